This is an optimization exercise on Yosys and OpenROAD, whose aim is a short achievable clock period and few clock cycles per item, not a production implementation.
RTL that was checked went through simulation tests only; none was proved equivalent to the original.
The runs stand in the order in which they began. Some may have run side by side, so a run need not build on the results above it, and the first need not be the original design.
Some runs may be left out. An edit can pass the tests and still lose a function that they never use.
Only the layout flow was run in run 3; the RTL was not checked for function there.
No activity file was given, so power comes from the tool's default toggle rates.

==> flow/config.mk <==
export PLATFORM = sky130hd
export DESIGN_NAME = rv_top
export DESIGN_NICKNAME = rv_top
export VERILOG_FILES = /design/flow/design.v
export SDC_FILE = /design/flow/constraint.sdc
export NUM_CORES = 4
export LEC_CHECK = 0
export CAP_MARGIN = 20
export CORE_MARGIN = 2
export CORE_UTILIZATION = 40
export SLEW_MARGIN = 20
==> flow/constraint.sdc <==
create_clock -name core_clock -period 16.0 [get_ports {clk}]
set_input_delay 3.2000 -clock core_clock [delete_from_list [all_inputs] [get_ports {clk}]]
set_output_delay 3.2000 -clock core_clock [all_outputs]
set_load 0.01 [all_outputs]
==> flow/design.v <==
`default_nettype none
package rv_pkg;
    localparam int xlen = 32;
    typedef logic [xlen-1:0] word_t;
    typedef logic [4:0]      reg_addr_t;
    typedef logic [6:0]      opcode_t;
    typedef logic [2:0]      funct3_t;
    localparam opcode_t OPC_LUI    = 7'b0110111;
    localparam opcode_t OPC_AUIPC  = 7'b0010111;
    localparam opcode_t OPC_JAL    = 7'b1101111;
    localparam opcode_t OPC_JALR   = 7'b1100111;
    localparam opcode_t OPC_BRANCH = 7'b1100011;
    localparam opcode_t OPC_OP_IMM = 7'b0010011;
    localparam opcode_t OPC_OP     = 7'b0110011;
    localparam opcode_t OPC_SYSTEM = 7'b1110011;
    typedef enum logic [3:0] {
        ALU_ADD      = 4'b0000,
        ALU_SUB      = 4'b0001,
        ALU_SLL      = 4'b0010,
        ALU_SLT      = 4'b0011,
        ALU_SLTU     = 4'b0100,
        ALU_XOR      = 4'b0101,
        ALU_SRL      = 4'b0110,
        ALU_SRA      = 4'b0111,
        ALU_OR       = 4'b1000,
        ALU_AND      = 4'b1001,
        ALU_PASS_IMM = 4'b1010   
    } alu_op_e;
    typedef struct packed {
        reg_addr_t rs1_addr;
        reg_addr_t rs2_addr;
        reg_addr_t rd_addr;
        word_t     imm;
        alu_op_e   alu_op;
        logic      use_imm;      
        logic      use_pc;       
        logic      is_branch;
        logic      is_jal;
        logic      is_jalr;
        funct3_t   branch_type;
        logic      rd_wen;       
        logic      is_ebreak;
    } dec_t;
    typedef struct packed {
        logic      valid;
        word_t     pc;
        logic      rd_wen;
        reg_addr_t rd_addr;
        word_t     rd_data;
    } retire_t;
    localparam word_t RESET_PC_DEFAULT = 32'h8000_0000;
endpackage
`default_nettype wire
`timescale 1ns/1ps
`default_nettype none
module rv_decoder (
    input  rv_pkg::word_t inst,
    output rv_pkg::dec_t  dec
);
    localparam rv_pkg::word_t EBREAK_WORD = 32'h0010_0073;
    rv_pkg::opcode_t opcode;
    rv_pkg::funct3_t funct3;
    rv_pkg::word_t   imm_i;
    rv_pkg::word_t   imm_u;
    rv_pkg::word_t   imm_b;
    rv_pkg::word_t   imm_j;
    rv_pkg::alu_op_e arith_op;
    logic            writes_rd;
    assign opcode = inst[6:0];
    assign funct3 = inst[14:12];
    assign imm_i = {{20{inst[31]}}, inst[31:20]};
    assign imm_u = {inst[31:12], 12'b0};
    assign imm_b = {{20{inst[31]}}, inst[7], inst[30:25], inst[11:8], 1'b0};
    assign imm_j = {{12{inst[31]}}, inst[19:12], inst[20], inst[30:21], 1'b0};
    always_comb begin
        case (funct3)
            3'b000: begin
                if (opcode == rv_pkg::OPC_OP && inst[30]) begin
                    arith_op = rv_pkg::ALU_SUB;
                end else begin
                    arith_op = rv_pkg::ALU_ADD;   
                end
            end
            3'b001:  arith_op = rv_pkg::ALU_SLL;
            3'b010:  arith_op = rv_pkg::ALU_SLT;
            3'b011:  arith_op = rv_pkg::ALU_SLTU;
            3'b100:  arith_op = rv_pkg::ALU_XOR;
            3'b101: begin
                if (inst[30]) begin
                    arith_op = rv_pkg::ALU_SRA;
                end else begin
                    arith_op = rv_pkg::ALU_SRL;
                end
            end
            3'b110:  arith_op = rv_pkg::ALU_OR;
            default: arith_op = rv_pkg::ALU_AND;
        endcase
    end
    always_comb begin
        dec             = '0;
        dec.rs1_addr    = inst[19:15];
        dec.rs2_addr    = inst[24:20];
        dec.rd_addr     = inst[11:7];
        dec.branch_type = funct3;
        dec.alu_op      = rv_pkg::ALU_ADD;
        writes_rd       = 1'b0;
        case (opcode)
            rv_pkg::OPC_LUI: begin
                dec.imm     = imm_u;
                dec.alu_op  = rv_pkg::ALU_PASS_IMM;
                dec.use_imm = 1'b1;
                writes_rd   = 1'b1;
            end
            rv_pkg::OPC_AUIPC: begin
                dec.imm     = imm_u;
                dec.use_imm = 1'b1;
                dec.use_pc  = 1'b1;
                writes_rd   = 1'b1;
            end
            rv_pkg::OPC_JAL: begin
                dec.imm    = imm_j;
                dec.is_jal = 1'b1;
                writes_rd  = 1'b1;
            end
            rv_pkg::OPC_JALR: begin
                dec.imm     = imm_i;
                dec.use_imm = 1'b1;
                dec.is_jalr = 1'b1;
                writes_rd   = 1'b1;
            end
            rv_pkg::OPC_BRANCH: begin
                dec.imm       = imm_b;
                dec.is_branch = 1'b1;
            end
            rv_pkg::OPC_OP_IMM: begin
                dec.imm     = imm_i;
                dec.alu_op  = arith_op;
                dec.use_imm = 1'b1;
                writes_rd   = 1'b1;
            end
            rv_pkg::OPC_OP: begin
                dec.alu_op = arith_op;
                writes_rd  = 1'b1;
            end
            rv_pkg::OPC_SYSTEM: begin
                dec.is_ebreak = (inst == EBREAK_WORD);
            end
            default: begin
                writes_rd = 1'b0;   
            end
        endcase
        dec.rd_wen = writes_rd && (dec.rd_addr != '0);
    end
endmodule
`default_nettype wire
`timescale 1ns/1ps
`default_nettype none
module rv_regfile (
    input  logic              clk,
    input  logic              reset,
    input  rv_pkg::reg_addr_t rs1_addr,
    input  rv_pkg::reg_addr_t rs2_addr,
    input  logic              wen,
    input  rv_pkg::reg_addr_t waddr,
    input  rv_pkg::word_t     wdata,
    output rv_pkg::word_t     rs1_data,
    output rv_pkg::word_t     rs2_data
);
    rv_pkg::word_t regs [1:31];   
    always_ff @(posedge clk) begin
        if (reset) begin
            for (int i = 1; i < 32; i++) begin
                regs[i] <= '0;
            end
        end else if (wen) begin
            regs[waddr] <= wdata;   
        end
    end
    assign rs1_data = (rs1_addr == '0) ? '0 : regs[rs1_addr];
    assign rs2_data = (rs2_addr == '0) ? '0 : regs[rs2_addr];
endmodule
`default_nettype wire
`timescale 1ns/1ps
`default_nettype none
module rv_alu (
    input  rv_pkg::dec_t  dec,
    input  rv_pkg::word_t pc,
    input  rv_pkg::word_t rs1_data,
    input  rv_pkg::word_t rs2_data,
    output rv_pkg::word_t alu_result
);
    rv_pkg::word_t op_a;
    rv_pkg::word_t op_b;
    logic [4:0]    shamt;
    assign op_a  = dec.use_pc ? pc : rs1_data;   
    assign op_b  = dec.use_imm ? dec.imm : rs2_data;
    assign shamt = op_b[4:0];
    always_comb begin
        case (dec.alu_op)
            rv_pkg::ALU_ADD: begin
                alu_result = op_a + op_b;
            end
            rv_pkg::ALU_SUB: begin
                alu_result = op_a - op_b;
            end
            rv_pkg::ALU_SLL: begin
                alu_result = op_a << shamt;
            end
            rv_pkg::ALU_SLT: begin
                alu_result = rv_pkg::word_t'($signed(op_a) < $signed(op_b));
            end
            rv_pkg::ALU_SLTU: begin
                alu_result = rv_pkg::word_t'(op_a < op_b);
            end
            rv_pkg::ALU_XOR: begin
                alu_result = op_a ^ op_b;
            end
            rv_pkg::ALU_SRL: begin
                alu_result = op_a >> shamt;
            end
            rv_pkg::ALU_SRA: begin
                alu_result = rv_pkg::word_t'($signed(op_a) >>> shamt);
            end
            rv_pkg::ALU_OR: begin
                alu_result = op_a | op_b;
            end
            rv_pkg::ALU_AND: begin
                alu_result = op_a & op_b;
            end
            rv_pkg::ALU_PASS_IMM: begin
                alu_result = dec.imm;
            end
            default: begin
                alu_result = '0;
            end
        endcase
    end
endmodule
`default_nettype wire
`timescale 1ns/1ps
`default_nettype none
module rv_branch_unit (
    input  rv_pkg::dec_t  dec,
    input  rv_pkg::word_t pc,
    input  rv_pkg::word_t rs1_data,
    input  rv_pkg::word_t rs2_data,
    output logic          redirect,
    output rv_pkg::word_t target
);
    logic          taken;
    rv_pkg::word_t base;
    rv_pkg::word_t sum;
    always_comb begin
        case (dec.branch_type)
            3'b000:  taken = (rs1_data == rs2_data);                     
            3'b001:  taken = (rs1_data != rs2_data);                     
            3'b100:  taken = ($signed(rs1_data) < $signed(rs2_data));    
            3'b101:  taken = ($signed(rs1_data) >= $signed(rs2_data));   
            3'b110:  taken = (rs1_data < rs2_data);                      
            3'b111:  taken = (rs1_data >= rs2_data);                     
            default: taken = 1'b0;
        endcase
    end
    assign base = dec.is_jalr ? rs1_data : pc;
    assign sum  = base + dec.imm;
    assign target = dec.is_jalr ? {sum[rv_pkg::xlen-1:1], 1'b0} : sum;
    assign redirect = dec.is_jal || dec.is_jalr || (dec.is_branch && taken);
endmodule
`default_nettype wire
`timescale 1ns/1ps
`default_nettype none
module rv_commit #(
    parameter rv_pkg::word_t RESET_PC = rv_pkg::RESET_PC_DEFAULT
) (
    input  logic            clk,
    input  logic            reset,
    input  rv_pkg::dec_t    dec,
    input  logic            inst_valid,
    input  rv_pkg::word_t   alu_result,
    input  logic            redirect,
    input  rv_pkg::word_t   target,
    output rv_pkg::word_t   pc,
    output logic            halted,
    output logic            rf_wen,
    output rv_pkg::word_t   rf_wdata,
    output rv_pkg::retire_t retire
);
    rv_pkg::word_t pc_plus4;
    rv_pkg::word_t next_pc;
    logic          fire;
    assign fire     = inst_valid && !halted;   
    assign pc_plus4 = pc + 32'd4;
    assign next_pc  = redirect ? target : pc_plus4;
    assign rf_wen   = fire && dec.rd_wen;
    assign rf_wdata = (dec.is_jal || dec.is_jalr) ? pc_plus4 : alu_result;   
    always_ff @(posedge clk) begin
        if (reset) begin
            pc     <= RESET_PC;
            halted <= 1'b0;
        end else if (fire) begin
            pc <= next_pc;
            if (dec.is_ebreak) begin
                halted <= 1'b1;   
            end
        end
    end
    assign retire.valid   = fire;
    assign retire.pc      = pc;
    assign retire.rd_wen  = rf_wen;
    assign retire.rd_addr = dec.rd_addr;
    assign retire.rd_data = rf_wdata;
endmodule
`default_nettype wire
`timescale 1ns/1ps
`default_nettype none
module rv_core #(
    parameter rv_pkg::word_t RESET_PC = rv_pkg::RESET_PC_DEFAULT
) (
    input  logic            clk,
    input  logic            reset,
    output rv_pkg::word_t   inst_addr,
    input  rv_pkg::word_t   inst_data,
    input  logic            inst_valid,
    output logic            halted,
    output rv_pkg::retire_t retire
);
    rv_pkg::dec_t  dec;
    rv_pkg::word_t rs1_data;
    rv_pkg::word_t rs2_data;
    rv_pkg::word_t alu_result;
    rv_pkg::word_t target;
    rv_pkg::word_t rf_wdata;
    logic          redirect;
    logic          rf_wen;
    rv_decoder u_decoder (
        .inst (inst_data),
        .dec  (dec)
    );
    rv_regfile u_regfile (
        .clk      (clk),
        .reset    (reset),
        .rs1_addr (dec.rs1_addr),
        .rs2_addr (dec.rs2_addr),
        .wen      (rf_wen),
        .waddr    (dec.rd_addr),
        .wdata    (rf_wdata),
        .rs1_data (rs1_data),
        .rs2_data (rs2_data)
    );
    rv_alu u_alu (
        .dec        (dec),
        .pc         (inst_addr),
        .rs1_data   (rs1_data),
        .rs2_data   (rs2_data),
        .alu_result (alu_result)
    );
    rv_branch_unit u_branch_unit (
        .dec      (dec),
        .pc       (inst_addr),
        .rs1_data (rs1_data),
        .rs2_data (rs2_data),
        .redirect (redirect),
        .target   (target)
    );
    rv_commit #(
        .RESET_PC (RESET_PC)
    ) u_commit (
        .clk        (clk),
        .reset      (reset),
        .dec        (dec),
        .inst_valid (inst_valid),
        .alu_result (alu_result),
        .redirect   (redirect),
        .target     (target),
        .pc         (inst_addr),   
        .halted     (halted),
        .rf_wen     (rf_wen),
        .rf_wdata   (rf_wdata),
        .retire     (retire)
    );
endmodule
`default_nettype wire
`timescale 1ns/1ps
`default_nettype none
module rv_top (
    input  logic        clk,
    input  logic        reset,
    output logic [31:0] inst_addr,
    input  logic [31:0] inst_data,
    input  logic        inst_valid,
    output logic        halted,
    output logic        retire_valid,
    output logic [31:0] retire_pc,
    output logic        retire_rd_wen,
    output logic [4:0]  retire_rd_addr,
    output logic [31:0] retire_rd_data
);
    rv_pkg::retire_t retire;
    rv_core u_core (
        .clk        (clk),
        .reset      (reset),
        .inst_addr  (inst_addr),
        .inst_data  (inst_data),
        .inst_valid (inst_valid),
        .halted     (halted),
        .retire     (retire)
    );
    assign retire_valid   = retire.valid;
    assign retire_pc      = retire.pc;
    assign retire_rd_wen  = retire.rd_wen;
    assign retire_rd_addr = retire.rd_addr;
    assign retire_rd_data = retire.rd_data;
endmodule
`default_nettype wire
==> flow/run.sh <==
#!/bin/bash
# synth_recipe.tcl (not shown) runs the flow's synth.tcl, then flattens the netlist and writes it again
# the make line also repeats each setting of config.mk as NAME=value (left out here)
make -C /OpenROAD-flow-scripts/flow DESIGN_CONFIG=/design/flow/config.mk WORK_HOME=/design/flow/orfs CLKGATE_MAP_FILE= SYNTH_SCRIPT=/design/flow/synth_recipe.tcl finish
==> results of run 1 <==
critical path: stages:
cell	delay, ns
clkdlybuf4s50_1	1.12
nand3b_1	0.76
o22ai_1	0.13
a2111oi_0	0.93
nor3_1	0.28
buf_4	0.26
a21oi_1	0.40
inv_1	0.18
ha_1	0.36
nor2b_1	0.24
o2111ai_1	0.22
nand3_1	0.27
a21oi_1	0.27
o31ai_1	0.54
a21oi_1	0.25
o31ai_1	0.69
a2111oi_0	0.24
a41o_1	0.30
a2111oi_4	0.92
nor2_2	0.10
clkdlybuf4s50_1	0.52
layer usage:
layer | wire (µm) | vias to the layer above | global-route usage (%)
met5 | 66 | - | 0
met4 | 23700 | 4 | 21.6
met3 | 40400 | 1008 | 10.4
met2 | 147000 | 4587 | 54.8
met1 | 118000 | 30300 | 44.7
li1 | - | 23800 | -
sequential cells by signal, indices dropped and copies added (netlist names):
name	flops
u_core.u_regfile.regs	1024
u_core.u_commit.pc	32
u_core.u_commit.halted	1
cell usage after synthesis, types with 41 or more instances:
cell | n | area share (%)
a211oi_1 | 112 | 1.2
a21o_1 | 83 | 0.88
a21oi_1 | 226 | 1.6
a22o_1 | 61 | 0.76
a22oi_1 | 49 | 0.52
buf_1 | 55 | 0.29
buf_2 | 152 | 1.1
buf_4 | 55 | 0.59
clkbuf_1 | 350 | 1.9
edfxtp_1 | 1024 | 44
ha_1 | 164 | 2.9
inv_1 | 165 | 0.88
mux2i_1 | 227 | 3.2
mux4_2 | 478 | 15
nand2_1 | 314 | 1.7
nand2b_1 | 58 | 0.51
nand3_1 | 111 | 0.79
nand4_1 | 45 | 0.40
nor2_1 | 969 | 5.2
nor2_2 | 50 | 0.44
nor3_1 | 190 | 1.3
nor3b_1 | 42 | 0.45
o211ai_1 | 59 | 0.63
o21ai_0 | 229 | 1.6
o221ai_1 | 58 | 0.72
o22ai_1 | 93 | 0.82
xnor2_1 | 41 | 0.51
worst paths after layout:
path | start | to | slack, ns | depth (start not counted)
setup / recovery | inst_data[18] | retire_rd_data[29] | 0.56 | 21
setup reg to reg | u_core.u_regfile.regs[9][1] | u_core.u_regfile.regs[6][29] | 7.49 | 20
hold reg to reg | u_core.u_commit.halted | u_core.u_commit.halted | 0.53 | 2
hold / removal | u_core.u_commit.halted | u_core.u_commit.halted | 0.53 | 2
power groups by stage:
stage	combinational [W]	sequential, W	clock (W)
after floorplan	0.00153	0.00324	0
after global placement	0.00258	0.00326	0
after detailed placement	0.00258	0.00327	0
after CTS	0.00259	0.00321	0.00268
after global routing	0.00278	0.00322	0.00277
final	0.00270	0.00321	0.00267
per-stage QoR:
stage / util [%] / instance area [µm²]
5_1_grt: 44.5 / 78300
2_1_floorplan: - / 70700
4_1_cts: 44.5 / 78300
3_3_place_gp: 42.4 / 74600
6_report: 44.6 / 78300
3_5_place_dp: 42.5 / 74600
cells by family (layout without fill, tap and decap cells):
| logic type | Yosys count | after routing | synth area share [%] |
|---|---|---|---|
| mux | 735 | 735 | 19.0 |
| xor+xnor | 65 | 65 | 0.807 |
| buf+inv | 829 | 803 | 5.47 |
| fa+ha+maj | 167 | 167 | 2.99 |
| simple gates | 2017 | 2017 | 13.3 |
| flops | 1057 | 1057 | 44.5 |
| other cells | 1 | 38 | 0.00531 |
| compound gates | 1376 | 1376 | 14.0 |
area by class of cell:
type / count / area, µm² / area share [%]
Antenna cell: 6 / 15.0 / 0.0192
Multi-Input combinational cell: 4392 / 36100 / 46.1
Sequential cell: 1057 / 31400 / 40.1
Inverter: 175 / 657 / 0.839
Timing Repair Buffer: 415 / 3580 / 4.57
Clock inverter: 73 / 594 / 0.759
Tap cell: 2340 / 2930 / 3.74
Clock buffer: 140 / 3060 / 3.90
==> impl_metrics.py, run 1 <==
metrics = {
    "run_status": {
        "status": "finished clean",
    },
    "timing": {
        "period_needed_ns": 15.44,
        "worst_pin_slew_ns": 1.21,
        "rsz0062_at_grt": "no",
        "whs_ns": 0.532,
        "fin_ws_ns": 0.562,
        "setup_violations": 0,
        "fin_skew_ns": 0.0775,
        "fin_tns_setup_ns": 0,
        "fmax_mhz": 64.8,
        "finalHoldViolCount": 0,
        "max-slew-margin-rel_pct": 18.5,
        "post-route-period-util_pct": 96.5,
        "maxSlewViolCount": 0,
    },
    "worst_setup_path": {
        "crit_path_start_kind": "primary input",
        "cp_data_arrival_time_ns": 12.24,
        "worst_ep_required_time_ns": 12.80,
        "worstSetupEndpointType": "primary output",
        "path_class": "in2out",
        "crit_path_max_fanout": 14,
    },
    "yosys": {
        "syn-cell-area_um2": 70600,
        "ys.flop_type": "edfxtp_1",
        "synth.distinct_cells": 113,
        "ys_warn_count": 5,
        "ys_seq_area_share_pct": 44.5,
        "synth_cells": 6247,
        "async_flop_share_pct": 0,
        "synth_seq_cells": 1057,
        "synth_edf_count": 1024,
        "syn_area_per_cell_um2": 11.3,
    },
    "clocking": {
        "post_cts_buffers": 0,
        "cts_tree": "done",
        "h-tree-depth": 3,
        "numCtsBuffers": 116,
        "cts_hold_buf": 0,
        "cts_sinks": 1057,
        "clk_pin_slew_ns": 0.06,
        "cts_root_buffer": "clkbuf_16",
        "clk_latency_ns": 0.81,
        "ctsResizeCount": 0,
        "cts.path.max_buffers": 3,
    },
    "cells_and_area": {
        "finalNetCount": 6359,
        "drive_gt1_share_pct": 19.7,
        "layout.cells.non_filler": 8598,
        "fillers": 16300,
        "layout_commonest_cell": "edfxtp_1",
        "layout_common_cells": "1024 x edfxtp_1, 964 x nor2_1, 478 x mux4_2",
        "area_delta_synth_final_pct": 10.9,
    },
    "floorplan": {
        "core_um2": 176000,
        "rows": 154,
        "dieArea_um2": 180000,
        "die_width_um": 424,
        "initial_core_util_pct": 40.2,
        "boundaryPins": 139,
        "die_h_um": 424,
    },
    "placed_design": {
        "io_buffer_count": 138,
        "post-place-ws_ns": 1.16,
        "dpl.hpwl_mm": 225,
        "routabilityCongestion": 1.06,
        "place_inst": 8378,
    },
    "drt": {
        "vias_per_cell": 6.95,
        "drt_iter0_drc": 9748,
        "drc": 0,
        "drt_wl_total_mm": 330,
        "drtAntennaViolNets": 0,
        "vias": 59700,
        "wl_per_cell_um": 38.4,
        "firstDrtPassIters": 9,
    },
    "global_route": {
        "grt_use_total_pct": 35.8,
        "antenna_found_initial": 11,
        "grt_start_max_net_pins": 121,
        "grt_pass1_wl_mm": 454,
        "grt_pass1_vias": 57600,
        "grt_overflow": 0,
    },
    "worst_hold_path": {
        "hp-class": "reg2reg",
    },
    "power_and_ir_drop": {
        "p_seq_share_pct": 37.4,
        "finalPower_w": 0.00858,
        "peakVddDrop_v": 0.000114,
        "comb_power_share_pct": 31.5,
        "p_int_w": 0.00540,
        "p_sw_share_pct": 37.1,
        "switchingPower_w": 0.00319,
        "powerDensity_nw_per_um2": 110,
        "p_clk_share_pct": 31.1,
        "cellLeakagePower_nw": 28.9,
    },
    "run": {
        "cap_viol_max_count": 0,
    },
}
Testbench counts, summed over its fixed seeds: cycles 11,312, instructions 11,280.
==> inputs of run 2 (changes only) <==
==> flow/design.v (replaced) <==
`default_nettype none
package rv_pkg;
    localparam int xlen = 32;
    typedef logic [xlen-1:0] word_t;
    typedef logic [4:0]      reg_addr_t;
    typedef logic [6:0]      opcode_t;
    typedef logic [2:0]      funct3_t;
    localparam opcode_t OPC_LUI    = 7'b0110111;
    localparam opcode_t OPC_AUIPC  = 7'b0010111;
    localparam opcode_t OPC_JAL    = 7'b1101111;
    localparam opcode_t OPC_JALR   = 7'b1100111;
    localparam opcode_t OPC_BRANCH = 7'b1100011;
    localparam opcode_t OPC_OP_IMM = 7'b0010011;
    localparam opcode_t OPC_OP     = 7'b0110011;
    localparam opcode_t OPC_SYSTEM = 7'b1110011;
    localparam word_t EBREAK_WORD = 32'h0010_0073;
    typedef struct packed {
        reg_addr_t rs1_addr;
        reg_addr_t rs2_addr;
        reg_addr_t rd_addr;
        funct3_t   funct3;
        logic      is_lui;
        logic      is_auipc;
        logic      is_jal;
        logic      is_jalr;
        logic      is_branch;
        logic      is_op;
        logic      is_op_imm;
        logic      is_ebreak;
        logic      rd_wen;       
        logic      use_imm;      
        logic      alt;          
        word_t     imm;          
        word_t     imm_pc;       
    } dec_t;
    typedef struct packed {
        logic      valid;
        word_t     pc;
        logic      rd_wen;
        reg_addr_t rd_addr;
        word_t     rd_data;
    } retire_t;
    localparam word_t RESET_PC_DEFAULT = 32'h8000_0000;
endpackage
`default_nettype wire
`timescale 1ns/1ps
`default_nettype none
module rv_decoder (
    input  rv_pkg::word_t inst,
    output rv_pkg::dec_t  dec
);
    rv_pkg::opcode_t opcode;
    logic            writes_rd;
    assign opcode = inst[6:0];
    always_comb begin
        dec           = '0;
        dec.rs1_addr  = inst[19:15];
        dec.rs2_addr  = inst[24:20];
        dec.rd_addr   = inst[11:7];
        dec.funct3    = inst[14:12];
        dec.is_lui    = (opcode == rv_pkg::OPC_LUI);
        dec.is_auipc  = (opcode == rv_pkg::OPC_AUIPC);
        dec.is_jal    = (opcode == rv_pkg::OPC_JAL);
        dec.is_jalr   = (opcode == rv_pkg::OPC_JALR);
        dec.is_branch = (opcode == rv_pkg::OPC_BRANCH);
        dec.is_op     = (opcode == rv_pkg::OPC_OP);
        dec.is_op_imm = (opcode == rv_pkg::OPC_OP_IMM);
        dec.is_ebreak = (inst == rv_pkg::EBREAK_WORD);
        writes_rd = dec.is_lui || dec.is_auipc || dec.is_jal || dec.is_jalr ||
                    dec.is_op || dec.is_op_imm;
        dec.rd_wen  = writes_rd && (inst[11:7] != 5'd0);
        dec.use_imm = !(dec.is_op || dec.is_branch);
        dec.alt = inst[30] && ((inst[14:12] == 3'b101 && (dec.is_op || dec.is_op_imm)) ||
                               (inst[14:12] == 3'b000 && dec.is_op));
        if (dec.is_lui || dec.is_auipc) begin
            dec.imm = {inst[31:12], 12'b0};
        end else begin
            dec.imm = {{20{inst[31]}}, inst[31:20]};
        end
        if (dec.is_jal) begin
            dec.imm_pc = {{12{inst[31]}}, inst[19:12], inst[20], inst[30:21], 1'b0};
        end else begin
            dec.imm_pc = {{20{inst[31]}}, inst[7], inst[30:25], inst[11:8], 1'b0};
        end
    end
endmodule
`default_nettype wire
`timescale 1ns/1ps
`default_nettype none
module rv_regfile (
    input  logic              clk,
    input  logic              reset,
    input  rv_pkg::reg_addr_t rs1_addr,
    input  rv_pkg::reg_addr_t rs2_addr,
    input  logic              wen,
    input  rv_pkg::reg_addr_t waddr,
    input  rv_pkg::word_t     wdata,
    output rv_pkg::word_t     rs1_data,
    output rv_pkg::word_t     rs2_data
);
    rv_pkg::word_t regs [1:31];   
    always_ff @(posedge clk) begin
        if (reset) begin
            for (int i = 1; i < 32; i++) begin
                regs[i] <= '0;
            end
        end else if (wen) begin
            regs[waddr] <= wdata;   
        end
    end
    assign rs1_data = (rs1_addr == '0) ? '0 : regs[rs1_addr];
    assign rs2_data = (rs2_addr == '0) ? '0 : regs[rs2_addr];
endmodule
`default_nettype wire
`timescale 1ns/1ps
`default_nettype none
module rv_alu (
    input  rv_pkg::word_t   a,
    input  rv_pkg::word_t   b,
    input  rv_pkg::funct3_t funct3,
    input  logic            alt,         
    output rv_pkg::word_t   sum,         
    output rv_pkg::word_t   result,
    output logic            br_taken     
);
    logic lt;
    logic ltu;
    logic eq;
    assign sum = alt ? (a - b) : (a + b);
    assign lt  = $signed(a) < $signed(b);
    assign ltu = a < b;
    assign eq  = (a == b);
    always_comb begin
        case (funct3)
            3'b000:  result = sum;
            3'b001:  result = a << b[4:0];
            3'b010:  result = {31'b0, lt};
            3'b011:  result = {31'b0, ltu};
            3'b100:  result = a ^ b;
            3'b101:  result = alt ? rv_pkg::word_t'($signed(a) >>> b[4:0]) : (a >> b[4:0]);
            3'b110:  result = a | b;
            default: result = a & b;
        endcase
    end
    always_comb begin
        case (funct3)
            3'b000:  br_taken = eq;
            3'b001:  br_taken = !eq;
            3'b100:  br_taken = lt;
            3'b101:  br_taken = !lt;
            3'b110:  br_taken = ltu;
            3'b111:  br_taken = !ltu;
            default: br_taken = 1'b0;
        endcase
    end
endmodule
`default_nettype wire
`timescale 1ns/1ps
`default_nettype none
module rv_branch_unit #(
    parameter int PW = 3   
) (
    input  logic          clk,
    input  logic          reset,
    input  rv_pkg::word_t pc,
    output logic          pred_taken,
    output rv_pkg::word_t pred_target,
    input  logic          upd_valid,
    input  rv_pkg::word_t upd_pc,
    input  logic          upd_taken,
    input  logic          upd_cond,
    input  rv_pkg::word_t upd_target
);
    localparam int N = 1 << PW;
    logic          valid  [N];
    rv_pkg::word_t tag    [N];
    rv_pkg::word_t target [N];
    logic          cond   [N];
    logic [1:0]    ctr    [N];
    logic [PW-1:0] ptr;
    logic [N-1:0] take;
    always_comb begin
        pred_target = '0;
        for (int i = 0; i < N; i++) begin
            take[i] = valid[i] && (tag[i] == pc) && (!cond[i] || ctr[i][1]);
            pred_target = pred_target | (take[i] ? target[i] : '0);
        end
        pred_taken = |take;
    end
    logic [N-1:0] hit;
    always_comb begin
        for (int i = 0; i < N; i++) begin
            hit[i] = valid[i] && (tag[i] == upd_pc);
        end
    end
    always_ff @(posedge clk) begin
        if (reset) begin
            ptr <= '0;
            for (int i = 0; i < N; i++) begin
                valid[i] <= 1'b0;
            end
        end else if (upd_valid) begin
            if (|hit) begin
                for (int i = 0; i < N; i++) begin
                    if (hit[i]) begin
                        target[i] <= upd_taken ? upd_target : target[i];
                        if (upd_taken && ctr[i] != 2'b11) ctr[i] <= ctr[i] + 2'd1;
                        if (!upd_taken && ctr[i] != 2'b00) ctr[i] <= ctr[i] - 2'd1;
                    end
                end
            end else if (upd_taken) begin
                valid[ptr]  <= 1'b1;
                tag[ptr]    <= upd_pc;
                target[ptr] <= upd_target;
                cond[ptr]   <= upd_cond;
                ctr[ptr]    <= 2'b10;
                ptr         <= ptr + 1'b1;
            end
        end
    end
endmodule
`default_nettype wire
`timescale 1ns/1ps
`default_nettype none
module rv_commit (
    input  logic              clk,
    input  logic              reset,
    input  logic              valid,
    input  rv_pkg::word_t     pc,
    input  logic              wen,
    input  rv_pkg::reg_addr_t rd,
    input  rv_pkg::word_t     result,
    input  logic              ebreak,
    output logic              halted,
    output rv_pkg::retire_t   retire
);
    always_ff @(posedge clk) begin
        if (reset) begin
            retire.valid  <= 1'b0;
            retire.rd_wen <= 1'b0;
            halted        <= 1'b0;
        end else begin
            retire.valid  <= valid;
            retire.rd_wen <= wen;
            if (valid && ebreak) begin
                halted <= 1'b1;   
            end
        end
        retire.pc      <= pc;
        retire.rd_addr <= rd;
        retire.rd_data <= result;
    end
endmodule
`default_nettype wire
`timescale 1ns/1ps
`default_nettype none
module rv_core #(
    parameter rv_pkg::word_t RESET_PC = rv_pkg::RESET_PC_DEFAULT
) (
    input  logic            clk,
    input  logic            reset,
    output rv_pkg::word_t   inst_addr,
    input  rv_pkg::word_t   inst_data,
    input  logic            inst_valid,
    output logic            halted,
    output rv_pkg::retire_t retire
);
    rv_pkg::word_t f_pc;
    logic          f_pred_taken;
    rv_pkg::word_t f_pred_target;
    logic          d_valid;
    rv_pkg::word_t d_inst;
    rv_pkg::word_t d_pc;
    logic          d_pred_taken;
    rv_pkg::word_t d_pred_target;
    rv_pkg::dec_t  dec;
    rv_pkg::word_t rf_rs1;
    rv_pkg::word_t rf_rs2;
    rv_pkg::word_t d_pc4;
    rv_pkg::word_t d_target;
    logic          d_redirect;
    rv_pkg::word_t d_redirect_pc;
    logic          d_jump_fix;
    logic          d_cond_fix;
    logic          d_ctrl;
    logic            e_valid;
    rv_pkg::word_t   e_pc;
    rv_pkg::word_t   e_a;
    rv_pkg::word_t   e_b;
    rv_pkg::word_t   e_pc4;
    rv_pkg::word_t   e_target;
    rv_pkg::word_t   e_pred_npc;
    logic            e_pred_taken;
    rv_pkg::funct3_t e_funct3;
    logic            e_alt;
    logic            e_link;
    logic            e_jal;
    logic            e_jalr;
    logic            e_branch;
    logic            e_ebreak;
    logic            e_wen;       
    rv_pkg::reg_addr_t e_rd;
    rv_pkg::word_t e_sum;
    rv_pkg::word_t e_alu;
    rv_pkg::word_t e_result;
    rv_pkg::word_t e_jalr_target;
    logic          e_taken;
    logic          e_redirect;
    rv_pkg::word_t e_redirect_pc;
    rv_branch_unit u_btb (
        .clk         (clk),
        .reset       (reset),
        .pc          (f_pc),
        .pred_taken  (f_pred_taken),
        .pred_target (f_pred_target),
        .upd_valid   (u_valid),
        .upd_pc      (u_pc),
        .upd_taken   (u_taken),
        .upd_cond    (u_cond),
        .upd_target  (u_target)
    );
    assign inst_addr = f_pc;
    always_ff @(posedge clk) begin
        if (reset) begin
            f_pc <= RESET_PC;
        end else if (e_redirect) begin
            f_pc <= e_redirect_pc;
        end else if (d_redirect) begin
            f_pc <= d_redirect_pc;
        end else if (inst_valid) begin
            f_pc <= f_pred_taken ? f_pred_target : f_pc + 32'd4;
        end
    end
    always_ff @(posedge clk) begin
        if (reset) begin
            d_valid <= 1'b0;
        end else begin
            d_valid <= inst_valid && !e_redirect && !d_redirect && !halted;
        end
        d_inst        <= inst_data;
        d_pc          <= f_pc;
        d_pred_taken  <= f_pred_taken;
        d_pred_target <= f_pred_target;
    end
    rv_decoder u_decoder (
        .inst (d_inst),
        .dec  (dec)
    );
    rv_regfile u_regfile (
        .clk      (clk),
        .reset    (reset),
        .rs1_addr (dec.rs1_addr),
        .rs2_addr (dec.rs2_addr),
        .wen      (e_wen),
        .waddr    (e_rd),
        .wdata    (e_result),
        .rs1_data (rf_rs1),
        .rs2_data (rf_rs2)
    );
    assign d_pc4    = d_pc + 32'd4;
    assign d_target = d_pc + dec.imm_pc;
    assign d_ctrl   = dec.is_jal || dec.is_jalr || dec.is_branch;
    assign d_jump_fix    = !d_pred_taken && (dec.is_jal || (dec.is_branch && d_inst[31]));
    assign d_cond_fix    = d_pred_taken && !d_ctrl;
    assign d_redirect    = d_valid && (d_jump_fix || d_cond_fix);
    assign d_redirect_pc = d_cond_fix ? d_pc4 : d_target;
    logic          fwd_a;
    logic          fwd_b;
    rv_pkg::word_t a_other;
    rv_pkg::word_t b_other;
    rv_pkg::word_t a_next;
    rv_pkg::word_t b_next;
    assign fwd_a   = e_wen && (e_rd == dec.rs1_addr) && !dec.is_lui && !dec.is_auipc;
    assign fwd_b   = e_wen && (e_rd == dec.rs2_addr) && !dec.use_imm;
    assign a_other = dec.is_lui ? '0 : (dec.is_auipc ? d_pc : rf_rs1);
    assign b_other = dec.use_imm ? dec.imm : rf_rs2;
    assign a_next  = fwd_a ? e_result : a_other;
    assign b_next  = fwd_b ? e_result : b_other;
    always_ff @(posedge clk) begin
        if (reset) begin
            e_valid <= 1'b0;
            e_wen   <= 1'b0;
        end else begin
            e_valid <= d_valid && !e_redirect && !halted;
            e_wen   <= d_valid && !e_redirect && !halted && dec.rd_wen;
        end
        e_pc         <= d_pc;
        e_a          <= a_next;
        e_b          <= b_next;
        e_pc4        <= d_pc4;
        e_target     <= d_target;
        e_pred_npc   <= d_pred_taken ? d_pred_target : d_pc4;
        e_pred_taken <= d_cond_fix ? 1'b0 : (d_pred_taken || d_jump_fix);
        e_funct3     <= (dec.is_op || dec.is_op_imm || dec.is_branch) ? dec.funct3 : 3'b000;
        e_alt        <= dec.alt;
        e_link       <= dec.is_jal || dec.is_jalr;
        e_jal        <= dec.is_jal;
        e_jalr       <= dec.is_jalr;
        e_branch     <= dec.is_branch;
        e_ebreak     <= dec.is_ebreak;
        e_rd         <= dec.rd_addr;
    end
    rv_alu u_alu (
        .a        (e_a),
        .b        (e_b),
        .funct3   (e_funct3),
        .alt      (e_alt),
        .sum      (e_sum),
        .result   (e_alu),
        .br_taken (e_taken)
    );
    assign e_result      = e_link ? e_pc4 : e_alu;
    assign e_jalr_target = {e_sum[31:1], 1'b0};
    assign e_redirect = e_valid && (e_ebreak ||
                                    (e_branch && (e_taken != e_pred_taken)) ||
                                    (e_jalr && (e_jalr_target != e_pred_npc)));
    assign e_redirect_pc = e_jalr ? e_jalr_target : (e_taken ? e_target : e_pc4);
    logic          u_valid;
    rv_pkg::word_t u_pc;
    logic          u_taken;
    logic          u_cond;
    rv_pkg::word_t u_target;
    always_ff @(posedge clk) begin
        if (reset) begin
            u_valid <= 1'b0;
        end else begin
            u_valid <= e_valid && (e_branch || e_jal || e_jalr);
        end
        u_pc     <= e_pc;
        u_taken  <= e_jal || e_jalr || (e_branch && e_taken);
        u_cond   <= e_branch;
        u_target <= e_jalr ? e_jalr_target : e_target;
    end
    rv_commit u_commit (
        .clk     (clk),
        .reset   (reset),
        .valid   (e_valid),
        .pc      (e_pc),
        .wen     (e_wen),
        .rd      (e_rd),
        .result  (e_result),
        .ebreak  (e_ebreak),
        .halted  (halted),
        .retire  (retire)
    );
endmodule
`default_nettype wire
`timescale 1ns/1ps
`default_nettype none
module rv_top (
    input  logic        clk,
    input  logic        reset,
    output logic [31:0] inst_addr,
    input  logic [31:0] inst_data,
    input  logic        inst_valid,
    output logic        halted,
    output logic        retire_valid,
    output logic [31:0] retire_pc,
    output logic        retire_rd_wen,
    output logic [4:0]  retire_rd_addr,
    output logic [31:0] retire_rd_data
);
    rv_pkg::retire_t retire;
    rv_core u_core (
        .clk        (clk),
        .reset      (reset),
        .inst_addr  (inst_addr),
        .inst_data  (inst_data),
        .inst_valid (inst_valid),
        .halted     (halted),
        .retire     (retire)
    );
    assign retire_valid   = retire.valid;
    assign retire_pc      = retire.pc;
    assign retire_rd_wen  = retire.rd_wen;
    assign retire_rd_addr = retire.rd_addr;
    assign retire_rd_data = retire.rd_data;
endmodule
`default_nettype wire
==> run 2 against run 1 <==
Net effect: combinational power decreased by 2%; setup slack improved by 8.6 ns; die area increased by 44%; non-clock buffer count decreased by 63; critical path depth decreased by 5; clock skew decreased by 0.019 ns; routed wire length increased by 22%; via count increased by 23%; sequential power increased by 86%; synthesized area increased by 44%; final cell count increased by 35%; power increased by 58%.
==> impl_metrics.py, run 2 <==
metrics = {
    "run_status": {
        "status": "finished clean",
    },
    "worst_setup_path": {
        "reg2reg_slack_ns": 9.11,
        "crit_path_start_kind": "register",
        "crit_path_max_fanout": 53,
        "cp_data_arrival_time_ns": 7.61,
        "worstSetupEndpointType": "register",
        "worst_ep_required_time_ns": 16.73,
        "reg2reg_to": "u_core.f_pc[19]",
        "crit_start": "u_core.e_b[2]",
        "worst_r2r_path_depth": 16,
        "reg2reg_from": "u_core.e_b[2]",
        "path_class": "reg2reg",
    },
    "floorplan": {
        "dieArea_um2": 258000,
        "initial_core_util_pct": 40.2,
        "rows": 185,
        "boundaryPins": 139,
        "die_h_um": 508,
        "die_width_um": 508,
        "core_um2": 253000,
    },
    "yosys": {
        "synth_area_leaders": "edfxtp_1 46%, mux4_2 14%, dfxtp_1 9.2%",
        "ys_seq_area_share_pct": 54.8,
        "synth.most_common_cell": "edfxtp_1",
        "synth_seq_cells": 2014,
        "ys.flop_type": "edfxtp_1",
        "async_flop_share_pct": 0,
        "synth_edf_count": 1544,
        "yosysTopAreaCellShare_pct": 45.6,
        "syn_area_per_cell_um2": 12.5,
        "synth_area_leader_cell": "edfxtp_1",
        "synth_cells": 8127,
        "synth.distinct_cells": 97,
        "ys_warn_count": 6,
        "syn-cell-area_um2": 102000,
        "yosys-top-cells-count": "1544 x edfxtp_1, 1352 x nor2_1, 652 x mux4_2",
    },
    "worst_hold_path": {
        "min-delay-start": "u_core.e_pc[26]",
        "hp-class": "reg2reg",
        "hold_path_end": "u_core.u_pc[26]",
        "hold_depth": 0,
    },
    "clocking": {
        "ctsResizeCount": 0,
        "post_cts_buffers": 0,
        "h-tree-depth": 4,
        "cts_sinks": 2014,
        "cts.path.max_buffers": 3,
        "cts_tree": "done",
        "numCtsBuffers": 210,
        "clk_latency_ns": 0.89,
        "clk_pin_slew_ns": 0.07,
        "cts_root_buffer": "clkbuf_16",
        "cts_hold_buf": 0,
    },
    "timing": {
        "maxSlewViolCount": 0,
        "setup_violations": 0,
        "period_needed_ns": 6.89,
        "fin_skew_ns": 0.0589,
        "fmax_mhz": 145,
        "worst_pin_slew_ns": 1.35,
        "max-slew-margin-rel_pct": 9.96,
        "finalHoldViolCount": 0,
        "whs_ns": 0.324,
        "fin_tns_setup_ns": 0,
        "rsz0062_at_grt": "no",
        "post-route-period-util_pct": 43.0,
    },
    "global_route": {
        "grt_overflow": 0,
        "grt_pass1_vias": 69800,
        "grt_use_total_pct": 30.5,
        "grt_start_max_net_pins": 134,
        "antenna_found_initial": 32,
        "grt_pass1_wl_mm": 551,
    },
    "drt": {
        "drt_wl_total_mm": 401,
        "drt_iter0_drc": 12100,
        "drtAntennaViolNets": 0,
        "drc": 0,
        "wl_per_cell_um": 34.6,
        "vias": 73500,
        "vias_per_cell": 6.34,
        "firstDrtPassIters": 7,
    },
    "cells_and_area": {
        "drive_gt1_share_pct": 17.7,
        "layout.cells.non_filler": 11600,
        "regMostFlops": "u_core.u_regfile.regs",
        "layout_common_cells": "1544 x edfxtp_1, 1347 x nor2_1, 652 x mux4_2",
        "stdcell_area_um2": 114000,
        "largest_reg_flops": 1024,
        "reg.largest.list": "u_core.u_regfile.regs x1024, u_core.u_btb.tag x256, u_core.u_btb.target x256",
        "layout_commonest_cell": "edfxtp_1",
        "area_delta_synth_final_pct": 12.2,
        "finalNetCount": 8186,
    },
    "placed_design": {
        "io_buffer_count": 138,
        "place_inst": 11200,
        "place_area_um2": 107000,
        "routabilityCongestion": 1.05,
        "dpl.hpwl_mm": 271,
    },
    "run": {
        "cap_viol_max_count": 0,
    },
    "power_and_ir_drop": {
        "powerDensity_nw_per_um2": 119,
        "peakVddDrop_v": 0.000107,
        "cellLeakagePower_nw": 41.0,
    },
}
-- run 2: routing by layer --
| layer | global-route usage (%) | vias up | routed length, µm |
|---|---|---|---|
| met5 | 0 | - | 29 |
| met4 | 17.9 | 4 | 28500 |
| met3 | 8.06 | 868 | 49500 |
| met2 | 43.7 | 5001 | 169000 |
| met1 | 41.5 | 37400 | 154000 |
| li1 | - | 30200 | - |
-- run 2: per-stage QoR --
stage,total power (W),worst slack (ns),utilization [%]
after global placement,0.00859,8.75,42.3
after floorplan,0.00730,9.54,-
after CTS,0.0135,9.22,45.0
final,0.0136,9.11,45.0
after detailed placement,0.00861,8.73,42.3
after global routing,0.0139,8.79,45.0
-- run 2: worst max-delay path by stage --
stage	end	cells after the start
finish	u_core.f_pc[19]	16
global route	u_core.f_pc[19]	16
CTS	u_core.f_pc[19]	16
detailed placement	u_core.u_regfile.regs[25][5]	6
global placement	u_core.u_regfile.regs[18][10]	7
floorplan	u_core.u_btb.target[2][0]	4
-- run 2: cell type report --
cell class	instances	area [µm²]
antenna	14	35.0
timing repair buffer	352	3070
fill	22700	139000
inverter	173	651
multi-input combinational	5266	43400
clock buffer	276	5740
tap	3366	4210
sequential	2014	55800
clock inverter	122	1250
-- run 2: logic make-up after synthesis --
logic type / after synthesis / share of synthesized area [%]
compound gates: 1211 / 7.69
xor+xnor: 651 / 5.70
fa+ha+maj: 134 / 1.67
buf+inv: 847 / 3.18
flops: 2014 / 54.8
mux: 869 / 16.7
simple gates: 2401 / 10.3
-- run 2: power breakdown --
group	internal [W]	leakage, nW	switching, W
logic	0.000721	18.5	0.00192
clock network	0.00283	3.40	0.00217
registers	0.00580	19.1	0.000168
total	0.00935	41.0	0.00425
-- run 2: worst max-delay path: stages, from the launching register on --
cell	delay (ns)
dfxtp_1	0.30
buf_4	0.26
inv_2	0.09
buf_4	0.63
ha_1	0.49
a211o_1	0.38
a221o_1	0.35
a21oi_1	0.30
o21ai_0	0.35
a2111oi_0	0.68
a21oi_1	0.31
xnor2_1	0.26
a221oi_1	0.36
nand4_1	0.31
or4_4	0.76
nand2_2	0.41
mux2_2	0.39
Testbench counts for the RTL of run 2, summed over its fixed seeds: cycles 12,404, instructions 11,280.
==> inputs of run 3 (changes only) <==
--- a/flow/design.v
+++ b/flow/design.v
@@ -99,16 +99,22 @@
     output rv_pkg::word_t     rs2_data
 );
-    rv_pkg::word_t regs [1:31];   
+    rv_pkg::word_t regs    [1:31];   
+    logic          written [1:31];
     always_ff @(posedge clk) begin
         if (reset) begin
             for (int i = 1; i < 32; i++) begin
-                regs[i] <= '0;
+                written[i] <= 1'b0;
             end
         end else if (wen) begin
-            regs[waddr] <= wdata;   
+            written[waddr] <= 1'b1;   
         end
     end
-    assign rs1_data = (rs1_addr == '0) ? '0 : regs[rs1_addr];
-    assign rs2_data = (rs2_addr == '0) ? '0 : regs[rs2_addr];
+    always_ff @(posedge clk) begin
+        if (wen) begin
+            regs[waddr] <= wdata;
+        end
+    end
+    assign rs1_data = (rs1_addr == '0 || !written[rs1_addr]) ? '0 : regs[rs1_addr];
+    assign rs2_data = (rs2_addr == '0 || !written[rs2_addr]) ? '0 : regs[rs2_addr];
 endmodule
 `default_nettype wire
@@ -118,29 +124,33 @@
     input  rv_pkg::word_t   a,
     input  rv_pkg::word_t   b,
-    input  rv_pkg::funct3_t funct3,
-    input  logic            alt,         
+    input  rv_pkg::word_t   link,        
+    input  logic            sub,
+    input  logic            sra,
+    input  logic [8:0]      sel,         
+    input  rv_pkg::funct3_t funct3,      
     output rv_pkg::word_t   sum,         
     output rv_pkg::word_t   result,
-    output logic            br_taken     
+    output logic            br_taken
 );
-    logic lt;
-    logic ltu;
-    logic eq;
-    assign sum = alt ? (a - b) : (a + b);
+    logic          lt;
+    logic          ltu;
+    logic          eq;
+    rv_pkg::word_t sll;
+    rv_pkg::word_t sr;
+    assign sum = sub ? (a - b) : (a + b);
     assign lt  = $signed(a) < $signed(b);
     assign ltu = a < b;
     assign eq  = (a == b);
-    always_comb begin
-        case (funct3)
-            3'b000:  result = sum;
-            3'b001:  result = a << b[4:0];
-            3'b010:  result = {31'b0, lt};
-            3'b011:  result = {31'b0, ltu};
-            3'b100:  result = a ^ b;
-            3'b101:  result = alt ? rv_pkg::word_t'($signed(a) >>> b[4:0]) : (a >> b[4:0]);
-            3'b110:  result = a | b;
-            default: result = a & b;
-        endcase
-    end
+    assign sll = a << b[4:0];
+    assign sr  = rv_pkg::word_t'($signed({sra && a[31], a}) >>> b[4:0]);
+    assign result = ({32{sel[0]}} & sum)
+                  | ({32{sel[1]}} & sll)
+                  | ({32{sel[2]}} & {31'b0, lt})
+                  | ({32{sel[3]}} & {31'b0, ltu})
+                  | ({32{sel[4]}} & (a ^ b))
+                  | ({32{sel[5]}} & sr)
+                  | ({32{sel[6]}} & (a | b))
+                  | ({32{sel[7]}} & (a & b))
+                  | ({32{sel[8]}} & link);
     always_comb begin
         case (funct3)
@@ -290,9 +300,13 @@
     rv_pkg::word_t   e_pc4;
     rv_pkg::word_t   e_target;
-    rv_pkg::word_t   e_pred_npc;
+    rv_pkg::word_t   e_alt_pc;    
+    rv_pkg::word_t   e_jq;        
+    rv_pkg::word_t   e_jq1;       
+    logic            e_jp_even;   
     logic            e_pred_taken;
     rv_pkg::funct3_t e_funct3;
-    logic            e_alt;
-    logic            e_link;
+    logic            e_sub;
+    logic            e_sra;
+    logic [8:0]      e_sel;
     logic            e_jal;
     logic            e_jalr;
@@ -365,4 +379,22 @@
     assign d_redirect    = d_valid && (d_jump_fix || d_cond_fix);
     assign d_redirect_pc = d_cond_fix ? d_pc4 : d_target;
+    logic          d_taken_pred;
+    rv_pkg::word_t d_pred_npc;
+    rv_pkg::word_t d_jq;
+    assign d_taken_pred = d_cond_fix ? 1'b0 : (d_pred_taken || d_jump_fix);
+    assign d_pred_npc   = d_pred_taken ? d_pred_target : d_pc4;
+    assign d_jq         = d_pred_npc - dec.imm;
+    logic [8:0] d_sel;
+    logic       d_arith;
+    assign d_arith  = dec.is_op || dec.is_op_imm;
+    assign d_sel[0] = dec.is_lui || dec.is_auipc || (d_arith && dec.funct3 == 3'b000);
+    assign d_sel[1] = d_arith && dec.funct3 == 3'b001;
+    assign d_sel[2] = d_arith && dec.funct3 == 3'b010;
+    assign d_sel[3] = d_arith && dec.funct3 == 3'b011;
+    assign d_sel[4] = d_arith && dec.funct3 == 3'b100;
+    assign d_sel[5] = d_arith && dec.funct3 == 3'b101;
+    assign d_sel[6] = d_arith && dec.funct3 == 3'b110;
+    assign d_sel[7] = d_arith && dec.funct3 == 3'b111;
+    assign d_sel[8] = dec.is_jal || dec.is_jalr;
     logic          fwd_a;
     logic          fwd_b;
@@ -390,9 +422,13 @@
         e_pc4        <= d_pc4;
         e_target     <= d_target;
-        e_pred_npc   <= d_pred_taken ? d_pred_target : d_pc4;
-        e_pred_taken <= d_cond_fix ? 1'b0 : (d_pred_taken || d_jump_fix);
-        e_funct3     <= (dec.is_op || dec.is_op_imm || dec.is_branch) ? dec.funct3 : 3'b000;
-        e_alt        <= dec.alt;
-        e_link       <= dec.is_jal || dec.is_jalr;
+        e_alt_pc     <= d_taken_pred ? d_pc4 : d_target;
+        e_jq         <= d_jq;
+        e_jq1        <= d_jq + 32'd1;
+        e_jp_even    <= !d_pred_npc[0];
+        e_pred_taken <= d_taken_pred;
+        e_funct3     <= dec.funct3;
+        e_sub        <= dec.alt && dec.funct3 == 3'b000;
+        e_sra        <= dec.alt && dec.funct3 == 3'b101;
+        e_sel        <= d_sel;
         e_jal        <= dec.is_jal;
         e_jalr       <= dec.is_jalr;
@@ -404,16 +440,21 @@
         .a        (e_a),
         .b        (e_b),
+        .link     (e_pc4),
+        .sub      (e_sub),
+        .sra      (e_sra),
+        .sel      (e_sel),
         .funct3   (e_funct3),
-        .alt      (e_alt),
         .sum      (e_sum),
         .result   (e_alu),
         .br_taken (e_taken)
     );
-    assign e_result      = e_link ? e_pc4 : e_alu;
+    assign e_result      = e_alu;
     assign e_jalr_target = {e_sum[31:1], 1'b0};
+    logic e_jalr_hit;
+    assign e_jalr_hit = e_jp_even && ((e_a == e_jq) || (e_a == e_jq1));
     assign e_redirect = e_valid && (e_ebreak ||
                                     (e_branch && (e_taken != e_pred_taken)) ||
-                                    (e_jalr && (e_jalr_target != e_pred_npc)));
-    assign e_redirect_pc = e_jalr ? e_jalr_target : (e_taken ? e_target : e_pc4);
+                                    (e_jalr && !e_jalr_hit));
+    assign e_redirect_pc = e_jalr ? e_jalr_target : e_alt_pc;
     logic          u_valid;
     rv_pkg::word_t u_pc;
==> flow/flow/run.sh (new file) <==
#!/bin/bash
# The standard layout, with repair_timing asked to leave 11.5 ns of setup slack
set -euo pipefail
bash standard.sh SETUP_SLACK_MARGIN=11.5 finish > standard.log 2>&1
==> flow/standard.sh (new file) <==
#!/bin/bash
# synth_recipe.tcl (not shown) runs the flow's synth.tcl, then flattens the netlist and writes it again
# the make line also repeats each setting of config.mk as NAME=value (left out here)
make -C /OpenROAD-flow-scripts/flow DESIGN_CONFIG=/design/flow/config.mk WORK_HOME=/design/flow/orfs CLKGATE_MAP_FILE= SYNTH_SCRIPT=/design/flow/synth_recipe.tcl "${@:-finish}"
--- a/flow/config.mk
+++ b/flow/config.mk
@@ -6,4 +6,5 @@
 export NUM_CORES = 4
 export LEC_CHECK = 0
+export ABC_CLOCK_PERIOD_IN_PS = 1000
 export CAP_MARGIN = 20
 export CORE_MARGIN = 2
removed: flow/run.sh
==> run 3 against run 2 <==
Net effect: non-clock buffer count is 204 higher; sequential cell count is 73 higher; critical path depth down 14; fmax rose by 47%; register-to-register slack better by 2.3 ns; design area grew 3.8%; largest power group unchanged; highest routed layer unchanged.
==> impl_metrics.py, run 3 <==
metrics = {
    "drt": {
        "vias": 71200,
        "dr.max_layer_used": "met5",
        "drc": 0,
        "drt_iter0_drc": 9666,
        "firstDrtPassIters": 6,
        "drt_wl_total_mm": 398,
        "wl_met2_mm": 178,
        "met1Wirelength_mm": 149,
        "vias_per_cell": 6.31,
        "drtAntennaViolNets": 0,
        "wl_per_cell_um": 35.3,
        "route.met3.wl_mm": 45.9,
    },
    "placed_design": {
        "io_buffer_count": 138,
        "dpl.hpwl_mm": 248,
        "routabilityCongestion": 1.01,
    },
    "worst_setup_path": {
        "crit_path_start_kind": "register",
        "crit_start": "u_core.f_pc[28]",
        "critPathMaxStageDelay_ns": 0.36,
        "crit_path_max_fanout": 2,
        "worst_ep_required_time_ns": 12.80,
        "reg2reg_from": "u_core.d_inst[18]",
        "worstSetupEndpointType": "primary output",
        "crit_path_top_delay_cell": "dfxtp_4",
        "worst-path-buf-inv": 2,
        "crit_end": "inst_addr[28]",
        "worst_r2r_path_depth": 10,
        "path_class": "reg2out",
        "cp.depth": 2,
        "reg2reg_to": "u_core.e_a[2]",
        "crit_family": "flip-flops",
        "cp_data_arrival_time_ns": 1.50,
        "crit_chain": "buf_12, buf_6",
        "reg2reg_slack_ns": 11.38,
    },
    "clocking": {
        "h-tree-depth": 4,
        "cts_root_buffer": "clkbuf_16",
        "cts_tree": "done",
        "clk_pin_slew_ns": 0.07,
        "numCtsBuffers": 216,
        "cts.path.max_buffers": 3,
        "clk_latency_ns": 0.93,
        "cts_sinks": 2087,
    },
    "floorplan": {
        "die_h_um": 505,
        "initial_core_util_pct": 40.3,
        "die_width_um": 505,
        "boundaryPins": 139,
        "dieArea_um2": 255000,
        "rows": 183,
        "core_um2": 249000,
    },
    "cells_and_area": {
        "fillers": 21600,
        "reg.largest.list": "u_core.u_regfile.regs x992, u_core.u_btb.tag x256, u_core.u_btb.target x256",
        "largest_reg_flops": 992,
        "multi_input_area_um2": 42500,
        "regMostFlops": "u_core.u_regfile.regs",
        "layout_commonest_cell": "edfxtp_1",
        "layout_common_cells": "1512 x edfxtp_1, 561 x mux4_2, 479 x nor2_1",
        "finalNetCount": 7941,
        "area_delta_synth_final_pct": 18.2,
        "seqCellArea_um2": 57200,
        "drive_gt1_share_pct": 25.2,
    },
    "timing": {
        "setup_violations": 0,
        "rsz0062_at_grt": "yes",
        "maxSlewViolCount": 0,
        "max-slew-margin-rel_pct": 16.0,
        "post-route-period-util_pct": 29.4,
        "worst_pin_slew_ns": 1.22,
        "fmax_mhz": 213,
        "fin_skew_ns": 0.107,
        "finalHoldViolCount": 0,
        "fin_tns_setup_ns": 0,
        "whs_ns": 0.322,
        "period_needed_ns": 4.70,
    },
    "global_route": {
        "grt_use_total_pct": 30.3,
        "grt_pass1_wl_mm": 544,
        "grt_overflow": 0,
        "antenna_found_initial": 42,
        "grt_start_max_net_pins": 94,
        "grt_pass1_vias": 68700,
    },
    "yosys": {
        "synth_edf_count": 1512,
        "synth_area_leaders": "edfxtp_1 45%, mux4_2 13%, dfxtp_1 11%",
        "yosysTopAreaCellShare_pct": 45.3,
        "synth.most_common_cell": "edfxtp_1",
        "syn-cell-area_um2": 100000,
        "synth_seq_cells": 2087,
        "ys_warn_count": 6,
        "async_flop_share_pct": 0,
        "syn_area_per_cell_um2": 13.5,
        "synth.distinct_cells": 96,
        "yosys-top-cells-count": "1512 x edfxtp_1, 575 x dfxtp_1, 561 x mux4_2",
        "synth_cells": 7449,
        "ys.flop_type": "edfxtp_1",
        "ys_seq_area_share_pct": 56.8,
        "synth_area_leader_cell": "edfxtp_1",
    },
    "power_and_ir_drop": {
        "cellLeakagePower_nw": 40.8,
        "peakVddDrop_v": 0.0000967,
        "powerDensity_nw_per_um2": 105,
    },
    "run": {
        "cap_viol_max_count": 0,
    },
    "worst_hold_path": {
        "hp-class": "reg2reg",
    },
    "run_status": {
        "status": "finished clean",
    },
}
-- run 3: cell types whose count changed in the layout (fill, tap and decap cells not counted), sizes merged, moves of 35 or more --
cell           before  now
nor2             1352  526
nand2             435  369
nor3               67  102
mux4              652  561
xor2              252  327
clkdlybuf4s50     136   32
buf               216  518
dfxtp             470  575
mux2i             135  276
-- run 3: area by class of cell --
cell class                 instances  area share (%)
antenna                           28          0.0591
clock buffer                     288            5.16
clock inverter                   124            1.41
inverter                         198           0.711
multi-input combinational       4665            35.8
sequential                      2087            48.3
tap                             3330            3.52
timing repair buffer             556            4.90
timing repair inverter            16          0.0993
-- run 3: what timing repair did --
| item | CTS | global route |
|---|---|---|
| pin swaps | 21 | 24 |
| setup endpoints to repair | 1071 | 979 |
| hold endpoints to repair | 0 | 0 |
| hold buffers | 0 | 0 |
| gates cloned | 12 | 11 |
| gates resized for setup | 1018 | 166 |
| setup buffers | 123 | 36 |
-- run 3: cell families (layout without fill, tap and decap cells) --
logic type	after synthesis	after routing	share of synthesized area [%]
other	0	28	0
adders and majority gates	166	166	2.10
muxes	896	896	16.0
xor gates and xnor gates	736	736	6.45
AOI/OAI and AO/OA	1317	1317	8.53
and+or+nand+nor	1549	1550	7.34
DFF	2087	2087	56.8
buffers and inverters	698	1182	2.79
-- run 3: worst min path at each step --
| stage | from | endpoint | slack [ns] | depth (start not counted) |
|---|---|---|---|---|
| floorplan | u_core.e_pc[10] | u_core.u_pc[10] | 0.31 | 0 |
| global placement | u_core.e_pc[16] | u_core.u_pc[16] | 0.31 | 0 |
| detailed placement | u_core.e_pc[13] | u_core.u_pc[13] | 0.31 | 0 |
| CTS | u_core.e_pc[25] | u_core.u_pc[25] | 0.33 | 0 |
| global route | u_core.e_pc[24] | u_core.u_pc[24] | 0.33 | 0 |
| finish | u_core.e_pc[8] | u_core.u_pc[8] | 0.32 | 0 |
-- run 3: routing by layer --
layer,up-vias,track usage (%)
li1,29200,-
met1,36400,39.1
met2,4522,46.2
met3,1058,8.28
met4,32,16.8
met5,-,0
-- run 3: worst reg2reg max path: cells and delay by family (launching register included) --
family	cells	cell delay [ns]
multiplexers	1	0.45
flip-flops	1	0.62
AO/OA/AOI/OAI	5	1.77
buffers and inverters	2	0.85
AND/OR/NAND/NOR	2	0.69
-- run 3: power breakdown --
part	total (W)	internal [W]	switching, W	leakage [nW]
Sequential	0.00592	0.00583	0.0000976	18.1
Clock	0.00544	0.00314	0.00230	3.80
Combinational	0.00112	0.000419	0.000701	19.0
Total	0.0125	0.00939	0.00310	40.8
-- run 3: through the flow --
| step | std cells | cell area (µm²) | worst slack (ns) | total power [W] | util, % |
|---|---|---|---|---|---|
| 6_report | 11300 | 118000 | 11.30 | 0.0125 | 47.6 |
| 5_1_grt | 11300 | 118000 | 11.26 | 0.0128 | 47.6 |
| 4_1_cts | 11200 | 117000 | 11.27 | 0.0125 | 47.1 |
| 3_5_place_dp | 10700 | 106000 | 9.78 | 0.00704 | 42.7 |
| 3_3_place_gp | 10700 | 106000 | 9.81 | 0.00704 | 42.7 |
| 2_1_floorplan | 7449 | 100000 | 11.49 | 0.00662 | - |
==> inputs of run 4 (changes only) <==
--- a/flow/design.v
+++ b/flow/design.v
@@ -380,9 +380,5 @@
     assign d_redirect_pc = d_cond_fix ? d_pc4 : d_target;
     logic          d_taken_pred;
-    rv_pkg::word_t d_pred_npc;
-    rv_pkg::word_t d_jq;
     assign d_taken_pred = d_cond_fix ? 1'b0 : (d_pred_taken || d_jump_fix);
-    assign d_pred_npc   = d_pred_taken ? d_pred_target : d_pc4;
-    assign d_jq         = d_pred_npc - dec.imm;
     logic [8:0] d_sel;
     logic       d_arith;
@@ -423,7 +419,7 @@
         e_target     <= d_target;
         e_alt_pc     <= d_taken_pred ? d_pc4 : d_target;
-        e_jq         <= d_jq;
-        e_jq1        <= d_jq + 32'd1;
-        e_jp_even    <= !d_pred_npc[0];
+        e_jq         <= d_pred_target - dec.imm;
+        e_jq1        <= {d_pred_target[31:1], 1'b1} - dec.imm;
+        e_jp_even    <= d_pred_taken && !d_pred_target[0];
         e_pred_taken <= d_taken_pred;
         e_funct3     <= dec.funct3;
==> run 4 against run 3 <==
Net effect: combinational power is 17% lower; sequential share of layout area is 0.41 points higher; critical path type unchanged; global-route usage is 0.53 points lower; first-iteration DRC count is 8.2% higher.
==> impl_metrics.py, run 4 <==
metrics = {
    "yosys": {
        "synth_cells": 7580,
        "syn-cell-area_um2": 101000,
        "synth_edf_count": 1512,
        "ys_warn_count": 6,
        "ys_seq_area_share_pct": 56.4,
        "async_flop_share_pct": 0,
        "syn_area_per_cell_um2": 13.3,
        "synth_area_leaders": "edfxtp_1 45%, mux4_2 13%, dfxtp_1 11%",
        "yosys-top-cells-count": "1512 x edfxtp_1, 597 x mux4_2, 574 x dfxtp_1",
        "synth_seq_cells": 2086,
        "synth.most_common_cell": "edfxtp_1",
        "ys.flop_type": "edfxtp_1",
        "synth.distinct_cells": 94,
        "yosysTopAreaCellShare_pct": 45.0,
        "synth_area_leader_cell": "edfxtp_1",
    },
    "floorplan": {
        "core_um2": 251000,
        "boundaryPins": 139,
        "initial_core_util_pct": 40.2,
        "rows": 184,
        "die_width_um": 506,
        "die_h_um": 506,
        "dieArea_um2": 256000,
    },
    "worst_setup_path": {
        "reg2reg_from": "u_core.f_pc[31]",
        "path_class": "reg2out",
        "worst_ep_required_time_ns": 12.80,
        "reg2reg_slack_ns": 11.47,
        "worstSetupEndpointType": "primary output",
        "worst_r2r_path_depth": 15,
        "cp_data_arrival_time_ns": 1.60,
        "crit_path_max_fanout": 2,
        "crit_path_start_kind": "register",
        "reg2reg_to": "u_core.f_pc[24]",
    },
    "placed_design": {
        "dpl.hpwl_mm": 248,
        "place_area_um2": 107000,
        "io_buffer_count": 138,
        "routabilityCongestion": 1.00,
        "place_inst": 10800,
    },
    "worst_hold_path": {
        "hold_path_end": "u_core.u_pc[26]",
        "hold_depth": 0,
        "min-delay-start": "u_core.e_pc[26]",
        "hp-class": "reg2reg",
    },
    "timing": {
        "finalHoldViolCount": 0,
        "max-slew-margin-rel_pct": 15.7,
        "setup_violations": 0,
        "fmax_mhz": 208,
        "fin_tns_setup_ns": 0,
        "period_needed_ns": 4.80,
        "worst_pin_slew_ns": 1.25,
        "post-route-period-util_pct": 30.0,
        "rsz0062_at_grt": "yes",
        "fin_skew_ns": 0.108,
        "maxSlewViolCount": 0,
    },
    "power_and_ir_drop": {
        "cellLeakagePower_nw": 40.1,
        "peakVddDrop_v": 0.0000971,
        "powerDensity_nw_per_um2": 102,
    },
    "cells_and_area": {
        "reg.largest.list": "u_core.u_regfile.regs x992, u_core.u_btb.tag x256, u_core.u_btb.target x256",
        "fin_util_pct": 46.8,
        "largest_reg_flops": 992,
        "area_delta_synth_final_pct": 16.4,
        "regMostFlops": "u_core.u_regfile.regs",
        "finalNetCount": 8020,
        "fillers": 22000,
        "layout_common_cells": "1512 x edfxtp_1, 597 x mux4_2, 482 x nor2_1",
        "drive_gt1_share_pct": 22.8,
        "stdcell_area_um2": 117000,
        "layout.cells.non_filler": 11400,
        "layout_commonest_cell": "edfxtp_1",
    },
    "clocking": {
        "h-tree-depth": 4,
        "cts_root_buffer": "clkbuf_16",
        "clk_pin_slew_ns": 0.07,
        "numCtsBuffers": 215,
        "cts_sinks": 2086,
        "clk_latency_ns": 0.92,
        "cts_tree": "done",
        "cts.path.max_buffers": 3,
    },
    "drt": {
        "firstDrtPassIters": 10,
        "vias_per_cell": 6.34,
        "drtAntennaViolNets": 0,
        "wl_per_cell_um": 34.6,
        "drt_wl_total_mm": 394,
        "drt_iter0_drc": 10500,
        "vias": 72100,
        "drc": 0,
    },
    "run": {
        "cap_viol_max_count": 0,
    },
    "global_route": {
        "grt_overflow": 0,
        "grt_pass1_wl_mm": 540,
        "antenna_found_initial": 19,
        "grt_pass1_vias": 68700,
        "grt_use_total_pct": 29.8,
        "grt_start_max_net_pins": 98,
    },
    "run_status": {
        "status": "finished clean",
    },
}
==> run 4: cell count changes in the layout (fill, tap and decap cells not counted), moves of 31 or more <==
cell     before  now
nor3_1       84  115
mux4_2      561  597
o21ai_1      52    3
buf_4       315  277
a21oi_1     353  421
xor2_1      312  393
mux2i_1     270  202
dfxtp_2     104   69
xnor2_1     375  333
o21ai_0     213  289
dfxtp_1     424  458
==> run 4: cells by family (layout without fill, tap and decap cells) <==
logic type | after synthesis | in the layout | synth area share [%]
compound gates | 1384 | 1385 | 8.85
mux | 840 | 840 | 15.8
simple gates | 1606 | 1606 | 7.56
buf+inv | 764 | 1190 | 2.93
other cells | 0 | 14 | 0
xor+xnor | 733 | 733 | 6.37
fa+ha+maj | 167 | 167 | 2.11
flops | 2086 | 2086 | 56.4
==> run 4: worst max-delay path, stage by stage, from the launching register on <==
cell     delay [ns]
dfxtp_4        0.44
buf_12         0.14
buf_6          0.10
==> run 4: metrics by stage <==
step | hold slack (ns) | setup WS [ns] | power (W)
detailed placement | 0.312 | 10.18 | 0.00688
finish | 0.321 | 11.20 | 0.0120
floorplan | 0.310 | 11.35 | 0.00652
global placement | 0.311 | 10.21 | 0.00687
CTS | 0.322 | 11.16 | 0.0120
global route | 0.323 | 11.20 | 0.0123
==> run 4: worst max path at each step <==
stage / startpoint / to / cells past startpoint
floorplan: reset / u_core.u_btb.target[0][0] / 4
global placement: reset / u_core.u_btb.tag[2][8] / 5
detailed placement: reset / u_core.u_btb.tag[2][8] / 5
CTS: u_core.f_pc[7] / inst_addr[7] / 2
global route: u_core.f_pc[7] / inst_addr[7] / 2
finish: u_core.f_pc[7] / inst_addr[7] / 2
==> run 4: cell type report <==
cell class              instances  area [µm²]  share of cell area (%)
well taps                    3348        4190                    3.57
diodes                         14        35.0                  0.0298
multi-input cells            4731       42000                    35.8
inverters                     231        1000                   0.852
clock inverters               105        1200                    1.02
flip-flops and latches       2086       57200                    48.7
repair buffers                521        5420                    4.62
clock buffers                 301        6150                    5.24
repair inverters               32         238                   0.203
==> run 4: routing by layer <==
layer	up-vias	track usage (%)	routed length, µm
met2	4615	45.7	177000
met1	37000	39.5	151000
met5	-	0	106
li1	29500	-	-
met4	18	15.7	24400
met3	941	6.76	40900
==> run 4: repair_timing <==
| item | CTS | global route |
|---|---|---|
| hold endpoints to repair | 0 | 0 |
| gates resized for setup | 921 | 94 |
| setup endpoints to repair | 1629 | 941 |
| setup buffers | 113 | 37 |
| pin swaps | 6 | 6 |
| hold buffers | 0 | 0 |
| cloned | 23 | 11 |
==> run 4: power breakdown <==
group | internal [W] | switching [W] | total, W
sequential | 0.00582 | 0.0000965 | 0.00591
combinational | 0.000353 | 0.000572 | 0.000926
clock | 0.00292 | 0.00224 | 0.00516
Testbench counts for the RTL of run 4, summed over its fixed seeds: cycles 12,404, instructions 11,280.
==> inputs of run 5 (changes only) <==
==> flow/design.v (replaced) <==
`default_nettype none
package rv_pkg;
    localparam int xlen = 32;
    typedef logic [xlen-1:0] word_t;
    typedef logic [4:0]      reg_addr_t;
    typedef logic [6:0]      opcode_t;
    typedef logic [2:0]      funct3_t;
    localparam opcode_t OPC_LUI    = 7'b0110111;
    localparam opcode_t OPC_AUIPC  = 7'b0010111;
    localparam opcode_t OPC_JAL    = 7'b1101111;
    localparam opcode_t OPC_JALR   = 7'b1100111;
    localparam opcode_t OPC_BRANCH = 7'b1100011;
    localparam opcode_t OPC_OP_IMM = 7'b0010011;
    localparam opcode_t OPC_OP     = 7'b0110011;
    localparam opcode_t OPC_SYSTEM = 7'b1110011;
    localparam word_t EBREAK_WORD = 32'h0010_0073;
    typedef struct packed {
        reg_addr_t rs1_addr;
        reg_addr_t rs2_addr;
        reg_addr_t rd_addr;
        funct3_t   funct3;
        logic      is_lui;
        logic      is_auipc;
        logic      is_jal;
        logic      is_jalr;
        logic      is_branch;
        logic      is_op;
        logic      is_op_imm;
        logic      is_ebreak;
        logic      rd_wen;       
        logic      uses_rs1;     
        logic      uses_rs2;     
        logic      alt;          
        word_t     imm;          
        word_t     imm_pc;       
    } dec_t;
    typedef struct packed {
        logic      valid;
        word_t     pc;
        logic      rd_wen;
        reg_addr_t rd_addr;
        word_t     rd_data;
    } retire_t;
    localparam word_t RESET_PC_DEFAULT = 32'h8000_0000;
endpackage
`default_nettype wire
`timescale 1ns/1ps
`default_nettype none
module rv_decoder (
    input  rv_pkg::word_t inst,
    output rv_pkg::dec_t  dec
);
    rv_pkg::opcode_t opcode;
    logic            writes_rd;
    assign opcode = inst[6:0];
    always_comb begin
        dec           = '0;
        dec.rs1_addr  = inst[19:15];
        dec.rs2_addr  = inst[24:20];
        dec.rd_addr   = inst[11:7];
        dec.funct3    = inst[14:12];
        dec.is_lui    = (opcode == rv_pkg::OPC_LUI);
        dec.is_auipc  = (opcode == rv_pkg::OPC_AUIPC);
        dec.is_jal    = (opcode == rv_pkg::OPC_JAL);
        dec.is_jalr   = (opcode == rv_pkg::OPC_JALR);
        dec.is_branch = (opcode == rv_pkg::OPC_BRANCH);
        dec.is_op     = (opcode == rv_pkg::OPC_OP);
        dec.is_op_imm = (opcode == rv_pkg::OPC_OP_IMM);
        dec.is_ebreak = (inst == rv_pkg::EBREAK_WORD);
        writes_rd = dec.is_lui || dec.is_auipc || dec.is_jal || dec.is_jalr ||
                    dec.is_op || dec.is_op_imm;
        dec.rd_wen   = writes_rd && (inst[11:7] != 5'd0);
        dec.uses_rs1 = dec.is_jalr || dec.is_branch || dec.is_op || dec.is_op_imm;
        dec.uses_rs2 = dec.is_branch || dec.is_op;
        dec.alt = inst[30] && ((inst[14:12] == 3'b101 && (dec.is_op || dec.is_op_imm)) ||
                               (inst[14:12] == 3'b000 && dec.is_op));
        if (dec.is_lui || dec.is_auipc) begin
            dec.imm = {inst[31:12], 12'b0};
        end else begin
            dec.imm = {{20{inst[31]}}, inst[31:20]};
        end
        if (dec.is_jal) begin
            dec.imm_pc = {{12{inst[31]}}, inst[19:12], inst[20], inst[30:21], 1'b0};
        end else begin
            dec.imm_pc = {{20{inst[31]}}, inst[7], inst[30:25], inst[11:8], 1'b0};
        end
    end
endmodule
`default_nettype wire
`timescale 1ns/1ps
`default_nettype none
module rv_regfile (
    input  logic              clk,
    input  logic              reset,
    input  rv_pkg::reg_addr_t rs1_addr,
    input  rv_pkg::reg_addr_t rs2_addr,
    input  rv_pkg::reg_addr_t waddr,
    input  rv_pkg::word_t     wdata,
    output logic [3:0][31:0]  rs1_part,
    output logic [3:0][31:0]  rs2_part
);
    rv_pkg::word_t regs    [1:31];
    logic          written [1:31];
    always_ff @(posedge clk) begin
        if (reset) begin
            for (int i = 1; i < 32; i++) begin
                written[i] <= 1'b0;
            end
        end else if (waddr != '0) begin
            written[waddr] <= 1'b1;
        end
    end
    always_ff @(posedge clk) begin
        if (waddr != '0) begin
            regs[waddr] <= wdata;
        end
    end
    logic [3:0][31:0] p1;
    logic [3:0][31:0] p2;
    always_comb begin
        for (int g = 0; g < 4; g++) begin
            p1[g] = '0;
            p2[g] = '0;
            for (int j = 0; j < 8; j++) begin
                if (g * 8 + j > 0) begin
                    p1[g] = p1[g] | ((rs1_addr == 5'(g * 8 + j) && written[g * 8 + j])
                                     ? regs[g * 8 + j] : '0);
                    p2[g] = p2[g] | ((rs2_addr == 5'(g * 8 + j) && written[g * 8 + j])
                                     ? regs[g * 8 + j] : '0);
                end
            end
        end
    end
    always_ff @(posedge clk) begin
        rs1_part <= p1;
        rs2_part <= p2;
    end
endmodule
`default_nettype wire
`timescale 1ns/1ps
`default_nettype none
module rv_alu (
    input  rv_pkg::word_t a,
    input  rv_pkg::word_t b,
    input  rv_pkg::word_t ca,          
    input  rv_pkg::word_t cb,          
    input  rv_pkg::word_t link,        
    input  logic          sub,
    input  logic          sra,
    input  logic [8:0]    sel,         
    output rv_pkg::word_t sum,         
    output rv_pkg::word_t result,
    output logic          eq,
    output logic          lt,
    output logic          ltu
);
    rv_pkg::word_t sll;
    rv_pkg::word_t sr;
    assign sum = sub ? (a - b) : (a + b);
    assign lt  = $signed(ca) < $signed(cb);
    assign ltu = ca < cb;
    assign eq  = (ca == cb);
    assign sll = a << b[4:0];
    assign sr  = rv_pkg::word_t'($signed({sra && a[31], a}) >>> b[4:0]);
    logic a_lt;
    logic a_ltu;
    assign a_lt  = $signed(a) < $signed(b);
    assign a_ltu = a < b;
    assign result = ({32{sel[0]}} & sum)
                  | ({32{sel[1]}} & sll)
                  | ({32{sel[2]}} & {31'b0, a_lt})
                  | ({32{sel[3]}} & {31'b0, a_ltu})
                  | ({32{sel[4]}} & (a ^ b))
                  | ({32{sel[5]}} & sr)
                  | ({32{sel[6]}} & (a | b))
                  | ({32{sel[7]}} & (a & b))
                  | ({32{sel[8]}} & link);
endmodule
`default_nettype wire
`timescale 1ns/1ps
`default_nettype none
module rv_branch_unit #(
    parameter int PW = 3   
) (
    input  logic          clk,
    input  logic          reset,
    input  rv_pkg::word_t pc,
    output logic          pred_taken,
    output rv_pkg::word_t pred_target,
    output rv_pkg::word_t pred_offset,
    input  rv_pkg::word_t e_pc,
    input  logic          upd_valid,
    input  rv_pkg::word_t upd_pc,
    input  logic          upd_taken,
    input  logic          upd_cond,
    input  rv_pkg::word_t upd_target
);
    localparam int N = 1 << PW;
    logic          valid  [N];
    rv_pkg::word_t tag    [N];
    rv_pkg::word_t target [N];
    rv_pkg::word_t offset [N];
    logic          cond   [N];
    logic [1:0]    ctr    [N];
    logic [PW-1:0] ptr;
    logic [N-1:0] take;
    always_comb begin
        pred_target = '0;
        pred_offset = '0;
        for (int i = 0; i < N; i++) begin
            take[i] = valid[i] && (tag[i] == pc) && (!cond[i] || ctr[i][1]);
            pred_target = pred_target | (take[i] ? target[i] : '0);
            pred_offset = pred_offset | (take[i] ? offset[i] : '0);
        end
        pred_taken = |take;
    end
    logic [N-1:0] e_hit;
    logic [N-1:0] u_hit;
    always_comb begin
        for (int i = 0; i < N; i++) begin
            e_hit[i] = valid[i] && (tag[i] == e_pc);
        end
    end
    logic [N-1:0]  filled;
    logic          u_any;
    rv_pkg::word_t upd_offset;
    always_comb begin
        filled = '0;
        if (alloc) begin
            filled[ptr] = 1'b1;
        end
    end
    always_ff @(posedge clk) begin
        u_hit <= e_hit & ~filled;
        u_any <= |(e_hit & ~filled);
    end
    assign upd_offset = upd_target - upd_pc;
    logic alloc;
    assign alloc = upd_valid && !u_any && upd_taken;
    always_ff @(posedge clk) begin
        if (reset) begin
            ptr <= '0;
            for (int i = 0; i < N; i++) begin
                valid[i] <= 1'b0;
            end
        end else if (alloc) begin
            valid[ptr] <= 1'b1;
            ptr        <= ptr + 1'b1;
        end
    end
    always_ff @(posedge clk) begin
        if (upd_valid && u_any) begin
            for (int i = 0; i < N; i++) begin
                if (u_hit[i]) begin
                    if (upd_taken) target[i] <= upd_target;
                    if (upd_taken) offset[i] <= upd_offset;
                    if (upd_taken && ctr[i] != 2'b11) ctr[i] <= ctr[i] + 2'd1;
                    if (!upd_taken && ctr[i] != 2'b00) ctr[i] <= ctr[i] - 2'd1;
                end
            end
        end else if (alloc) begin
            tag[ptr]    <= upd_pc;
            target[ptr] <= upd_target;
            offset[ptr] <= upd_offset;
            cond[ptr]   <= upd_cond;
            ctr[ptr]    <= 2'b10;
        end
    end
endmodule
`default_nettype wire
`timescale 1ns/1ps
`default_nettype none
module rv_commit (
    input  logic              clk,
    input  logic              reset,
    input  logic              valid,
    input  rv_pkg::word_t     pc,
    input  logic              wen,
    input  rv_pkg::reg_addr_t rd,
    input  rv_pkg::word_t     result,
    input  logic              ebreak,
    output logic              halted,
    output rv_pkg::retire_t   retire
);
    always_ff @(posedge clk) begin
        if (reset) begin
            retire.valid  <= 1'b0;
            retire.rd_wen <= 1'b0;
            halted        <= 1'b0;
        end else begin
            retire.valid  <= valid;
            retire.rd_wen <= wen;
            if (valid && ebreak) begin
                halted <= 1'b1;   
            end
        end
        retire.pc      <= pc;
        retire.rd_addr <= rd;
        retire.rd_data <= result;
    end
endmodule
`default_nettype wire
`timescale 1ns/1ps
`default_nettype none
module rv_core #(
    parameter rv_pkg::word_t RESET_PC = rv_pkg::RESET_PC_DEFAULT
) (
    input  logic            clk,
    input  logic            reset,
    output rv_pkg::word_t   inst_addr,
    input  rv_pkg::word_t   inst_data,
    input  logic            inst_valid,
    output logic            halted,
    output rv_pkg::retire_t retire
);
    logic              running;        
    rv_pkg::word_t     f_pc;
    rv_pkg::word_t     f_pc_out;       
    logic              e_valid;
    logic              e_wen;          
    rv_pkg::reg_addr_t e_rd;
    rv_pkg::word_t     e_pc;
    rv_pkg::word_t     e_pc4;
    logic              e_a_w;          
    logic              e_b_w;
    logic              e_a_x;          
    logic              e_b_x;
    logic              e_a_rf;         
    logic              e_b_rf;
    logic              e_a_pc;         
    logic              e_b_imm;        
    rv_pkg::word_t     e_imm;
    rv_pkg::word_t     e_imm_pc;       
    logic              e_sub;
    logic              e_sra;
    logic [8:0]        e_sel;
    logic [2:0]        e_if1;          
    logic [2:0]        e_if0;          
    logic              e_branch;
    logic              e_jal;
    logic              e_jalr;
    logic              e_ebreak;
    logic              e_pred_taken;   
    rv_pkg::word_t     e_pred_target;
    rv_pkg::word_t     e_pred_offset;  
    logic              e_odd_taken;    
    logic              e_jr_imm0;      
    logic              e_jr_ok;        
    logic              e_to_target;    
    rv_pkg::reg_addr_t w_rd;           
    rv_pkg::word_t     w_data;
    rv_pkg::word_t     x_data;         
    logic              w_jr_redirect;  
    rv_pkg::word_t     w_jr_target;
    logic              u_valid;
    rv_pkg::word_t     u_pc;
    logic              u_taken;
    logic              u_cond;
    rv_pkg::word_t     u_target;
    logic          f_pred_taken;
    rv_pkg::word_t f_pred_target;
    rv_pkg::word_t f_pred_offset;
    rv_branch_unit u_btb (
        .clk         (clk),
        .reset       (reset),
        .pc          (f_pc),
        .pred_taken  (f_pred_taken),
        .pred_target (f_pred_target),
        .pred_offset (f_pred_offset),
        .e_pc        (e_pc),
        .upd_valid   (u_valid),
        .upd_pc      (u_pc),
        .upd_taken   (u_taken),
        .upd_cond    (u_cond),
        .upd_target  (u_target)
    );
    logic          e_redirect;
    rv_pkg::word_t e_redirect_pc;
    logic          e_drop;         
    rv_pkg::word_t f_next;
    assign f_next = e_redirect ? e_redirect_pc :
                    w_jr_redirect ? w_jr_target :
                    f_pred_taken ? f_pred_target : f_pc + 32'd4;
    assign inst_addr = f_pc_out;
    always_ff @(posedge clk) begin
        if (reset) begin
            f_pc <= RESET_PC;
        end else if (running && (inst_valid || e_redirect || w_jr_redirect)) begin
            f_pc <= f_next;
        end
    end
    always_ff @(posedge clk) begin
        if (reset) begin
            f_pc_out <= RESET_PC;
        end else if (inst_valid || e_redirect || w_jr_redirect) begin
            f_pc_out <= f_next;
        end
    end
    rv_pkg::dec_t  dec;
    logic [3:0][31:0] rf_rs1;
    logic [3:0][31:0] rf_rs2;
    rv_decoder u_decoder (
        .inst (inst_data),
        .dec  (dec)
    );
    logic f_a_w;
    logic f_b_w;
    logic f_a_x;
    logic f_b_x;
    assign f_a_w = dec.uses_rs1 && e_wen && (e_rd == dec.rs1_addr);
    assign f_b_w = dec.uses_rs2 && e_wen && (e_rd == dec.rs2_addr);
    assign f_a_x = dec.uses_rs1 && !f_a_w && (w_rd != '0) && (w_rd == dec.rs1_addr);
    assign f_b_x = dec.uses_rs2 && !f_b_w && (w_rd != '0) && (w_rd == dec.rs2_addr);
    rv_regfile u_regfile (
        .clk      (clk),
        .reset    (reset),
        .rs1_addr (dec.rs1_addr),
        .rs2_addr (dec.rs2_addr),
        .waddr    (w_rd),
        .wdata    (w_data),
        .rs1_part (rf_rs1),
        .rs2_part (rf_rs2)
    );
    logic [8:0] f_sel;
    logic       f_arith;
    assign f_arith  = dec.is_op || dec.is_op_imm;
    assign f_sel[0] = dec.is_lui || dec.is_auipc || (f_arith && dec.funct3 == 3'b000);
    assign f_sel[1] = f_arith && dec.funct3 == 3'b001;
    assign f_sel[2] = f_arith && dec.funct3 == 3'b010;
    assign f_sel[3] = f_arith && dec.funct3 == 3'b011;
    assign f_sel[4] = f_arith && dec.funct3 == 3'b100;
    assign f_sel[5] = f_arith && dec.funct3 == 3'b101;
    assign f_sel[6] = f_arith && dec.funct3 == 3'b110;
    assign f_sel[7] = f_arith && dec.funct3 == 3'b111;
    assign f_sel[8] = dec.is_jal || dec.is_jalr;
    logic [5:0] f_cond;
    assign f_cond[0] = dec.is_branch && dec.funct3 == 3'b000;
    assign f_cond[1] = dec.is_branch && dec.funct3 == 3'b001;
    assign f_cond[2] = dec.is_branch && dec.funct3 == 3'b100;
    assign f_cond[3] = dec.is_branch && dec.funct3 == 3'b101;
    assign f_cond[4] = dec.is_branch && dec.funct3 == 3'b110;
    assign f_cond[5] = dec.is_branch && dec.funct3 == 3'b111;
    logic f_fire;
    assign f_fire = inst_valid && running && !e_drop && !w_jr_redirect;
    always_ff @(posedge clk) begin
        if (reset) begin
            e_valid <= 1'b0;
            e_wen   <= 1'b0;
        end else begin
            e_valid <= f_fire;
            e_wen   <= f_fire && dec.rd_wen;
        end
        e_rd          <= dec.rd_addr;
        e_pc          <= f_pc;
        e_pc4         <= f_pc + 32'd4;
        e_a_w         <= f_a_w;
        e_b_w         <= f_b_w;
        e_a_x         <= f_a_x;
        e_b_x         <= f_b_x;
        e_a_rf        <= dec.uses_rs1 && !f_a_w && !f_a_x;
        e_b_rf        <= dec.uses_rs2 && !f_b_w && !f_b_x;
        e_a_pc        <= dec.is_auipc;
        e_b_imm       <= !dec.uses_rs2;
        e_imm         <= dec.imm;
        e_imm_pc      <= dec.imm_pc;
        e_sub         <= dec.alt && dec.funct3 == 3'b000;
        e_sra         <= dec.alt && dec.funct3 == 3'b101;
        e_sel         <= f_sel;
        for (int k = 0; k < 3; k++) begin
            e_if1[k] <= f_cond[2 * k];
            e_if0[k] <= f_cond[2 * k + 1];
        end
        e_branch      <= dec.is_branch;
        e_jal         <= dec.is_jal;
        e_jalr        <= dec.is_jalr;
        e_ebreak      <= dec.is_ebreak;
        e_pred_taken  <= f_pred_taken;
        e_pred_target <= f_pred_target;
        e_pred_offset <= f_pred_offset;
        e_jr_imm0     <= (inst_data[31:20] == 12'd0);
        e_jr_ok       <= f_pred_taken && !f_pred_target[0];
        e_odd_taken   <= f_pred_taken && !dec.is_jal && !dec.is_branch && !dec.is_jalr;
        e_to_target   <= dec.is_jal || (dec.is_branch && !f_pred_taken);
    end
    rv_pkg::word_t e_a;
    rv_pkg::word_t e_b;
    rv_pkg::word_t e_sum;
    rv_pkg::word_t e_result;
    logic          e_eq;
    logic          e_lt;
    logic          e_ltu;
    logic          e_taken;
    rv_pkg::word_t e_target;
    rv_pkg::word_t e_jalr_target;
    logic          e_jalr_wrong;
    logic          e_late;         
    assign e_a = (e_a_rf ? (rf_rs1[0] | rf_rs1[1] | rf_rs1[2] | rf_rs1[3]) : '0) |
                 (e_a_w ? w_data : '0) | (e_a_x ? x_data : '0) | (e_a_pc ? e_pc : '0);
    assign e_b = (e_b_rf ? (rf_rs2[0] | rf_rs2[1] | rf_rs2[2] | rf_rs2[3]) : '0) |
                 (e_b_w ? w_data : '0) | (e_b_x ? x_data : '0) | (e_b_imm ? e_imm : '0);
    rv_pkg::word_t e_ca;
    rv_pkg::word_t e_cb;
    assign e_ca = (e_a_rf ? (rf_rs1[0] | rf_rs1[1] | rf_rs1[2] | rf_rs1[3]) : '0) |
                  (e_a_w ? w_data : '0) | (e_a_x ? x_data : '0);
    assign e_cb = (e_b_rf ? (rf_rs2[0] | rf_rs2[1] | rf_rs2[2] | rf_rs2[3]) : '0) |
                  (e_b_w ? w_data : '0) | (e_b_x ? x_data : '0);
    rv_alu u_alu (
        .a        (e_a),
        .b        (e_b),
        .ca       (e_ca),
        .cb       (e_cb),
        .link     (e_pc4),
        .sub      (e_sub),
        .sra      (e_sra),
        .sel      (e_sel),
        .sum      (e_sum),
        .result   (e_result),
        .eq       (e_eq),
        .lt       (e_lt),
        .ltu      (e_ltu)
    );
    logic [2:0] e_cmp;
    assign e_cmp   = {e_ltu, e_lt, e_eq};
    assign e_taken = |((e_if1 & e_cmp) | (e_if0 & ~e_cmp));
    assign e_target      = e_pc + e_imm_pc;
    assign e_jalr_target = {e_sum[31:1], 1'b0};
    assign e_jalr_wrong  = !(e_jr_ok && (e_a[31:1] == e_pred_target[31:1]));   
    logic e_target_ok;
    assign e_target_ok = e_pred_taken && (e_pred_offset == e_imm_pc);
    logic       e_any;
    logic [2:0] e_go1;
    logic [2:0] e_go0;
    assign e_any = e_valid && ((e_jal && !e_target_ok) || e_odd_taken ||
                               (e_jalr && e_jr_imm0 && e_jalr_wrong));
    assign e_go1 = {3{e_valid}} & ((e_if1 & {3{!e_pred_taken}}) | (e_if0 & {3{e_target_ok}}));
    assign e_go0 = {3{e_valid}} & ((e_if0 & {3{!e_pred_taken}}) | (e_if1 & {3{e_target_ok}}));
    assign e_redirect    = e_any || (|((e_go1 & e_cmp) | (e_go0 & ~e_cmp)));
    assign e_redirect_pc = e_jalr ? {e_a[31:1], 1'b0} : (e_to_target ? e_target : e_pc4);
    assign e_late        = e_valid && ((e_branch && e_pred_taken && !e_target_ok) ||
                                       (e_jalr && !e_jr_imm0));
    assign e_drop        = e_redirect || e_late || (e_valid && e_ebreak);
    always_ff @(posedge clk) begin
        if (reset) begin
            running <= 1'b1;
        end else if (e_valid && e_ebreak) begin
            running <= 1'b0;
        end
    end
    always_ff @(posedge clk) begin
        if (reset) begin
            w_rd          <= '0;
            w_jr_redirect <= 1'b0;
        end else begin
            w_rd          <= e_wen ? e_rd : 5'd0;
            w_jr_redirect <= e_late;
        end
        w_data      <= e_wen ? e_result : '0;
        x_data      <= w_data;
        w_jr_target <= e_jalr ? e_jalr_target : (e_taken ? e_target : e_pc4);
    end
    always_ff @(posedge clk) begin
        if (reset) begin
            u_valid <= 1'b0;
        end else begin
            u_valid <= e_valid && (e_branch || e_jal || e_jalr);
        end
        if (e_branch || e_jal || e_jalr) begin
            u_pc     <= e_pc;
            u_taken  <= e_jal || e_jalr || e_taken;
            u_cond   <= e_branch;
            u_target <= e_jalr ? e_jalr_target : e_target;
        end
    end
    rv_commit u_commit (
        .clk     (clk),
        .reset   (reset),
        .valid   (e_valid),
        .pc      (e_pc),
        .wen     (e_wen),
        .rd      (e_rd),
        .result  (e_result),
        .ebreak  (e_ebreak),
        .halted  (halted),
        .retire  (retire)
    );
endmodule
`default_nettype wire
`timescale 1ns/1ps
`default_nettype none
module rv_top (
    input  logic        clk,
    input  logic        reset,
    output logic [31:0] inst_addr,
    input  logic [31:0] inst_data,
    input  logic        inst_valid,
    output logic        halted,
    output logic        retire_valid,
    output logic [31:0] retire_pc,
    output logic        retire_rd_wen,
    output logic [4:0]  retire_rd_addr,
    output logic [31:0] retire_rd_data
);
    rv_pkg::retire_t retire;
    rv_core u_core (
        .clk        (clk),
        .reset      (reset),
        .inst_addr  (inst_addr),
        .inst_data  (inst_data),
        .inst_valid (inst_valid),
        .halted     (halted),
        .retire     (retire)
    );
    assign retire_valid   = retire.valid;
    assign retire_pc      = retire.pc;
    assign retire_rd_wen  = retire.rd_wen;
    assign retire_rd_addr = retire.rd_addr;
    assign retire_rd_data = retire.rd_data;
endmodule
`default_nettype wire
==> flow/flow/run.sh (replaced) <==
#!/bin/bash
# The standard layout, with repair_timing asked to leave 12 ns of setup slack
set -euo pipefail
bash standard.sh SETUP_SLACK_MARGIN=12 finish > standard.log 2>&1
--- a/flow/config.mk
+++ b/flow/config.mk
@@ -9,4 +9,7 @@
 export CAP_MARGIN = 20
 export CORE_MARGIN = 2
-export CORE_UTILIZATION = 40
+export CORE_UTILIZATION = 55
+export CTS_BUF_LIST = sky130_fd_sc_hd__clkbuf_16
+export CTS_CLUSTER_DIAMETER = 50
+export CTS_CLUSTER_SIZE = 25
 export SLEW_MARGIN = 20
==> run 5 against run 4 <==
Net effect: now fails the layout checks on capacitance limit, slew limit; via count up 29%; hold slack better by 0.074 ns; critical path depth up 12; setup slack better by 0.050 ns; critical path type is now reg2reg; largest power group unchanged; highest routed layer unchanged.
==> impl_metrics.py, run 5 <==
metrics = {
    "run_status": {
        "status": "failed layout checks",
        "so.violations": "capacitance limit, slew limit",
    },
    "clocking": {
        "cts_tree": "done",
        "cts_sinks": 2614,
        "clk_pin_slew_ns": 0.08,
        "cts_hold_buf": 0,
        "h-tree-depth": 4,
        "clk_latency_ns": 0.93,
        "cts.path.max_buffers": 3,
        "numCtsBuffers": 217,
        "cts_root_buffer": "clkbuf_16",
    },
    "yosys": {
        "syn-cell-area_um2": 111000,
        "async_flop_share_pct": 0,
        "synth.most_common_cell": "edfxtp_1",
        "ys_seq_area_share_pct": 64.0,
        "ys_warn_count": 5,
        "yosys-top-cells-count": "1834 x edfxtp_1, 1108 x a22oi_1, 780 x dfxtp_1",
        "synth_cells": 8759,
        "syn_area_per_cell_um2": 12.6,
        "ys.flop_type": "edfxtp_1",
        "synth_area_leaders": "edfxtp_1 50%, dfxtp_1 14%, a22oi_1 7.5%",
        "synth_seq_cells": 2614,
        "synth_area_leader_cell": "edfxtp_1",
        "synth.distinct_cells": 89,
        "yosysTopAreaCellShare_pct": 49.8,
        "synth_edf_count": 1834,
    },
    "worst_setup_path": {
        "cp.depth": 14,
        "critPathMaxStageDelay_ns": 0.65,
        "crit_path_top_delay_cell": "o21ai_1",
        "worst_r2r_path_depth": 14,
        "reg2reg_slack_ns": 11.25,
        "crit_top_cell": "buf_4",
        "crit_path_start_kind": "register",
        "worst_ep_required_time_ns": 16.81,
        "reg2reg_to": "u_core.f_pc_out[9]",
        "crit_family": "simple AND/OR/NAND/NOR gates",
        "crit_chain": "buf_4, xor2_1, nor4_1, nand4_1, nor4_2, buf_4, buf_12, a22oi_1, nand3_1, mux2i_1, o21ai_1, mux2_4, nor2_1, nor3_1",
        "worstSetupEndpointType": "register",
        "cp_data_arrival_time_ns": 5.56,
        "worst-path-buf-inv": 3,
        "path_class": "reg2reg",
        "reg2reg_from": "u_core.f_pc[20]",
        "crit_path_max_fanout": 51,
    },
    "cells_and_area": {
        "largest_reg_flops": 992,
        "area_delta_synth_final_pct": 29.4,
        "drive_gt1_share_pct": 31.4,
        "finalNetCount": 9839,
        "fin_util_pct": 71.6,
        "layout_common_cells": "1834 x edfxtp_1, 656 x dfxtp_1, 632 x a22oi_2",
        "layout_commonest_cell": "edfxtp_1",
        "regMostFlops": "u_core.u_regfile.regs",
    },
    "worst_hold_path": {
        "hp-class": "reg2reg",
        "hold_depth": 0,
        "hold_path_end": "u_core.u_commit.retire[67]",
        "min-delay-start": "u_core.e_pc[29]",
    },
    "global_route": {
        "grt_pass1_vias": 85200,
        "grt_use_total_pct": 49.9,
        "antenna_found_initial": 58,
        "grt_overflow": 0,
        "grt_start_max_net_pins": 60,
        "grt_pass1_wl_mm": 703,
    },
    "timing": {
        "period_needed_ns": 4.75,
        "maxSlewViolCount": 29,
        "max-slew-margin-rel_pct": -8.81,
        "post-route-period-util_pct": 29.7,
        "fmax_mhz": 210,
        "finalHoldViolCount": 0,
        "fin_ws_ns": 11.25,
        "worst_pin_slew_ns": 1.63,
        "setup_violations": 0,
        "rsz0062_at_grt": "yes",
        "fin_tns_setup_ns": 0,
        "whs_ns": 0.395,
        "fin_skew_ns": 0.0766,
    },
    "floorplan": {
        "boundaryPins": 139,
        "rows": 164,
        "core_um2": 200000,
        "die_h_um": 452,
        "initial_core_util_pct": 55.4,
        "die_width_um": 452,
        "dieArea_um2": 205000,
    },
    "placed_design": {
        "routabilityCongestion": 1.08,
        "io_buffer_count": 138,
        "post-place-ws_ns": 9.40,
        "dpl.hpwl_mm": 312,
    },
    "drt": {
        "drt_iter0_drc": 18300,
        "firstDrtPassIters": 13,
        "vias": 93200,
        "drt_wl_total_mm": 542,
        "wl_per_cell_um": 43.3,
        "drc": 0,
        "vias_per_cell": 7.45,
        "drtAntennaViolNets": 0,
    },
    "power_and_ir_drop": {
        "peakVddDrop_v": 0.000121,
        "cellLeakagePower_nw": 52.6,
        "powerDensity_nw_per_um2": 94.9,
        "switchingPower_w": 0.00334,
        "p_int_w": 0.0102,
        "p_sw_share_pct": 24.6,
        "finalPower_w": 0.0136,
        "comb_power_share_pct": 3.9,
        "p_clk_share_pct": 42.9,
        "p_seq_share_pct": 53.2,
    },
    "run": {
        "cap_viol_max_count": 1,
    },
}
[run 5: cell count changes in the layout (fill, tap and decap cells not counted), sizes merged, moves of 99 or more]
cell,delta
dfxtp,+206
nand3,+99
inv,+115
buf,+630
xor2,-109
mux4,-597
nand2,+153
nor2,-133
nand4,+177
a22oi,+1007
a21oi,-192
edfxtp,+322
[run 5: layer usage]
layer	track usage, %	part of all wire, %
met4	48.5	13
met1	58.7	32
met3	15.5	14
met5	0.257	0.074
met2	72.0	41
[run 5: worst max-delay path by stage]
stage                     slack (ns)                     startpoint                        end
after detailed placement        9.40  u_core.u_regfile.rs1_part[25]            u_core.f_pc[26]
after global routing           11.23  u_core.u_regfile.rs2_part[10]         u_core.f_pc_out[9]
after floorplan                11.14             u_core.u_btb.u_any  u_core.u_btb.offset[4][0]
after global placement          9.36  u_core.u_regfile.rs1_part[25]            u_core.f_pc[26]
final                          11.25                u_core.f_pc[20]         u_core.f_pc_out[9]
after CTS                      11.37            u_core.f_pc_out[12]              inst_addr[12]
[run 5: per-stage QoR]
stage | area (µm²) | cells
6_report | 143000 | 12500
5_1_grt | 143000 | 12500
2_1_floorplan | 116000 | 8759
4_1_cts | 138000 | 12100
3_3_place_gp | 119000 | 11300
3_5_place_dp | 119000 | 11300
[run 5: power by group through the flow]
stage               combinational, W  sequential (W)  clock [W]
finish                      0.000531         0.00721    0.00582
global route                0.000535         0.00721    0.00604
CTS                         0.000469         0.00721    0.00577
floorplan                   0.000203         0.00735          0
detailed placement          0.000355         0.00737          0
global placement            0.000355         0.00737          0
[run 5: logic make-up (layout without fill, tap and decap cells)]
logic type,after synthesis,in the layout,synth area share [%]
flops,2614,2614,64.0
compound gates,2382,2385,15.6
simple gates,1903,1916,8.43
buf+inv,816,1844,2.83
xor+xnor,697,697,5.52
fa+ha+maj,197,197,2.24
mux,150,150,1.39
other cells,0,43,0
[run 5: repair_timing]
item,in CTS,in global routing
setup endpoints to repair,1009,645
setup buffers,379,277
pin swaps,252,283
cloned,100,34
resized for setup,1721,536
[run 5: area by class of cell]
type / instances / area, µm²
clock inverters: 193 / 2300
flip-flops and latches: 2614 / 70900
inverters: 226 / 916
well taps: 2656 / 3320
diodes: 43 / 108
multi-input cells: 5345 / 45000
fillers: 13000 / 56700
clock buffers: 222 / 5560
repair buffers: 1203 / 14800
Testbench counts for the RTL of run 5, summed over its fixed seeds: cycles 12,012, instructions 11,280.
==> inputs of run 6 (changes only) <==
==> flow/flow/run.sh (replaced) <==
#!/bin/bash
# The standard layout, with repair_timing asked to leave 11.5 ns of setup slack
set -euo pipefail
bash standard.sh SETUP_SLACK_MARGIN=11.5 finish > standard.log 2>&1
--- a/flow/config.mk
+++ b/flow/config.mk
@@ -9,7 +9,4 @@
 export CAP_MARGIN = 20
 export CORE_MARGIN = 2
-export CORE_UTILIZATION = 55
-export CTS_BUF_LIST = sky130_fd_sc_hd__clkbuf_16
-export CTS_CLUSTER_DIAMETER = 50
-export CTS_CLUSTER_SIZE = 25
+export CORE_UTILIZATION = 40
 export SLEW_MARGIN = 20
==> run 6 against run 5 <==
Net effect: the run now finishes clean; non-clock buffer count shrank 399; largest cell class unchanged; synthesized area is the same; sequential share of layout area grew 2.6 points; critical path type is now in2reg; register-to-register slack gained 0.13 ns; synthesized cell count is the same; via count shrank 4.2%; design area shrank 5.0%; first-iteration DRC count shrank 4.9%; largest power group unchanged.
==> impl_metrics.py, run 6 <==
metrics = {
    "placed_design": {
        "routabilityCongestion": 1.07,
        "io_buffer_count": 138,
        "place_area_um2": 117000,
        "dpl.hpwl_mm": 330,
    },
    "drt": {
        "firstDrtPassIters": 9,
        "drtAntennaViolNets": 0,
        "wl_per_cell_um": 40.4,
        "drc": 0,
        "vias": 89300,
        "drt_wl_total_mm": 534,
        "vias_per_cell": 6.76,
        "drt_iter0_drc": 17400,
    },
    "timing": {
        "period_needed_ns": 4.73,
        "fin_skew_ns": 0.0622,
        "worst_pin_slew_ns": 1.29,
        "fmax_mhz": 211,
        "maxSlewViolCount": 0,
        "rsz0062_at_grt": "yes",
        "finalHoldViolCount": 0,
        "whs_ns": 0.419,
        "post-route-period-util_pct": 29.6,
        "fin_tns_setup_ns": 0,
        "setup_violations": 0,
        "max-slew-margin-rel_pct": 14.3,
    },
    "yosys": {
        "synth_area_leader_cell": "edfxtp_1",
        "syn-cell-area_um2": 111000,
        "synth.distinct_cells": 89,
        "synth.most_common_cell": "edfxtp_1",
        "synth_cells": 8759,
        "ys.flop_type": "edfxtp_1",
        "syn_area_per_cell_um2": 12.6,
        "yosys-top-cells-count": "1834 x edfxtp_1, 1108 x a22oi_1, 780 x dfxtp_1",
        "synth_edf_count": 1834,
        "synth_seq_cells": 2614,
        "synth_area_leaders": "edfxtp_1 50%, dfxtp_1 14%, a22oi_1 7.5%",
        "ys_warn_count": 5,
        "async_flop_share_pct": 0,
        "yosysTopAreaCellShare_pct": 49.8,
        "ys_seq_area_share_pct": 64.0,
    },
    "cells_and_area": {
        "layout_common_cells": "1834 x edfxtp_1, 1066 x a22oi_1, 660 x dfxtp_1",
        "fin_util_pct": 49.5,
        "fillers": 23500,
        "largest_reg_flops": 992,
        "regMostFlops": "u_core.u_regfile.regs",
        "finalNetCount": 9499,
        "area_delta_synth_final_pct": 22.9,
        "layout_commonest_cell": "edfxtp_1",
        "drive_gt1_share_pct": 19.7,
        "stdcell_area_um2": 136000,
    },
    "global_route": {
        "grt_use_total_pct": 36.2,
        "grt_overflow": 0,
        "antenna_found_initial": 108,
        "grt_start_max_net_pins": 68,
        "grt_pass1_vias": 81100,
        "grt_pass1_wl_mm": 698,
    },
    "clocking": {
        "numCtsBuffers": 281,
        "cts_tree": "done",
        "clk_latency_ns": 0.91,
        "h-tree-depth": 5,
        "clk_pin_slew_ns": 0.06,
        "cts_root_buffer": "clkbuf_16",
        "cts_sinks": 2614,
        "cts.path.max_buffers": 4,
        "cts_hold_buf": 0,
    },
    "worst_hold_path": {
        "hold_path_end": "u_core.u_commit.retire[32]",
        "hold_depth": 0,
        "min-delay-start": "u_core.e_rd[0]",
        "hp-class": "reg2reg",
    },
    "run": {
        "cap_viol_max_count": 0,
    },
    "worst_setup_path": {
        "worst-path-buf-inv": 5,
        "worstSetupEndpointType": "register",
        "cp_data_arrival_time_ns": 5.14,
        "crit_path_top_delay_cell": "nand4_1",
        "crit_chain": "clkbuf_2, buf_12, nor2_4, buf_6, buf_4, and3_4, buf_12, a22oi_2, nand4_1",
        "worst_r2r_path_depth": 17,
        "reg2reg_to": "u_core.w_data[21]",
        "crit_top_cell": "buf_12",
        "crit_path_max_fanout": 7,
        "reg2reg_from": "u_core.u_regfile.rs1_part[100]",
        "critPathMaxStageDelay_ns": 0.81,
        "reg2reg_slack_ns": 11.38,
        "crit_family": "simple AND/OR/NAND/NOR gates",
        "path_class": "in2reg",
        "crit_path_start_kind": "primary input",
        "worst_ep_required_time_ns": 16.41,
        "cp.depth": 9,
    },
    "power_and_ir_drop": {
        "p_seq_share_pct": 50.5,
        "p_int_w": 0.0112,
        "p_sw_share_pct": 21.8,
        "p_clk_share_pct": 46.2,
        "comb_power_share_pct": 3.3,
        "peakVddDrop_v": 0.000117,
        "switchingPower_w": 0.00311,
        "powerDensity_nw_per_um2": 105,
        "finalPower_w": 0.0143,
        "cellLeakagePower_nw": 49.9,
    },
    "floorplan": {
        "dieArea_um2": 281000,
        "initial_core_util_pct": 40.3,
        "boundaryPins": 139,
        "die_h_um": 530,
        "rows": 192,
        "die_width_um": 530,
        "core_um2": 274000,
    },
    "run_status": {
        "status": "finished clean",
    },
}
run 6: cell type report:
class	count	area [µm²]	share of cell area, %
Sequential cell	2614	71000	52.2
Multi-Input combinational cell	5340	40500	29.8
Timing Repair Buffer	804	9600	7.06
Clock buffer	391	7930	5.84
Tap cell	3686	4610	3.39
Clock inverter	111	1220	0.902
Inverter	226	888	0.654
Antenna cell	45	113	0.0829
run 6: cells by family after synthesis:
| group | synth area share, % |
|---|---|
| AOI/OAI and AO/OA | 15.6 |
| adders and majority gates | 2.24 |
| and+or+nand+nor | 8.43 |
| muxes | 1.39 |
| buffers and inverters | 2.83 |
| DFF | 64.0 |
| xor gates and xnor gates | 5.52 |
run 6: worst max path at each step:
stage                                   from  slack [ns]                             to
2_1_floorplan             u_core.u_btb.u_any       11.14      u_core.u_btb.offset[4][0]
3_3_place_gp   u_core.u_regfile.rs1_part[56]        8.74                 u_core.f_pc[7]
3_5_place_dp   u_core.u_regfile.rs1_part[56]        9.11                 u_core.f_pc[6]
4_1_cts           u_core.u_commit.retire[31]       11.37             retire_rd_data[31]
5_1_grt                         u_core.e_a_w       11.33                u_core.f_pc[31]
6_report                       inst_data[21]       11.27  u_core.u_regfile.rs2_part[82]
run 6: routing by layer:
layer	global-route usage, %	vias to the layer above	share of wire, %
li1	-	35000	-
met1	48.8	44700	38
met2	50.1	8003	40
met3	14.6	1572	16
met4	17.3	64	6.1
met5	0.274	-	0.093
run 6: power by group through the flow:
stage	clock (W)	sequential, W	combinational (W)
final	0.00661	0.00722	0.000465
after global routing	0.00688	0.00722	0.000474
after CTS	0.00661	0.00722	0.000420
after detailed placement	0	0.00737	0.000361
after global placement	0	0.00737	0.000362
after floorplan	0	0.00735	0.000190
run 6: repair_timing:
item,in CTS,in global routing
cloned,56,24
resized for setup,1277,421
pin swaps,109,138
setup buffers,174,112
endpoints found under the setup margin,635,475
run 6: through the flow:
step | setup WS, ns | cells
2_1_floorplan | 11.14 | 8759
3_3_place_gp | 8.74 | 12300
3_5_place_dp | 9.11 | 12300
4_1_cts | 11.37 | 13000
5_1_grt | 11.33 | 13200
6_report | 11.27 | 13200
run 6: worst register-to-register path: stages, from the launching register on:
cell      delay (ns)
dfxtp_1         0.43
o41ai_4         0.48
buf_4           0.20
nand2_4         0.12
ha_4            0.23
nor2b_1         0.16
o21bai_4        0.12
a211oi_2        0.08
a211o_1         0.30
o41a_1          0.47
o31a_1          0.41
buf_4           0.18
a311o_1         0.32
o21ai_1         0.14
xor2_2          0.33
nand2_1         0.24
nand3_2         0.22
and2_1          0.14
==> inputs of run 7 (changes only) <==
--- a/flow/design.v
+++ b/flow/design.v
@@ -375,24 +375,39 @@
         .upd_target  (u_target)
     );
-    logic          e_redirect;
+    logic          e_cmp_sel;
+    logic          e_redirect1;    
+    logic          e_redirect0;    
+    logic          e_stop;         
     rv_pkg::word_t e_redirect_pc;
-    logic          e_drop;         
-    rv_pkg::word_t f_next;
-    assign f_next = e_redirect ? e_redirect_pc :
-                    w_jr_redirect ? w_jr_target :
-                    f_pred_taken ? f_pred_target : f_pc + 32'd4;
+    rv_pkg::word_t f_follow;       
+    assign f_follow = w_jr_redirect ? w_jr_target :
+                      f_pred_taken ? f_pred_target : f_pc + 32'd4;
     assign inst_addr = f_pc_out;
+    rv_pkg::word_t f_pc_1;
+    rv_pkg::word_t f_pc_0;
+    assign f_pc_1 = !running ? f_pc :
+                    e_redirect1 ? e_redirect_pc :
+                    (inst_valid || w_jr_redirect) ? f_follow : f_pc;
+    assign f_pc_0 = !running ? f_pc :
+                    e_redirect0 ? e_redirect_pc :
+                    (inst_valid || w_jr_redirect) ? f_follow : f_pc;
     always_ff @(posedge clk) begin
         if (reset) begin
             f_pc <= RESET_PC;
-        end else if (running && (inst_valid || e_redirect || w_jr_redirect)) begin
-            f_pc <= f_next;
+        end else begin
+            f_pc <= e_cmp_sel ? f_pc_1 : f_pc_0;
         end
     end
+    rv_pkg::word_t f_out_1;
+    rv_pkg::word_t f_out_0;
+    assign f_out_1 = e_redirect1 ? e_redirect_pc :
+                     (inst_valid || w_jr_redirect) ? f_follow : f_pc_out;
+    assign f_out_0 = e_redirect0 ? e_redirect_pc :
+                     (inst_valid || w_jr_redirect) ? f_follow : f_pc_out;
     always_ff @(posedge clk) begin
         if (reset) begin
             f_pc_out <= RESET_PC;
-        end else if (inst_valid || e_redirect || w_jr_redirect) begin
-            f_pc_out <= f_next;
+        end else begin
+            f_pc_out <= e_cmp_sel ? f_out_1 : f_out_0;
         end
     end
@@ -441,6 +456,8 @@
     assign f_cond[4] = dec.is_branch && dec.funct3 == 3'b110;
     assign f_cond[5] = dec.is_branch && dec.funct3 == 3'b111;
-    logic f_fire;
-    assign f_fire = inst_valid && running && !e_drop && !w_jr_redirect;
+    logic f_fire_1;    
+    logic f_fire_0;
+    assign f_fire_1 = inst_valid && running && !w_jr_redirect && !e_stop && !e_redirect1;
+    assign f_fire_0 = inst_valid && running && !w_jr_redirect && !e_stop && !e_redirect0;
     always_ff @(posedge clk) begin
         if (reset) begin
@@ -448,6 +465,6 @@
             e_wen   <= 1'b0;
         end else begin
-            e_valid <= f_fire;
-            e_wen   <= f_fire && dec.rd_wen;
+            e_valid <= e_cmp_sel ? f_fire_1 : f_fire_0;
+            e_wen   <= e_cmp_sel ? (f_fire_1 && dec.rd_wen) : (f_fire_0 && dec.rd_wen);
         end
         e_rd          <= dec.rd_addr;
@@ -493,5 +510,4 @@
     rv_pkg::word_t e_target;
     rv_pkg::word_t e_jalr_target;
-    logic          e_jalr_wrong;
     logic          e_late;         
     assign e_a = (e_a_rf ? (rf_rs1[0] | rf_rs1[1] | rf_rs1[2] | rf_rs1[3]) : '0) |
@@ -525,19 +541,28 @@
     assign e_target      = e_pc + e_imm_pc;
     assign e_jalr_target = {e_sum[31:1], 1'b0};
-    assign e_jalr_wrong  = !(e_jr_ok && (e_a[31:1] == e_pred_target[31:1]));   
+    logic e_jr_eq;      
+    assign e_jr_eq = (e_ca[31:1] == e_pred_target[31:1]);
     logic e_target_ok;
     assign e_target_ok = e_pred_taken && (e_pred_offset == e_imm_pc);
-    logic       e_any;
-    logic [2:0] e_go1;
-    logic [2:0] e_go0;
+    logic e_jr_check;
+    logic e_any;
+    logic e_go1;
+    logic e_go0;
+    assign e_jr_check = e_jalr && e_jr_imm0 && e_jr_ok;
+    assign e_cmp_sel  = ((e_if1[0] || e_if0[0]) && e_eq) ||
+                        ((e_if1[1] || e_if0[1]) && e_lt) ||
+                        ((e_if1[2] || e_if0[2]) && e_ltu) ||
+                        (e_jr_check && e_jr_eq);
     assign e_any = e_valid && ((e_jal && !e_target_ok) || e_odd_taken ||
-                               (e_jalr && e_jr_imm0 && e_jalr_wrong));
-    assign e_go1 = {3{e_valid}} & ((e_if1 & {3{!e_pred_taken}}) | (e_if0 & {3{e_target_ok}}));
-    assign e_go0 = {3{e_valid}} & ((e_if0 & {3{!e_pred_taken}}) | (e_if1 & {3{e_target_ok}}));
-    assign e_redirect    = e_any || (|((e_go1 & e_cmp) | (e_go0 & ~e_cmp)));
-    assign e_redirect_pc = e_jalr ? {e_a[31:1], 1'b0} : (e_to_target ? e_target : e_pc4);
+                               (e_jalr && e_jr_imm0 && !e_jr_ok));
+    assign e_go1 = e_valid && ((|e_if1 && !e_pred_taken) || (|e_if0 && e_target_ok));
+    assign e_go0 = e_valid && ((|e_if0 && !e_pred_taken) || (|e_if1 && e_target_ok) ||
+                               e_jr_check);
+    assign e_redirect1 = e_any || e_go1;
+    assign e_redirect0 = e_any || e_go0;
+    assign e_redirect_pc = e_jalr ? {e_ca[31:1], 1'b0} : (e_to_target ? e_target : e_pc4);
     assign e_late        = e_valid && ((e_branch && e_pred_taken && !e_target_ok) ||
                                        (e_jalr && !e_jr_imm0));
-    assign e_drop        = e_redirect || e_late || (e_valid && e_ebreak);
+    assign e_stop        = e_late || (e_valid && e_ebreak);
     always_ff @(posedge clk) begin
         if (reset) begin
==> run 7 against run 6 <==
Net effect: still clean; sequential power about the same; non-clock buffer count decreased by 64; sequential share of layout area increased by 0.28 points.
==> impl_metrics.py, run 7 <==
metrics = {
    "timing": {
        "maxSlewViolCount": 0,
        "finalHoldViolCount": 0,
        "post-route-period-util_pct": 29.4,
        "fin_skew_ns": 0.0590,
        "setup_violations": 0,
        "rsz0062_at_grt": "yes",
        "fmax_mhz": 213,
        "max-slew-margin-rel_pct": 12.5,
        "period_needed_ns": 4.70,
        "fin_tns_setup_ns": 0,
        "worst_pin_slew_ns": 1.31,
        "whs_ns": 0.369,
    },
    "global_route": {
        "grt_pass1_wl_mm": 683,
        "grt_use_total_pct": 34.4,
        "grt_start_max_net_pins": 75,
        "grt_pass1_vias": 81200,
        "grt_overflow": 0,
        "antenna_found_initial": 53,
    },
    "cells_and_area": {
        "layout.cells.non_filler": 13300,
        "area_delta_synth_final_pct": 21.3,
        "layout_commonest_cell": "edfxtp_1",
        "finalNetCount": 9548,
        "layout_common_cells": "1834 x edfxtp_1, 1045 x a22oi_1, 655 x dfxtp_1",
        "fin_util_pct": 48.8,
        "drive_gt1_share_pct": 18.9,
        "largest_reg_flops": 992,
        "regMostFlops": "u_core.u_regfile.regs",
    },
    "power_and_ir_drop": {
        "p_clk_share_pct": 47.5,
        "powerDensity_nw_per_um2": 107,
        "p_seq_share_pct": 49.6,
        "switchingPower_w": 0.00319,
        "cellLeakagePower_nw": 47.9,
        "finalPower_w": 0.0145,
        "p_sw_share_pct": 21.9,
        "peakVddDrop_v": 0.0000992,
        "p_int_w": 0.0113,
        "comb_power_share_pct": 2.9,
    },
    "placed_design": {
        "dpl.hpwl_mm": 324,
        "io_buffer_count": 138,
        "routabilityCongestion": 1.05,
        "place_inst": 12400,
    },
    "floorplan": {
        "die_h_um": 532,
        "rows": 193,
        "initial_core_util_pct": 40.3,
        "die_width_um": 532,
        "core_um2": 277000,
        "dieArea_um2": 283000,
        "boundaryPins": 139,
    },
    "yosys": {
        "yosysTopAreaCellShare_pct": 49.4,
        "async_flop_share_pct": 0,
        "synth_edf_count": 1834,
        "ys_warn_count": 5,
        "ys.flop_type": "edfxtp_1",
        "synth_cells": 8900,
        "synth.distinct_cells": 96,
        "synth_area_leaders": "edfxtp_1 49%, dfxtp_1 14%, a22oi_1 7.3%",
        "ys_seq_area_share_pct": 63.4,
        "synth_seq_cells": 2614,
        "synth.most_common_cell": "edfxtp_1",
        "syn-cell-area_um2": 111000,
        "yosys-top-cells-count": "1834 x edfxtp_1, 1089 x a22oi_1, 780 x dfxtp_1",
        "syn_area_per_cell_um2": 12.5,
        "synth_area_leader_cell": "edfxtp_1",
    },
    "worst_setup_path": {
        "cp_data_arrival_time_ns": 5.48,
        "crit_path_start_kind": "register",
        "worst_ep_required_time_ns": 16.78,
        "crit_chain": "buf_4, a22oi_2, nand2_2, ha_1, o21ai_0, nor2_1, o21ai_0, a21oi_1, nor4_4, buf_4, mux2_4, or4b_4, nand2_8, buf_6, clkbuf_16, nand2_2, a32oi_1, nor2_1",
        "reg2reg_from": "u_core.w_data[26]",
        "critPathMaxStageDelay_ns": 0.63,
        "crit_path_max_fanout": 34,
        "path_class": "reg2reg",
        "worst-path-buf-inv": 4,
        "crit_start": "u_core.w_data[26]",
        "crit_path_top_delay_cell": "or4b_4",
        "crit_family": "simple AND/OR/NAND/NOR gates",
        "worstSetupEndpointType": "register",
    },
    "clocking": {
        "clk_latency_ns": 0.95,
        "clk_pin_slew_ns": 0.06,
        "cts_tree": "done",
        "cts_hold_buf": 0,
        "cts_sinks": 2614,
        "cts.path.max_buffers": 4,
        "numCtsBuffers": 283,
        "cts_root_buffer": "clkbuf_16",
        "h-tree-depth": 5,
    },
    "drt": {
        "firstDrtPassIters": 9,
        "drc": 0,
        "vias": 87500,
        "drtAntennaViolNets": 0,
        "wl_per_cell_um": 38.5,
        "drt_wl_total_mm": 511,
        "drt_iter0_drc": 14800,
        "vias_per_cell": 6.59,
    },
    "worst_hold_path": {
        "hp-class": "reg2reg",
        "min-delay-start": "u_core.f_pc[18]",
    },
    "run_status": {
        "status": "finished clean",
    },
    "run": {
        "cap_viol_max_count": 0,
    },
}
run 7: cell types whose count changed in the layout (fill, tap and decap cells not counted), sizes merged, moves of 23 or more:
cell / previous run / this run
a221oi: 77 / 105
a21oi: 237 / 286
nand3: 233 / 282
buf: 713 / 672
clkbuf: 419 / 396
o21ai: 276 / 240
xor2: 286 / 202
xnor2: 411 / 474
run 7: cell families (layout without fill, tap and decap cells):
| logic type | after synthesis | count (layout) | synth area share, % |
|---|---|---|---|
| buffers and inverters | 856 | 1504 | 3.03 |
| XOR/XNOR | 676 | 676 | 5.32 |
| flip-flops | 2614 | 2614 | 63.4 |
| AND/OR/NAND/NOR | 1968 | 1971 | 8.77 |
| AO/OA/AOI/OAI | 2440 | 2440 | 15.9 |
| multiplexers | 149 | 149 | 1.36 |
| adder cells (fa/ha/maj) | 197 | 197 | 2.22 |
| other | 0 | 23 | 0 |
run 7: metal layers:
| layer | track usage, % | wire length, µm |
|---|---|---|
| met5 | 0.354 | 102 |
| met2 | 51.3 | 221000 |
| met4 | 22.9 | 42400 |
| met3 | 9.61 | 64600 |
| met1 | 43.6 | 183000 |
run 7: path summary, 6_finish.rpt:
check | end | slack, ns | cells after the start
max | u_core.f_pc[3] | 11.30 | 18
min reg2reg | u_core.e_pc[18] | 0.37 | 0
min | u_core.e_pc[18] | 0.37 | 0
max reg2reg | u_core.f_pc[3] | 11.30 | 18
run 7: final cells by class:
| cell class | count | area, µm² |
|---|---|---|
| Clock inverter | 141 | 1810 |
| Clock buffer | 379 | 7960 |
| Fill cell | 24200 | 142000 |
| Tap cell | 3705 | 4640 |
| Timing Repair Buffer | 740 | 7910 |
| Sequential cell | 2614 | 71000 |
| Antenna cell | 23 | 57.6 |
| Multi-Input combinational cell | 5433 | 40800 |
| Inverter | 244 | 957 |
run 7: stage by stage:
step,instance area [µm²],setup WS (ns)
finish,135000,11.30
global route,135000,11.28
CTS,132000,11.27
detailed placement,118000,9.22
global placement,118000,8.66
floorplan,112000,11.14
run 7: power groups by stage:
| stage | clock network, W | logic [W] | registers, W |
|---|---|---|---|
| 4_1_cts | 0.00692 | 0.000383 | 0.00720 |
| 6_report | 0.00689 | 0.000421 | 0.00720 |
| 5_1_grt | 0.00719 | 0.000431 | 0.00720 |
| 2_1_floorplan | 0 | 0.000187 | 0.00734 |
| 3_5_place_dp | 0 | 0.000337 | 0.00736 |
| 3_3_place_gp | 0 | 0.000335 | 0.00736 |
run 7: what timing repair did:
item / CTS / global route
endpoints found under the setup margin: 904 / 350
gates cloned: 29 / 15
resized for setup: 1118 / 401
setup buffers: 124 / 123
pin swaps: 84 / 148
run 7: worst reg2reg max path, cell delays in order (launching register included):
cell and delay, ns:
dfxtp_1 0.30, buf_4 0.30, a22oi_2 0.63, nand2_2 0.20
ha_1 0.33, o21ai_0 0.16, nor2_1 0.05, o21ai_0 0.20
a21oi_1 0.17, nor4_4 0.30, buf_4 0.15, mux2_4 0.30
or4b_4 0.63, nand2_8 0.17, buf_6 0.15, clkbuf_16 0.19
nand2_2 0.05, a32oi_1 0.22, nor2_1 0.07
Testbench counts for the RTL of run 7, summed over its fixed seeds: cycles 12,012, instructions 11,280.

separate check: timing with driven ports:
Ports are ideal in the flow. The routed layouts listed here were re-timed in OpenROAD.
Step 1 sets driving cells, clkbuf_16 on the clock port and buf_2 on the other inputs (assumed; they add their load-dependent delay and slew).
Step 2 moves the port delays by t, midway between the first and last clock arrival at a register: inputs arrive t later, outputs are due t later. That takes back most of the time a late clock gives input paths.
Slacks: no drivers / after step 1 / after step 2; pairs: no drivers / after step 1.
| run | shift t [ns] | slack for setup (ns) | hold slack, ns | worst slew at a driven data input, ns |
|---|---|---|---|---|
| run 1 | 0.863 | 0.562 / 0.495 / 0.495 | 0.532 / 0.532 / 0.532 | 0.07 |
| run 2 | 0.956 | 9.113 / 9.113 / 8.367 | 0.324 / 0.324 / 0.324 | 0.04 |
| run 3 | 0.964 | 11.303 / 11.210 / 10.533 | 0.322 / 0.322 / 0.322 | 0.13 |
| run 4 | 0.958 | 11.198 / 11.105 / 10.645 | 0.321 / 0.321 / 0.321 | 0.05 |
| run 5 | 1.001 | 11.247 / 11.247 / 10.436 | 0.395 / 0.395 / 0.395 | 0.16 |
| run 6 | 0.987 | 11.270 / 11.284 / 10.342 | 0.419 / 0.419 / 0.419 | 0.31 |
| run 7 | 1.020 | 11.300 / 11.207 / 10.435 | 0.369 / 0.369 / 0.369 | 0.16 |
For run 6, which loses most, drivers alone change the setup slack by +0.014 ns; drivers and shift together by -0.928 ns.
